This is an optimization exercise on Yosys and OpenROAD, whose aim is small area and few clock cycles per item, not a production implementation.
Only simulation tests tie the RTL to the original design; equivalence was not proved.
Runs are listed by start time; runs that overlapped did not see each other's results, and the first one shown may already differ from the original design.
Some runs may be left out. An edit can pass the tests and still lose a function that they never use.

--- design.v ---
`default_nettype none
module lj_pair_scheduler #(
  parameter int ADDR_W       = 12,
  parameter int NUM_W        = 16,
  parameter int PIPE_LATENCY = 24,
  parameter int RING_LEN     = 13
) (
  input  logic              clock,
  input  logic              resetn,
  input  logic              start,
  input  logic [31:0]       ref_x,
  input  logic [31:0]       ref_y,
  input  logic [31:0]       ref_z,
  input  logic [ADDR_W-1:0] base_addr,
  input  logic [NUM_W-1:0]  num_neighbors,
  output logic              busy,
  output logic              done,
  output logic              nb_rd_en,
  output logic [ADDR_W-1:0] nb_rd_addr,
  input  logic [95:0]       nb_rd_data,
  output logic              pipe_ivalid,
  output logic              pipe_iready,
  output logic [31:0]       pipe_ref_x,
  output logic [31:0]       pipe_ref_y,
  output logic [31:0]       pipe_ref_z,
  output logic [31:0]       pipe_nb_x,
  output logic [31:0]       pipe_nb_y,
  output logic [31:0]       pipe_nb_z,
  input  logic              pipe_ovalid,
  input  logic [127:0]      pipe_force,
  output logic              force_valid,
  output logic [127:0]      force_data,
  output logic              force_last,
  input  logic              force_ready,
  output logic              err_unexpected
);
  localparam int L    = RING_LEN;
  localparam int CW   = $clog2(L + 1);
  localparam int GW   = $clog2(L);
  localparam int RTT  = PIPE_LATENCY + 1;
  localparam int HP0  = (L - (RTT % L)) % L;
  logic              run_q, done_q, iv_q, err_q;
  logic [CW-1:0]     cnt_q, avail_q;       
  logic [GW-1:0]     gap_q;                
  logic [L-1:0]      head_q;               
  logic [NUM_W-1:0]  rem_q;                
  logic [ADDR_W-1:0] addr_q;
  logic [95:0]       ref_q;
  logic [127:0]      ring_q [L];
  logic accept, have_work, inflight, arriving, stored, pop, empty_eff, iss, last;
  assign accept    = !run_q && !done_q && start;
  assign have_work = run_q && (rem_q != '0);
  assign inflight  = (cnt_q != avail_q);
  assign arriving  = pipe_ovalid && inflight;
  assign stored    = (avail_q != '0);
  assign pop       = (stored || arriving) && force_ready;
  assign empty_eff = (cnt_q == '0) || ((cnt_q == CW'(1)) && pop);
  assign iss       = have_work &&
                     (empty_eff || ((gap_q == '0) && ((cnt_q != CW'(L)) || pop)));
  assign last      = (rem_q == '0) && (cnt_q == CW'(1));
  always_ff @(posedge clock or negedge resetn) begin
    if (!resetn) begin
      run_q   <= 1'b0;
      done_q  <= 1'b0;
      iv_q    <= 1'b0;
      err_q   <= 1'b0;
      cnt_q   <= '0;
      avail_q <= '0;
      gap_q   <= '0;
      head_q  <= L'(1) << HP0;
      rem_q   <= '0;
      addr_q  <= '0;
    end else begin
      run_q   <= (accept && (num_neighbors != '0)) || (run_q && !(pop && last));
      done_q  <= (accept && (num_neighbors == '0)) || (run_q && pop && last);
      iv_q    <= iss;
      err_q   <= err_q || (pipe_ovalid && !inflight);
      cnt_q   <= cnt_q + CW'(iss) - CW'(pop);
      avail_q <= avail_q + CW'(arriving) - CW'(pop);
      if (iss)               gap_q <= '0;
      else if (gap_q == '0)  gap_q <= GW'(L - 1);
      else                   gap_q <= gap_q - GW'(1);
      if (iss && empty_eff)  head_q <= L'(1) << HP0;
      else if (!pop)         head_q <= {head_q[L-2:0], head_q[L-1]};
      rem_q   <= accept ? num_neighbors : (rem_q - NUM_W'(iss));
      addr_q  <= accept ? base_addr : (addr_q + ADDR_W'(iss));
    end
  end
  always_ff @(posedge clock) begin
    if (accept) ref_q <= {ref_z, ref_y, ref_x};
  end
  always_ff @(posedge clock) begin
    ring_q[0] <= arriving ? pipe_force : ring_q[L-1];
    for (int i = 1; i < L; i++) ring_q[i] <= ring_q[i-1];
  end
  always_comb begin
    force_data = stored ? '0 : pipe_force;
    for (int i = 0; i < L; i++)
      force_data = force_data | ({128{head_q[i] && stored}} & ring_q[i]);
  end
  assign busy           = run_q;
  assign done           = done_q;
  assign nb_rd_en       = iss;
  assign nb_rd_addr     = addr_q;
  assign pipe_ivalid    = iv_q;
  assign pipe_iready    = 1'b1;
  assign {pipe_ref_z, pipe_ref_y, pipe_ref_x} = ref_q;
  assign {pipe_nb_z, pipe_nb_y, pipe_nb_x}    = nb_rd_data;
  assign force_valid    = stored || arriving;
  assign force_last     = last;
  assign err_unexpected = err_q;
endmodule
`default_nettype wire
--- run.sh ---
#!/bin/bash
# synth_recipe.tcl (not shown) runs the flow's synth.tcl, then flattens the netlist and writes it again
# the make line also repeats each setting of config.mk as NAME=value (left out here)
make -C /OpenROAD-flow-scripts/flow DESIGN_CONFIG=/design/flow/config.mk WORK_HOME=/design/flow/orfs CLKGATE_MAP_FILE= SYNTH_SCRIPT=/design/flow/synth_recipe.tcl finish
--- config.mk ---
export PLATFORM = sky130hd
export DESIGN_NAME = lj_pair_scheduler
export DESIGN_NICKNAME = lj_pair_scheduler
export VERILOG_FILES = /design/flow/design.v
export SDC_FILE = /design/flow/constraint.sdc
export NUM_CORES = 4
export LEC_CHECK = 0
export CAP_MARGIN = 20
export CORE_MARGIN = 2
export CORE_UTILIZATION = 45
export PLACE_DENSITY = 0.6
export SLEW_MARGIN = 20
--- constraint.sdc ---
create_clock -name core_clock -period 6.0 [get_ports {clock}]
set_input_delay 1.2000 -clock core_clock [delete_from_list [all_inputs] [get_ports {clock}]]
set_output_delay 1.2000 -clock core_clock [all_outputs]
set_load 0.01 [all_outputs]
==> out/metrics.cfg, run 1 <==
[timing]
finalHoldViolCount = 0
slew_violations = 0
setup_tns_ns = 0
rsz0062_at_grt = false
finalCriticalPeriod_ns = 5.48
final-setup-viol-count = 0
worst_slew_pin_slew_ns = 1.04
fmax_ghz = 0.183
max_slew_margin = 0.307
clock_skew_ns = 0.0243
fin_crit_sh = 0.913

[worst_setup_path]
worstSetupEndpointType = output pin
r2r_slack_ns = 2.29
cp.arrival_ns = 4.28
startpoint_type = flip-flop
critical_path.max_fanout = 45
required_ns = 4.80
critPathKind = reg2out

[yosys]
syn_inst = 3940
synth_top_flop_cell = dfxtp_1
yosys_warnings = 2
ys_seq_area_frac = 0.736
yosysTopAreaCellShare = 0.651
ys_types = 58
synth_edf_count = 96
syn_nets = 4312
synth-seq-cells = 1817
async_flop_share = 0.0314
avgSynthCellArea_um2 = 13.0
synth_top_cell_by_area = dfxtp_1
synth_area_leaders = dfxtp_1, edfxtp_1, a22oi_1
syn_area_mm2 = 0.0511

[final_layout]
post-route-cell-area_mm2 = 0.0627
layout_commonest_cell = dfxtp_1
drive_gt1_frac = 0.0852
nets = 4701
synthToLayoutAreaGrowth_pct = 22.6
final_cell_mix = dfxtp_1, clkdlybuf4s50_1, nand2_1

[floorplan]
initial_core_util = 0.454
die_h_um = 341
num_rows = 123
core_area_mm2 = 0.113
dieArea_mm2 = 0.116
pin_count = 693
die_w_um = 341

[route]
drt_iter0_drc = 3380
vias_per_cell = 5.67
wl_um = 156000
postRouteAntennaNets = 0
drt-pass1-iter-count = 9
vias = 33900
drc = 0
drt-wirelength-per-cell_um = 26.1

[clock_network]
htree_num_levels = 4
cts_buffer_depth = 3
ctsHoldBuffers = 0
post_cts_resized = 0
cts-root-buf = clkbuf_16
cts.sinks = 1817
cts_setup_buffers = 0
cts_tree = built
cts_buffers = 173
clkTransAtPathRegs_ns = 0.06
worstSkewPairLatency_ns = 0.78

[grt]
grt_usage = 0.262
grt_pass1_wl_um = 228000
grt_pass1_vias = 34500
grt_max_degree = 130
overflow = 0
antenna_found_initial = 11

[placement]
hpwl_um = 90900
gp_congestion = 0.801
dpl_cell_area_mm2 = 0.0569
portBuffers = 499

[run]
maxCapViolations = 0

[run_status]
outcome = complete, no violations

[worst_hold_path]
min-delay-path-class = reg2reg

-- routing by layer --
metal	routed length, µm	vias to the layer above	global-route usage
met5	90	-	0
met4	3430	16	0.0746
met3	11900	246	0.0519
met2	71400	1493	0.419
met1	69000	16900	0.362
li1	-	15200	-
-- metrics by stage --
step | util | worst slack, ns | hold slack (ns) | cells
after CTS | 0.557 | 0.484 | 0.333 | 5972
after floorplan | - | 0.707 | 0.330 | 3940
after detailed placement | 0.505 | 1.32 | 0.334 | 5654
final | 0.557 | 0.521 | 0.334 | 5973
after global routing | 0.557 | 0.380 | 0.345 | 5972
after global placement | 0.505 | 1.31 | 0.332 | 5654
-- worst max-delay path, stage by stage, from the launching register on --
cell and delay [ns]:
dfstp_2 0.82, inv_1 0.16, nor2_4 0.63, buf_4 0.77, a22oi_1 0.20, nand4_1 0.30, clkdlybuf4s50_1 0.60
-- layout make-up --
class / instances / area [µm²]
inverter: 26 / 105
multi-input combinational: 1750 / 11600
antenna: 1 / 2.50
clock buffer: 257 / 5130
clock inverter: 61 / 687
tap: 1500 / 1880
timing repair buffer: 561 / 5640
fill: 9338 / 49900
sequential: 1817 / 37600
-- logic make-up after synthesis --
logic type,after synthesis,share of synthesized area
compound gates,896,0.142
xor+xnor,32,0.00548
fa+ha+maj,19,0.00494
buf+inv,373,0.0379
flops,1817,0.736
other cells,1,0.0000733
simple gates,802,0.0736
-- synthesized netlist by cell type (2+ instances only) --
| master | number |
|---|---|
| a21o_1 | 3 |
| a21oi_1 | 8 |
| a221oi_1 | 110 |
| a221oi_2 | 4 |
| a222oi_1 | 185 |
| a22o_1 | 126 |
| a22oi_1 | 356 |
| and2_1 | 10 |
| and3_1 | 4 |
| buf_1 | 11 |
| buf_2 | 45 |
| buf_4 | 98 |
| buf_6 | 13 |
| clkbuf_1 | 178 |
| dfrtp_1 | 56 |
| dfxtp_1 | 1664 |
| edfxtp_1 | 96 |
| fa_1 | 2 |
| ha_1 | 17 |
| inv_1 | 26 |
| nand2_1 | 480 |
| nand2b_1 | 47 |
| nand3_1 | 61 |
| nand4_1 | 145 |
| nor2_1 | 14 |
| nor2b_1 | 2 |
| nor3_1 | 4 |
| nor4_1 | 10 |
| o21ai_0 | 92 |
| o21ai_2 | 2 |
| or2b_1 | 11 |
| or3_1 | 3 |
| or4_4 | 2 |
| xnor2_1 | 14 |
| xor2_1 | 18 |
-- sequential cells by signal, summed over array words and instances, names as in the netlist, 4 cells and up --
name	cells
ref_q	96
ring_q	1664
gap_q	4
head_q	13
addr_q	12
cnt_q	4
avail_q	4
rem_q	16
-- path summary, 6_finish.rpt --
kind | start | to | cells past startpoint
min in group asynchronous | resetn | head_q[4] | 2
min reg2reg | ring_q[10][5] | ring_q[11][5] | 0
max | head_q[1] | force_data[0] | 6
max in group asynchronous | resetn | head_q[7] | 2
max reg2reg | avail_q[2] | avail_q[2] | 12
min | ring_q[10][5] | ring_q[11][5] | 0
Testbench counts, summed over its fixed seeds: cycles 44,607, items 18,420.
Power of run 1 is not shown: the default activity estimate is doubtful for this run.
==> run 2: changes to the inputs <==
--- a/design.v
+++ b/design.v
@@ -5,3 +5,5 @@
   parameter int PIPE_LATENCY = 24,
-  parameter int RING_LEN     = 13
+  parameter int RING_LEN     = 13,
+  parameter int STRIDE       = 2,
+  parameter int TAPS         = 2
 ) (
@@ -41,3 +43,3 @@
   localparam int HP0  = (L - (RTT % L)) % L;
-  logic              run_q, done_q, iv_q, err_q;
+  logic              run_q, done_q, iv_q, err_q, ov_q, olast_q;
   logic [CW-1:0]     cnt_q, avail_q;       
@@ -49,3 +51,4 @@
   logic [127:0]      ring_q [L];
-  logic accept, have_work, inflight, arriving, stored, pop, empty_eff, iss, last;
+  logic [127:0]      out_q;
+  logic accept, have_work, inflight, arriving, pop, ofree, at_tap, load, empty_eff, iss;
   assign accept    = !run_q && !done_q && start;
@@ -54,8 +57,12 @@
   assign arriving  = pipe_ovalid && inflight;
-  assign stored    = (avail_q != '0);
-  assign pop       = (stored || arriving) && force_ready;
-  assign empty_eff = (cnt_q == '0) || ((cnt_q == CW'(1)) && pop);
+  assign pop       = ov_q && force_ready;
+  assign ofree     = !ov_q || pop;
+  always_comb begin
+    at_tap = head_q[L-1];
+    for (int i = 0; i < TAPS - 1; i++) at_tap = at_tap || head_q[i];
+  end
+  assign load      = ofree && ((avail_q != '0) || arriving) && at_tap;
+  assign empty_eff = (cnt_q == '0) || ((cnt_q == CW'(1)) && load);
   assign iss       = have_work &&
-                     (empty_eff || ((gap_q == '0) && ((cnt_q != CW'(L)) || pop)));
-  assign last      = (rem_q == '0) && (cnt_q == CW'(1));
+                     (empty_eff || ((gap_q == '0) && ((cnt_q != CW'(L)) || load)));
   always_ff @(posedge clock or negedge resetn) begin
@@ -66,23 +73,25 @@
       err_q   <= 1'b0;
+      ov_q    <= 1'b0;
       cnt_q   <= '0;
       avail_q <= '0;
-      gap_q   <= '0;
-      head_q  <= L'(1) << HP0;
-      rem_q   <= '0;
-      addr_q  <= '0;
     end else begin
-      run_q   <= (accept && (num_neighbors != '0)) || (run_q && !(pop && last));
-      done_q  <= (accept && (num_neighbors == '0)) || (run_q && pop && last);
+      run_q   <= (accept && (num_neighbors != '0)) || (run_q && !(pop && olast_q));
+      done_q  <= (accept && (num_neighbors == '0)) || (run_q && pop && olast_q);
       iv_q    <= iss;
       err_q   <= err_q || (pipe_ovalid && !inflight);
-      cnt_q   <= cnt_q + CW'(iss) - CW'(pop);
-      avail_q <= avail_q + CW'(arriving) - CW'(pop);
-      if (iss)               gap_q <= '0;
-      else if (gap_q == '0)  gap_q <= GW'(L - 1);
-      else                   gap_q <= gap_q - GW'(1);
-      if (iss && empty_eff)  head_q <= L'(1) << HP0;
-      else if (!pop)         head_q <= {head_q[L-2:0], head_q[L-1]};
-      rem_q   <= accept ? num_neighbors : (rem_q - NUM_W'(iss));
-      addr_q  <= accept ? base_addr : (addr_q + ADDR_W'(iss));
+      ov_q    <= load || (ov_q && !pop);
+      cnt_q   <= cnt_q + CW'(iss) - CW'(load);
+      avail_q <= avail_q + CW'(arriving) - CW'(load);
     end
+  end
+  always_ff @(posedge clock) begin
+    if (iss)               gap_q <= GW'(STRIDE - 1);
+    else if (gap_q == '0)  gap_q <= GW'(L - 1);
+    else                   gap_q <= gap_q - GW'(1);
+    if (iss && empty_eff)  head_q <= L'(1) << HP0;
+    else if (!load)        head_q <= {head_q[L-2:0], head_q[L-1]};
+    else                   head_q <= {head_q[STRIDE-2:0], head_q[L-1:STRIDE-1]};
+    rem_q  <= accept ? num_neighbors : (rem_q - NUM_W'(iss));
+    addr_q <= accept ? base_addr : (addr_q + ADDR_W'(iss));
+    if (load) olast_q <= (rem_q == '0) && (cnt_q == CW'(1));
   end
@@ -95,6 +104,11 @@
   end
+  logic [127:0] tap_d;
   always_comb begin
-    force_data = stored ? '0 : pipe_force;
-    for (int i = 0; i < L; i++)
-      force_data = force_data | ({128{head_q[i] && stored}} & ring_q[i]);
+    tap_d = ({128{head_q[L-1] && arriving}} & pipe_force) |
+            ({128{head_q[L-1] && !arriving}} & ring_q[L-1]);
+    for (int i = 0; i < TAPS - 1; i++)
+      tap_d = tap_d | ({128{head_q[i]}} & ring_q[i]);
+  end
+  always_ff @(posedge clock) begin
+    if (load) out_q <= tap_d;
   end
@@ -108,4 +122,5 @@
   assign {pipe_nb_z, pipe_nb_y, pipe_nb_x}    = nb_rd_data;
-  assign force_valid    = stored || arriving;
-  assign force_last     = last;
+  assign force_valid    = ov_q;
+  assign force_data     = out_q;
+  assign force_last     = olast_q;
   assign err_unexpected = err_q;
--- a/config.mk
+++ b/config.mk
@@ -10,2 +10,4 @@
 export CORE_UTILIZATION = 45
+export CTS_CLUSTER_DIAMETER = 80
+export CTS_CLUSTER_SIZE = 25
 export PLACE_DENSITY = 0.6
==> out/metrics.cfg, run 2 <==
[timing]
finalHoldViolCount = 0  ; unchanged
fin_crit_sh = 0.800  ; -0.113
fmax_ghz = 0.208  ; +14%
rsz0062_at_grt = false
finalCriticalPeriod_ns = 4.80  ; -0.679 ns
final-setup-viol-count = 0  ; unchanged
clock_skew_ns = 0.0245  ; +0.000216 ns
max_slew_margin = 0.237  ; -0.0696
slew_violations = 0  ; unchanged
worst_slew_pin_slew_ns = 1.14  ; +0.104 ns
setup_tns_ns = 0  ; unchanged

[clock_network]
cts.sinks = 1947  ; +7.2%
ctsHoldBuffers = 0  ; unchanged
clkTransAtPathRegs_ns = 0.09  ; +0.03 ns
cts_setup_buffers = 0  ; unchanged
post_cts_resized = 0  ; unchanged
worstSkewPairLatency_ns = 0.68  ; -0.10 ns
cts_buffers = 89  ; -49%
cts_tree = built
htree_num_levels = 3  ; -1
cts_buffer_depth = 3  ; unchanged
cts-root-buf = clkbuf_16

[worst_setup_path]
cp.arrival_ns = 3.60  ; -0.68 ns
startpoint_type = input pin
slowest_delay_ns = 0.60  ; -0.22 ns
cpMostUsedCell = clkdlybuf4s50_1
path_cells = clkdlybuf4s50_1 -> o41a_2 -> o21ai_2 -> inv_6 -> o221ai_2 -> inv_2 -> clkdlybuf4s50_1
required_ns = 4.80  ; about the same
critPathKind = in2out
slowest_stage = clkdlybuf4s50_1
worstSetupEndpointType = output pin
critical_path.max_fanout = 13  ; -71%

[route]
vias = 20600  ; -39%
drt-wirelength-per-cell_um = 17.1  ; -35%
drc = 0  ; unchanged
postRouteAntennaNets = 0  ; unchanged
drt_iter0_drc = 1174  ; -65%
wl_um = 80800  ; -48%
vias_per_cell = 4.35  ; -23%
drt-pass1-iter-count = 5  ; -4

[run_status]
outcome = complete, no violations

[yosys]
ys_seq_area_frac = 0.890  ; +0.155
ys_types = 43  ; -26%
avgSynthCellArea_um2 = 16.1  ; +24%
netlist_top_cells_count = dfxtp_1, nand2_1, edfxtp_1, a22o_1, buf_4
synth_edf_count = 225  ; +130%
synth_area_leaders = dfxtp_1, edfxtp_1, nand2_1
syn_area_mm2 = 0.0464  ; -9.3%
syn_inst = 2877  ; -27%
synth_top_cell_by_area = dfxtp_1
yosysTopAreaCellShare = 0.738  ; +0.0861
synth.most_common_cell = dfxtp_1
async_flop_share = 0.00668  ; -0.0247
synth_top_flop_cell = dfxtp_1
synth-seq-cells = 1947  ; +7.2%
yosys_warnings = 2  ; unchanged
syn_nets = 3248  ; -25%

[run]
maxCapViolations = 0  ; unchanged

[floorplan]
dieArea_mm2 = 0.106  ; -9.2%
core_area_mm2 = 0.102  ; -9.4%
num_rows = 117  ; -4.9%
die_h_um = 325  ; -4.7%
die_w_um = 325  ; -4.7%
initial_core_util = 0.455  ; +0.000688
pin_count = 693  ; unchanged

[final_layout]
fill_cells = 8314  ; -11%
synthToLayoutAreaGrowth_pct = 18.2
seq_area_mm2 = 0.0413  ; +9.7%
largest-register = ring_q
multi_input_area_mm2 = 0.00399  ; -66%
drive_gt1_frac = 0.0359  ; -0.0493
final_cell_mix = dfxtp_1, clkdlybuf4s50_1, nand2_1
reg_top3 = ring_q x1664, out_q x128, ref_q x96
layout_commonest_cell = dfxtp_1
nets = 3681  ; -22%
largest_reg_flops = 1664  ; unchanged

[grt]
grt_pass1_wl_um = 124000  ; -46%
grt_usage = 0.150  ; -0.112
grt_max_degree = 146  ; +12%
grt_pass1_vias = 21000  ; -39%
overflow = 0  ; unchanged
antenna_found_initial = 6  ; -5

[placement]
gp_congestion = 0.895  ; +12%
hpwl_um = 51600  ; -43%
portBuffers = 499  ; unchanged

[worst_hold_path]
min-delay-path-class = reg2reg

==> run 2: cell types whose count changed in the layout (fill, tap and decap cells not counted), sizes merged, moves of 43 or more <==
| cell | before | now |
|---|---|---|
| dfrtp | 56 | 13 |
| o21ai | 95 | 26 |
| nand4 | 145 | 2 |
| nand2b | 47 | 2 |
| nand2 | 480 | 434 |
| buf | 63 | 8 |
| a22oi | 356 | 0 |
| a221oi | 114 | 0 |
| clkbuf | 257 | 140 |
| dfxtp | 1664 | 1709 |
| edfxtp | 96 | 225 |
| a222oi | 185 | 0 |
==> run 2: layer usage <==
| metal | track usage | vias to the layer above | part of all wire |
|---|---|---|---|
| li1 | - | 10100 | - |
| met1 | 0.214 | 9929 | 0.48 |
| met2 | 0.230 | 465 | 0.45 |
| met3 | 0.0309 | 130 | 0.045 |
| met4 | 0.0480 | 0 | 0.026 |
| met5 | 0 | - | 0 |
==> run 2: area by class of cell <==
| type | count | share of cell area |
|---|---|---|
| multi-input combinational | 739 | 0.0727 |
| antenna | 2 | 0.0000913 |
| sequential | 1947 | 0.753 |
| inverter | 26 | 0.00196 |
| tap | 1368 | 0.0312 |
| timing repair buffer | 507 | 0.0933 |
| clock buffer | 140 | 0.0449 |
| clock inverter | 11 | 0.00251 |
==> run 2: cell families (layout without fill, tap and decap cells) <==
logic type | count (synthesis) | in the layout | share of synthesized area
simple gates | 511 | 511 | 0.0441
xor+xnor | 31 | 31 | 0.00585
flops | 1947 | 1947 | 0.890
buf+inv | 191 | 684 | 0.0237
compound gates | 178 | 178 | 0.0308
fa+ha+maj | 18 | 18 | 0.00518
other cells | 1 | 3 | 0.0000809
==> run 2: worst max-delay path, delay by kind of cell <==
family	cells	cell delay (ns)
AO/OA/AOI/OAI	3	1.04
buffers and inverters	4	1.34
==> run 2: worst paths after layout <==
check / cells after the start / endpoint / slack, ns / startpoint
max: 7 / nb_rd_en / 1.20 / pipe_ovalid
min: 0 / ring_q[3][35] / 0.32 / ring_q[2][35]
max reg2reg: 13 / addr_q[8] / 2.43 / cnt_q[0]
min reg2reg: 0 / ring_q[3][35] / 0.32 / ring_q[2][35]
max in group asynchronous: 1 / cnt_q[1] / 4.35 / resetn
min in group asynchronous: 1 / avail_q[3] / 1.07 / resetn
==> run 2: per-stage QoR <==
stage	cell area [µm²]	instances	util	hold slack (ns)	worst slack [ns]
finish	54800	4740	0.537	0.316	1.20
floorplan	46400	2877	-	0.310	1.05
detailed placement	52200	4587	0.512	0.312	1.24
global placement	52200	4586	0.512	0.310	1.23
CTS	54800	4738	0.537	0.314	1.23
global route	54800	4738	0.537	0.319	1.11
Testbench counts for the RTL of run 2, summed over its fixed seeds: cycles 42,605, items 18,420.
Power of run 2 is not shown: the default activity estimate is doubtful for this run.
==> run 3: changes to the inputs <==
==> flow/run.sh (new file) <==
#!/bin/bash
# Own layout flow: the standard ORFS flow (standard.sh, all steps up to
# finish) with one change: buffer_ports, which gives every input and output
# port its own buffer during global placement, is told to use the smallest
# buffer cell (sky130_fd_sc_hd__buf_1) instead of choosing one itself. The
# resizer may still upsize any of them later. The make output goes to
# standard_flow.log here; each ORFS step also keeps its own log under orfs/logs.
set -euo pipefail
cd "$(dirname "${BASH_SOURCE[0]}")/.."
export BUFFER_PORTS_ARGS="-buffer_cell sky130_fd_sc_hd__buf_1"
bash standard.sh finish > standard_flow.log 2>&1
==> standard.sh (new file) <==
#!/bin/bash
# synth_recipe.tcl (not shown) runs the flow's synth.tcl, then flattens the netlist and writes it again
# the make line also repeats each setting of config.mk as NAME=value (left out here)
make -C /OpenROAD-flow-scripts/flow DESIGN_CONFIG=/design/flow/config.mk WORK_HOME=/design/flow/orfs CLKGATE_MAP_FILE= SYNTH_SCRIPT=/design/flow/synth_recipe.tcl "${@:-finish}"
removed: run.sh
==> out/metrics.cfg, run 3 <==
[floorplan]
initial_core_util = 0.455  ; unchanged
pin_count = 693  ; unchanged
num_rows = 117  ; unchanged
die_h_um = 325  ; unchanged
core_area_mm2 = 0.102  ; unchanged
die_w_um = 325  ; unchanged
dieArea_mm2 = 0.106  ; unchanged

[timing]
slew_violations = 0  ; unchanged
max_slew_margin = 0.283  ; +0.0457
fin_crit_sh = 0.762  ; -0.0378
rsz0062_at_grt = false
setup_tns_ns = 0  ; unchanged
finalCriticalPeriod_ns = 4.57  ; -0.227 ns
clock_skew_ns = 0.0158  ; -0.00870 ns
final-setup-viol-count = 0  ; unchanged
finalHoldViolCount = 0  ; unchanged
worst_slew_pin_slew_ns = 1.07  ; -0.0784 ns
worst_slack_ns = 1.43  ; +0.227 ns
fmax_ghz = 0.219  ; +5.0%

[final_layout]
final_cells = 4740  ; unchanged
layout_commonest_cell = dfxtp_1
largest_reg_flops = 1664  ; unchanged
multi_input_area_mm2 = 0.00399  ; unchanged
fill_cells = 8706  ; +4.7%
nets = 3684  ; +0.081%
drive_gt1_frac = 0.0362  ; +0.000307
largest-register = ring_q
final_cell_mix = dfxtp_1, buf_1, nand2_1
reg_top3 = ring_q x1664, out_q x128, ref_q x96
seq_area_mm2 = 0.0413  ; unchanged
synthToLayoutAreaGrowth_pct = 11.2
final_util = 0.506  ; -0.0318

[yosys]
synth_area_leaders = dfxtp_1, edfxtp_1, nand2_1
syn_area_mm2 = 0.0464  ; unchanged
synth_top_cell_by_area = dfxtp_1
synth_edf_count = 225  ; unchanged
async_flop_share = 0.00668  ; unchanged
syn_nets = 3248  ; unchanged
yosysTopAreaCellShare = 0.738  ; unchanged
ys_seq_area_frac = 0.890  ; unchanged
synth_top_flop_cell = dfxtp_1
synth.most_common_cell = dfxtp_1
synth-seq-cells = 1947  ; unchanged
avgSynthCellArea_um2 = 16.1  ; unchanged
yosys_warnings = 2  ; unchanged
ys_types = 43  ; unchanged
netlist_top_cells_count = dfxtp_1, nand2_1, edfxtp_1, a22o_1, buf_4
syn_inst = 2877  ; unchanged

[worst_setup_path]
startpoint_type = flip-flop
rr_endpoint = addr_q[8]
worstSetupStartpoint = avail_q[1]
critPathKind = reg2out
critical_path.max_fanout = 49  ; +36
r2r_slack_ns = 2.15  ; -0.28 ns
required_ns = 4.80  ; about the same
worstSetupEndpointType = output pin
r2r_start = avail_q[1]
worst-r2r-cell-count = 13  ; unchanged
cp.arrival_ns = 3.37  ; -0.23 ns

[clock_network]
cts_buffer_depth = 3  ; unchanged
post_cts_resized = 0  ; unchanged
clkTransAtPathRegs_ns = 0.09  ; about the same
cts-root-buf = clkbuf_16
cts.sinks = 1947  ; unchanged
worstSkewPairLatency_ns = 0.67  ; about the same
cts_tree = built
cts_buffers = 88  ; -1.1%
ctsHoldBuffers = 0  ; unchanged
htree_num_levels = 3  ; unchanged
cts_setup_buffers = 0  ; unchanged

[route]
postRouteAntennaNets = 0  ; unchanged
drt-pass1-iter-count = 5  ; unchanged
drc = 0  ; unchanged
wl_um = 76300  ; -5.6%
drt_iter0_drc = 1288  ; +9.7%
vias = 20500  ; -0.48%
vias_per_cell = 4.33  ; -0.48%
drt-wirelength-per-cell_um = 16.1  ; -5.6%

[placement]
gp_congestion = 0.826  ; -7.7%
dp.cells = 4591  ; +0.087%
hpwl_um = 49000  ; -5.0%
portBuffers = 499  ; unchanged
place_ws_ns = 1.42  ; +0.174 ns

[grt]
grt_max_degree = 99  ; -32%
antenna_found_initial = 4  ; -2
grt_pass1_vias = 19500  ; -7.0%
grt_pass1_wl_um = 114000  ; -7.3%
overflow = 0  ; unchanged
grt_usage = 0.141  ; -0.00920

[worst_hold_path]
holdPathEnd = ring_q[10][124]
min-delay-path-class = reg2reg
holdPathStages = 0  ; unchanged
hold_start = ring_q[9][124]

[run_status]
outcome = complete, no violations

[run]
maxCapViolations = 0  ; unchanged

==> run 3: cell counts after synthesis <==
Identical to the previous run, type by type.
==> run 3: worst max path at each step <==
stage	slack, ns	endpoint	depth (start not counted)
2_1_floorplan	1.05	cnt_q[2]	10
3_3_place_gp	1.37	rem_q[15]	12
3_5_place_dp	1.42	rem_q[15]	12
4_1_cts	1.29	nb_rd_en	7
5_1_grt	1.13	nb_rd_en	7
6_report	1.43	nb_rd_en	7
==> run 3: final cells by class <==
| type | count | share of cell area |
|---|---|---|
| Sequential cell | 1947 | 0.801 |
| Multi-Input combinational cell | 739 | 0.0773 |
| Clock buffer | 138 | 0.0468 |
| Timing Repair Buffer | 511 | 0.0383 |
| Tap cell | 1368 | 0.0332 |
| Inverter | 26 | 0.00209 |
| Clock inverter | 8 | 0.00141 |
| Antenna cell | 3 | 0.000146 |
==> run 3: through the flow <==
stage | hold slack [ns] | cell area (µm²)
after floorplan | 0.310 | 46400
after detailed placement | 0.312 | 49100
after global routing | 0.318 | 51600
final | 0.319 | 51600
after CTS | 0.319 | 51600
after global placement | 0.310 | 49100
==> run 3: routing by layer <==
metal	wire length (µm)	GRT usage	part of all wire	vias to the layer above
met5	57	0.00272	0.00075	-
met4	1890	0.0412	0.025	4
met3	4640	0.0402	0.061	121
met2	32400	0.206	0.43	489
met1	37300	0.204	0.49	9812
li1	-	-	-	10100
==> run 3: kinds of logic (layout without fill, tap and decap cells) <==
kind of cell / after synthesis / count (layout) / synth area share
fa+ha+maj: 18 / 18 / 0.00518
compound gates: 178 / 178 / 0.0308
buf+inv: 191 / 683 / 0.0237
flops: 1947 / 1947 / 0.890
other cells: 1 / 4 / 0.0000809
xor+xnor: 31 / 31 / 0.00585
simple gates: 511 / 511 / 0.0441
==> run 3: critical path: stages, from the launching register on <==
cell and delay [ns]:
dfrtp_1 0.47, xor2_1 0.20, o41a_2 0.51, o21ai_2 0.53, inv_6 0.31, o221ai_2 0.33
inv_2 0.14, buf_1 0.20
Power of run 3 is not shown: the default activity estimate is doubtful for this run.
==> run 4: changes to the inputs <==
--- a/config.mk
+++ b/config.mk
@@ -9,6 +9,6 @@
 export CORE_MARGIN = 2
-export CORE_UTILIZATION = 45
-export CTS_CLUSTER_DIAMETER = 80
-export CTS_CLUSTER_SIZE = 25
-export PLACE_DENSITY = 0.6
+export CORE_UTILIZATION = 60
+export CTS_CLUSTER_DIAMETER = 90
+export CTS_CLUSTER_SIZE = 28
+export PLACE_DENSITY = 0.75
 export SLEW_MARGIN = 20
==> out/metrics.cfg, run 4 <==
[yosys]
yosys.area_share.simple = 0.0441  ; unchanged
syn_nets = 3248  ; unchanged
synth_mux_area_frac = 0  ; unchanged
synth_edf_count = 225  ; unchanged
synth-compound-area-share = 0.0308  ; unchanged
avgSynthCellArea_um2 = 16.1  ; unchanged
synth_top_cell_by_area = dfxtp_1
syn_area_mm2 = 0.0464  ; unchanged
yosys_warnings = 2  ; unchanged
netlist_top_cells_count = dfxtp_1, nand2_1, edfxtp_1, a22o_1, buf_4
synth_comb_area_leader = simple AND/OR/NAND/NOR gates
syn_inst = 2877  ; unchanged
ys_types = 43  ; unchanged
yosysTopAreaCellShare = 0.738  ; unchanged
synth_fa_ha_area_frac = 0.00518  ; unchanged
synth_top_flop_cell = dfxtp_1
synth_xor_area_frac = 0.00585  ; unchanged
synth-seq-cells = 1947  ; unchanged
async_flop_share = 0.00668  ; unchanged
synth_area_leaders = dfxtp_1, edfxtp_1, nand2_1
ys_seq_area_frac = 0.890  ; unchanged
synth.most_common_cell = dfxtp_1

[floorplan]
die_w_um = 282  ; -13%
initial_core_util = 0.609  ; +0.154
dieArea_mm2 = 0.0795  ; -25%
core_area_mm2 = 0.0762  ; -25%
die_h_um = 282  ; -13%
pin_count = 693  ; unchanged
num_rows = 101  ; -14%

[timing]
fmax_ghz = 0.224  ; +2.3%
hold_slack_ns = 0.317  ; -0.00175 ns
clock_skew_ns = 0.0319  ; +0.0161 ns
final-setup-viol-count = 0  ; unchanged
worst_slew_pin_slew_ns = 1.10  ; +0.0389 ns
fin_crit_sh = 0.745  ; -0.0172
rsz0062_at_grt = false
worst_slack_ns = 1.53  ; +0.103 ns
setup_tns_ns = 0  ; unchanged
slew_violations = 0  ; unchanged
max_slew_margin = 0.263  ; -0.0194
finalHoldViolCount = 0  ; unchanged
finalCriticalPeriod_ns = 4.47  ; -0.103 ns

[worst_setup_path]
critical_path.max_fanout = 37  ; -24%
startpoint_type = flip-flop
critPathKind = reg2out
cp.arrival_ns = 3.27  ; -0.10 ns
worstSetupEndpointType = output pin
required_ns = 4.80  ; about the same

[clock_network]
cts_buffers = 81  ; -8.0%
cts_tree = built
worstSkewPairLatency_ns = 0.65  ; -0.02 ns
cts_setup_buffers = 0  ; unchanged
clkTransAtPathRegs_ns = 0.11  ; +0.02 ns
cts.sinks = 1947  ; unchanged
cts-root-buf = clkbuf_16
post_cts_resized = 0  ; unchanged
ctsHoldBuffers = 0  ; unchanged
cts_buffer_depth = 3  ; unchanged
htree_num_levels = 3  ; unchanged

[final_layout]
synthToLayoutAreaGrowth_pct = 9.94
drive_gt1_frac = 0.0337  ; -0.00254
largest-register = ring_q
reg_top3 = ring_q x1664, out_q x128, ref_q x96
largest_reg_flops = 1664  ; unchanged
nets = 3675  ; -0.24%
layout_commonest_cell = dfxtp_1
final_cell_mix = dfxtp_1, buf_1, nand2_1

[placement]
hpwl_um = 58800  ; +20%
place_ws_ns = 1.76  ; +0.339 ns
gp_congestion = 0.930  ; +13%
portBuffers = 499  ; unchanged

[grt]
grt_pass1_vias = 21200  ; +8.4%
grt_usage = 0.215  ; +0.0736
grt_max_degree = 83  ; -16%
overflow = 0  ; unchanged
antenna_found_initial = 14  ; +10
grt_pass1_wl_um = 127000  ; +11%

[route]
vias_per_cell = 4.85  ; +12%
postRouteAntennaNets = 0  ; unchanged
drt-pass1-iter-count = 7  ; +2
wl_um = 86800  ; +14%
vias = 21300  ; +3.8%
drt-wirelength-per-cell_um = 19.8  ; +23%
drt_iter0_drc = 1366  ; +6.1%
drc = 0  ; unchanged

[run_status]
outcome = complete, no violations

[worst_hold_path]
min-delay-path-class = reg2reg

[run]
maxCapViolations = 0  ; unchanged

-- run 4: path summary, 6_finish.rpt --
path | from | endpoint | slack, ns | cells after the start
max reg2reg | avail_q[1] | addr_q[8] | 2.20 | 13
max | avail_q[1] | nb_rd_en | 1.53 | 7
min | ring_q[3][9] | ring_q[4][9] | 0.32 | 0
min in group asynchronous | resetn | avail_q[1] | 0.59 | 1
max in group asynchronous | resetn | iv_q | 4.92 | 1
min reg2reg | ring_q[3][9] | ring_q[4][9] | 0.32 | 0
-- run 4: final cells by class --
cell class / count / area [µm²]
Clock buffer: 124 / 2190
Multi-Input combinational cell: 739 / 3990
Timing Repair Buffer: 509 / 1950
Inverter: 26 / 108
Clock inverter: 11 / 161
Sequential cell: 1947 / 41300
Tap cell: 1030 / 1290
Antenna cell: 3 / 7.51
Fill cell: 5201 / 25200
-- run 4: layer usage --
metal | up-vias | track usage | part of all wire
met3 | 132 | 0.0534 | 0.074
met2 | 712 | 0.322 | 0.44
li1 | 10100 | - | -
met4 | 12 | 0.0573 | 0.023
met1 | 10400 | 0.313 | 0.46
met5 | - | 0.00305 | 0.0012
-- run 4: per-stage QoR --
stage          cells  instance area, µm²   util
2_1_floorplan   2877               46400      -
3_3_place_gp    4251               48600  0.638
3_5_place_dp    4251               48600  0.638
4_1_cts         4386               51000  0.669
5_1_grt         4386               51000  0.669
6_report        4389               51000  0.669
-- run 4: cells by family after synthesis --
| family | after synthesis |
|---|---|
| adders and majority gates | 18 |
| AOI/OAI and AO/OA | 178 |
| xor gates and xnor gates | 31 |
| DFF | 1947 |
| other | 1 |
| and+or+nand+nor | 511 |
| buffers and inverters | 191 |
-- run 4: worst max-delay path: stages (launching register included) --
cell and delay [ns]:
dfrtp_1 0.47, xor2_1 0.21, o41a_2 0.50, o21ai_2 0.53, inv_6 0.28, o221ai_2 0.33
inv_2 0.13, buf_1 0.16
Power of run 4 is not shown: the default activity estimate is doubtful for this run.
==> run 5: changes to the inputs <==
--- a/config.mk
+++ b/config.mk
@@ -9,6 +9,6 @@
 export CORE_MARGIN = 2
-export CORE_UTILIZATION = 60
+export CORE_UTILIZATION = 70
 export CTS_CLUSTER_DIAMETER = 90
 export CTS_CLUSTER_SIZE = 28
-export PLACE_DENSITY = 0.75
+export PLACE_DENSITY = 0.85
 export SLEW_MARGIN = 20
==> out/metrics.cfg, run 5 <==
[floorplan]
core_area_mm2 = 0.0656  ; -14%
initial_core_util = 0.707  ; +0.0981
die_w_um = 261  ; -7.3%
dieArea_mm2 = 0.0683  ; -14%
die_h_um = 261  ; -7.3%
num_rows = 94  ; -6.9%
pin_count = 693  ; unchanged

[clock_network]
htree_num_levels = 3  ; unchanged
ctsHoldBuffers = 0  ; unchanged
cts.sinks = 1947  ; unchanged
post_cts_resized = 0  ; unchanged
worstSkewPairLatency_ns = 0.67  ; +0.02 ns
cts_tree = built
cts_buffers = 79  ; -2.5%
cts_buffer_depth = 3  ; unchanged
clkTransAtPathRegs_ns = 0.10  ; about the same
cts_setup_buffers = 0  ; unchanged
cts-root-buf = clkbuf_16

[yosys]
syn_inst = 2877  ; unchanged
yosys_warnings = 2  ; unchanged
avgSynthCellArea_um2 = 16.1  ; unchanged
async_flop_share = 0.00668  ; unchanged
synth_top_flop_cell = dfxtp_1
synth_top_cell_by_area = dfxtp_1
ys_seq_area_frac = 0.890  ; unchanged
netlist_top_cells_count = dfxtp_1, nand2_1, edfxtp_1, a22o_1, buf_4
synth_area_leaders = dfxtp_1, edfxtp_1, nand2_1
synth-seq-cells = 1947  ; unchanged
syn_nets = 3248  ; unchanged
synth_edf_count = 225  ; unchanged
syn_area_mm2 = 0.0464  ; unchanged
ys_types = 43  ; unchanged
yosysTopAreaCellShare = 0.738  ; unchanged
synth.most_common_cell = dfxtp_1

[timing]
setup_tns_ns = 0  ; unchanged
finalCriticalPeriod_ns = 4.50  ; +0.0280 ns
final-setup-viol-count = 0  ; unchanged
clock_skew_ns = 0.0308  ; -0.00104 ns
finalHoldViolCount = 0  ; unchanged
rsz0062_at_grt = false
worst_slew_pin_slew_ns = 1.03  ; -0.0703 ns
fmax_ghz = 0.222  ; -0.62%
slew_violations = 0  ; unchanged
max_slew_margin = 0.310  ; +0.0469
worst_slack_ns = 1.50  ; -0.0280 ns
hold_slack_ns = 0.321  ; +0.00358 ns
fin_crit_sh = 0.750  ; +0.00467

[placement]
hpwl_um = 56600  ; -3.7%
place_ws_ns = 1.73  ; -0.0274 ns
portBuffers = 499  ; unchanged
gp_congestion = 0.923  ; -0.69%

[final_layout]
nets = 3674  ; -0.027%
reg_top3 = ring_q x1664, out_q x128, ref_q x96
fill_cells = 3456  ; -34%
seq_area_mm2 = 0.0413  ; unchanged
largest-register = ring_q
synthToLayoutAreaGrowth_pct = 9.36
drive_gt1_frac = 0.0325  ; -0.00112
final_util = 0.773  ; +0.104
final_cell_mix = dfxtp_1, buf_1, nand2_1
layout_commonest_cell = dfxtp_1
multi_input_area_mm2 = 0.00399  ; unchanged
largest_reg_flops = 1664  ; unchanged

[route]
drt_iter0_drc = 1810  ; +33%
drc = 0  ; unchanged
vias = 21900  ; +2.7%
drt-pass1-iter-count = 6  ; -1
vias_per_cell = 5.18  ; +6.8%
drt-wirelength-per-cell_um = 22.2  ; +12%
wl_um = 93700  ; +8.0%
postRouteAntennaNets = 0  ; unchanged

[worst_setup_path]
startpoint_type = flip-flop
critical_path.max_fanout = 50  ; +35%
worstSetupStartpoint = avail_q[1]
worstSetupEndpointType = output pin
critPathKind = reg2out
required_ns = 4.80  ; about the same
cp.arrival_ns = 3.30  ; +0.03 ns
r2r_start = avail_q[1]

[grt]
antenna_found_initial = 11  ; -3
overflow = 0  ; unchanged
grt_pass1_vias = 22100  ; +4.4%
grt_usage = 0.262  ; +0.0477
grt_max_degree = 97  ; +17%
grt_pass1_wl_um = 133000  ; +4.8%

[run]
maxCapViolations = 0  ; unchanged

[worst_hold_path]
hold_start = ring_q[6][118]
min-delay-path-class = reg2reg

[run_status]
outcome = complete, no violations

==> run 5: cells by family after synthesis <==
| group | synth area share |
|---|---|
| xor+xnor | 0.00585 |
| other cells | 0.0000809 |
| simple gates | 0.0441 |
| compound gates | 0.0308 |
| buf+inv | 0.0237 |
| fa+ha+maj | 0.00518 |
| flops | 0.890 |
==> run 5: worst paths after layout <==
kind	to	slack, ns	cells past startpoint
max reg2reg	addr_q[8]	2.09	13
max in group asynchronous	avail_q[2]	4.96	1
max	nb_rd_en	1.50	7
min reg2reg	ring_q[7][118]	0.32	0
min	ring_q[7][118]	0.32	0
min in group asynchronous	done_q	0.56	1
==> run 5: cell type report <==
cell class | count | share of cell area
Clock inverter | 8 | 0.00205
Tap cell | 864 | 0.0213
Sequential cell | 1947 | 0.814
Clock buffer | 119 | 0.0419
Antenna cell | 6 | 0.000296
Timing Repair Buffer | 510 | 0.0394
Inverter | 26 | 0.00212
Multi-Input combinational cell | 739 | 0.0786
==> run 5: layer usage <==
| layer | track usage | routed length [µm] | up-vias |
|---|---|---|---|
| li1 | - | - | 10000 |
| met4 | 0.0818 | 2500 | 6 |
| met1 | 0.358 | 38800 | 10700 |
| met5 | 0 | 37 | - |
| met2 | 0.424 | 45000 | 937 |
| met3 | 0.0609 | 7280 | 173 |
==> run 5: worst max-delay path, cell delays in order (launching register included) <==
cell and delay [ns]:
dfrtp_1 0.47, xor2_1 0.20, o41a_2 0.50, o21ai_2 0.53
inv_6 0.32, o221ai_2 0.32, inv_2 0.14, buf_1 0.16
==> run 5: per-stage QoR <==
| step | cells | instance area, µm² |
|---|---|---|
| 5_1_grt | 4213 | 50700 |
| 4_1_cts | 4211 | 50600 |
| 2_1_floorplan | 2877 | 46400 |
| 6_report | 4219 | 50700 |
| 3_5_place_dp | 4084 | 48400 |
| 3_3_place_gp | 4084 | 48400 |
Power of run 5 is not shown: the default activity estimate is doubtful for this run.
==> run 6: changes to the inputs <==
--- a/design.v
+++ b/design.v
@@ -100,16 +100,17 @@
   end
+  logic [127:0] ring_in;
+  assign ring_in = arriving ? pipe_force : ring_q[L-1];
   always_ff @(posedge clock) begin
-    ring_q[0] <= arriving ? pipe_force : ring_q[L-1];
+    ring_q[0] <= ring_in;
     for (int i = 1; i < L; i++) ring_q[i] <= ring_q[i-1];
   end
-  logic [127:0] tap_d;
+  logic [127:0] out_d;
   always_comb begin
-    tap_d = ({128{head_q[L-1] && arriving}} & pipe_force) |
-            ({128{head_q[L-1] && !arriving}} & ring_q[L-1]);
+    out_d = ({128{load && head_q[L-1] && arriving}} & pipe_force) |
+            ({128{load && head_q[L-1] && !arriving}} & ring_q[L-1]) |
+            ({128{!load}} & out_q);
     for (int i = 0; i < TAPS - 1; i++)
-      tap_d = tap_d | ({128{head_q[i]}} & ring_q[i]);
+      out_d = out_d | ({128{load && head_q[i]}} & ring_q[i]);
   end
-  always_ff @(posedge clock) begin
-    if (load) out_q <= tap_d;
-  end
+  always_ff @(posedge clock) out_q <= out_d;
   assign busy           = run_q;
--- a/config.mk
+++ b/config.mk
@@ -9,6 +9,6 @@
 export CORE_MARGIN = 2
-export CORE_UTILIZATION = 70
+export CORE_UTILIZATION = 60
 export CTS_CLUSTER_DIAMETER = 90
 export CTS_CLUSTER_SIZE = 28
-export PLACE_DENSITY = 0.85
+export PLACE_DENSITY = 0.75
 export SLEW_MARGIN = 20
==> out/metrics.cfg, run 6 <==
[worst_setup_path]
critical_path.max_fanout = 8  ; -84%
worstSetupEndpointType = output pin
rr_endpoint = out_q[51]
cp.arrival_ns = 2.53  ; -0.77 ns
required_ns = 4.80  ; about the same
r2r_slack_ns = 2.61  ; +0.52 ns
worst-r2r-cell-count = 8  ; -5
critPathKind = reg2out
startpoint_type = flip-flop
r2r_start = cnt_q[0]

[final_layout]
drive_gt1_frac = 0.0666  ; +0.0340
largest_reg_flops = 1664  ; unchanged
final_cell_mix = dfxtp_1, buf_1, nand2_1
antenna_cells = 0  ; -6
largest-register = ring_q
layout_commonest_cell = dfxtp_1
fill_cells = 5313  ; +54%
synthToLayoutAreaGrowth_pct = 9.49
reg_top3 = ring_q x1664, out_q x128, ref_q x96
nets = 3794  ; +3.3%

[yosys]
syn_inst = 3016  ; +4.8%
synth_top_flop_cell = dfxtp_1
avgSynthCellArea_um2 = 15.4  ; -4.7%
yosys_warnings = 2  ; unchanged
synth_edf_count = 97  ; -57%
yosysTopAreaCellShare = 0.794  ; +0.0563
synth_area_leaders = dfxtp_1, edfxtp_1, nand2_1
synth_top_cell_by_area = dfxtp_1
async_flop_share = 0.00668  ; unchanged
ys_types = 48  ; +12%
synth-seq-cells = 1947  ; unchanged
syn_nets = 3387  ; +4.3%
synth.most_common_cell = dfxtp_1
ys_seq_area_frac = 0.864  ; -0.0265
syn_area_mm2 = 0.0463  ; -0.13%
netlist_top_cells_count = dfxtp_1, nand2_1, a22o_1, a31o_2, buf_4

[clock_network]
htree_num_levels = 3  ; unchanged
cts_setup_buffers = 0  ; unchanged
clkTransAtPathRegs_ns = 0.10  ; about the same
cts_tree = built
ctsHoldBuffers = 0  ; unchanged
cts_buffers = 79  ; unchanged
cts-root-buf = clkbuf_16
cts_buffer_depth = 3  ; unchanged
worstSkewPairLatency_ns = 0.66  ; about the same
cts.sinks = 1947  ; unchanged
post_cts_resized = 0  ; unchanged

[grt]
overflow = 0  ; unchanged
grt_usage = 0.202  ; -0.0603
grt_pass1_wl_um = 121000  ; -9.1%
grt_pass1_vias = 20600  ; -6.9%
antenna_found_initial = 4  ; -7
grt_max_degree = 98  ; +1.0%

[route]
drc = 0  ; unchanged
wl_um = 82000  ; -12%
drt-pass1-iter-count = 5  ; -1
vias = 21700  ; -0.81%
drt_iter0_drc = 1095  ; -40%
drt-wirelength-per-cell_um = 18.3  ; -17%
postRouteAntennaNets = 0  ; unchanged
vias_per_cell = 4.85  ; -6.4%

[floorplan]
initial_core_util = 0.608  ; -0.0989
dieArea_mm2 = 0.0794  ; +16%
core_area_mm2 = 0.0762  ; +16%
die_h_um = 282  ; +7.8%
pin_count = 693  ; unchanged
die_w_um = 282  ; +7.8%
num_rows = 101  ; +7.4%

[timing]
slew_violations = 0  ; unchanged
final-setup-viol-count = 0  ; unchanged
max_slew_margin = 0.219  ; -0.0909
finalCriticalPeriod_ns = 3.73  ; -0.766 ns
worst_slack_ns = 2.27  ; +0.766 ns
fmax_ghz = 0.268  ; +21%
fin_crit_sh = 0.622  ; -0.128
rsz0062_at_grt = false
setup_tns_ns = 0  ; unchanged
finalHoldViolCount = 0  ; unchanged
clock_skew_ns = 0.0319  ; +0.00106 ns
worst_slew_pin_slew_ns = 1.17  ; +0.136 ns

[run_status]
outcome = complete, no violations

[placement]
gp_congestion = 0.998  ; +8.1%
hpwl_um = 53300  ; -5.9%
portBuffers = 499  ; unchanged
place_ws_ns = 1.88  ; +0.153 ns

[worst_hold_path]
hold_start = ring_q[7][16]
holdPathStages = 0  ; unchanged
min-delay-path-class = reg2reg
holdPathEnd = ring_q[8][16]

[run]
maxCapViolations = 0  ; unchanged

==> run 6: cell count changes after synthesis, sizes merged, moves of 4 or more <==
cell and delta:
dfxtp +128, edfxtp -128, a31o +127, nand3 -21, clkbuf +15, nand2 -10, a22o +8, buf +8
xor2 +6, a21oi +4, xnor2 -4
==> run 6: through the flow <==
step | cells | hold WS [ns] | utilization | area, µm²
floorplan | 3016 | 0.310 | - | 46300
global placement | 4371 | 0.309 | 0.637 | 48500
detailed placement | 4371 | 0.312 | 0.637 | 48500
CTS | 4470 | 0.317 | 0.665 | 50700
global route | 4471 | 0.328 | 0.666 | 50700
finish | 4471 | 0.314 | 0.666 | 50700
==> run 6: cell families after synthesis <==
group	synth area share
buffers and inverters	0.0261
adders and majority gates	0.00519
xor gates and xnor gates	0.00624
AOI/OAI and AO/OA	0.0575
DFF	0.864
other	0.0000810
and+or+nand+nor	0.0411
==> run 6: layout make-up <==
cell class	instances	area, µm²	share of cell area
repair buffers	514	2020	0.0398
well taps	1030	1290	0.0254
clock inverters	7	118	0.00232
inverters	27	106	0.00210
clock buffers	92	2040	0.0401
flip-flops and latches	1947	40000	0.789
multi-input cells	854	5140	0.101
==> run 6: routing by layer <==
metal  wire length (µm)  part of all wire  global-route usage  vias to the layer above
li1                   -                 -                   -                    10500
met4               2160             0.026              0.0629                        6
met2              35700              0.44               0.302                      627
met1              38500              0.47               0.290                    10400
met5                 41           0.00050                   0                        -
met3               5580             0.068              0.0524                      127
==> run 6: worst max-delay path: stages, from the launching register on <==
cell	delay, ns
dfxtp_1	0.36
nor3_1	0.66
nand3_1	0.25
o221ai_1	0.25
a31oi_1	0.06
buf_4	0.18
buf_1	0.14
==> run 6: worst max-delay path by stage <==
stage | startpoint | endpoint | slack, ns
floorplan | start | ref_q[0] | 1.24
global placement | pipe_ovalid | out_q[76] | 1.91
detailed placement | pipe_ovalid | out_q[92] | 1.88
CTS | rem_q[7] | nb_rd_en | 2.29
global route | rem_q[7] | nb_rd_en | 2.06
finish | rem_q[7] | nb_rd_en | 2.27
Testbench counts for the RTL of run 6, summed over its fixed seeds: cycles 42,605, items 18,420.
Power of run 6 is not shown: the default activity estimate is doubtful for this run.
==> run 7: changes to the inputs <==
--- a/design.v
+++ b/design.v
@@ -7,3 +7,3 @@
   parameter int STRIDE       = 2,
-  parameter int TAPS         = 2
+  parameter int TAPS         = 3
 ) (
@@ -41,5 +41,5 @@
   localparam int GW   = $clog2(L);
-  localparam int RTT  = PIPE_LATENCY + 1;
+  localparam int RTT  = PIPE_LATENCY;
   localparam int HP0  = (L - (RTT % L)) % L;
-  logic              run_q, done_q, iv_q, err_q, ov_q, olast_q;
+  logic              run_q, done_q, pend_q, err_q, ov_q, olast_q;
   logic [CW-1:0]     cnt_q, avail_q;       
@@ -52,5 +52,4 @@
   logic [127:0]      out_q;
-  logic accept, have_work, inflight, arriving, pop, ofree, at_tap, load, empty_eff, iss;
+  logic accept, rd, inflight, arriving, pop, ofree, at_tap, load, empty_eff, iss;
   assign accept    = !run_q && !done_q && start;
-  assign have_work = run_q && (rem_q != '0);
   assign inflight  = (cnt_q != avail_q);
@@ -65,4 +64,5 @@
   assign empty_eff = (cnt_q == '0) || ((cnt_q == CW'(1)) && load);
-  assign iss       = have_work &&
+  assign iss       = pend_q &&
                      (empty_eff || ((gap_q == '0) && ((cnt_q != CW'(L)) || load)));
+  assign rd        = run_q && (rem_q != '0) && (!pend_q || iss);
   always_ff @(posedge clock or negedge resetn) begin
@@ -71,3 +71,3 @@
       done_q  <= 1'b0;
-      iv_q    <= 1'b0;
+      pend_q  <= 1'b0;
       err_q   <= 1'b0;
@@ -79,3 +79,3 @@
       done_q  <= (accept && (num_neighbors == '0)) || (run_q && pop && olast_q);
-      iv_q    <= iss;
+      pend_q  <= rd || (pend_q && !iss);
       err_q   <= err_q || (pipe_ovalid && !inflight);
@@ -93,5 +93,5 @@
     else                   head_q <= {head_q[STRIDE-2:0], head_q[L-1:STRIDE-1]};
-    rem_q  <= accept ? num_neighbors : (rem_q - NUM_W'(iss));
-    addr_q <= accept ? base_addr : (addr_q + ADDR_W'(iss));
-    if (load) olast_q <= (rem_q == '0) && (cnt_q == CW'(1));
+    rem_q  <= accept ? num_neighbors : (rem_q - NUM_W'(rd));
+    addr_q <= accept ? base_addr : (addr_q + ADDR_W'(rd));
+    if (load) olast_q <= (rem_q == '0) && !pend_q && (cnt_q == CW'(1));
   end
@@ -117,5 +117,5 @@
   assign done           = done_q;
-  assign nb_rd_en       = iss;
+  assign nb_rd_en       = rd;
   assign nb_rd_addr     = addr_q;
-  assign pipe_ivalid    = iv_q;
+  assign pipe_ivalid    = iss;
   assign pipe_iready    = 1'b1;
==> out/metrics.cfg, run 7 <==
[floorplan]
num_rows = 102  ; +0.99%
initial_core_util = 0.606  ; -0.00182
core_area_mm2 = 0.0773  ; +1.5%
die_h_um = 284  ; +0.58%
dieArea_mm2 = 0.0804  ; +1.2%
die_w_um = 284  ; +0.58%
pin_count = 693  ; unchanged

[final_layout]
fill_cells = 5540  ; +4.3%
final_cell_mix = dfxtp_1, buf_1, nand2_1
seq_area_mm2 = 0.0400  ; about the same
multi_input_area_mm2 = 0.00516  ; +0.39%
reg_top3 = ring_q x1664, out_q x128, ref_q x96
synthToLayoutAreaGrowth_pct = 9.28
drive_gt1_frac = 0.0627  ; -0.00382
largest_reg_flops = 1664  ; unchanged
nets = 3924  ; +3.4%
largest-register = ring_q
layout_commonest_cell = dfxtp_1

[yosys]
ys_types = 51  ; +6.3%
syn_inst = 3149  ; +4.4%
synth_top_flop_cell = dfxtp_1
yosys.area_share.simple = 0.0486  ; +0.00747
synth_xor_area_frac = 0.00598  ; -0.000260
synth_fa_ha_area_frac = 0.00513  ; -0.0000609
synth.most_common_cell = dfxtp_1
async_flop_share = 0.00668  ; unchanged
synth_top_cell_by_area = dfxtp_1
synth_mux_area_frac = 0  ; unchanged
synth-seq-cells = 1947  ; unchanged
synth-compound-area-share = 0.0498  ; -0.00775
avgSynthCellArea_um2 = 14.9  ; -3.1%
netlist_top_cells_count = dfxtp_1, nand2_1, o21ai_1, and2_1, a222oi_1
synth_comb_area_leader = compound AO/OA/AOI/OAI gates
syn_area_mm2 = 0.0469  ; +1.2%
syn_nets = 3520  ; +3.9%
yosys_warnings = 2  ; unchanged
ys_seq_area_frac = 0.854  ; -0.0101
yosysTopAreaCellShare = 0.785  ; -0.00932
synth_area_leaders = dfxtp_1, edfxtp_1, a222oi_1
synth_edf_count = 97  ; unchanged

[timing]
clock_skew_ns = 0.0279  ; -0.00397 ns
rsz0062_at_grt = false
fin_crit_sh = 0.716  ; +0.0939
hold_slack_ns = 0.305  ; -0.00878 ns
final-setup-viol-count = 0  ; unchanged
worst_slew_pin_slew_ns = 1.14  ; -0.0321 ns
slew_violations = 0  ; unchanged
setup_tns_ns = 0  ; unchanged
max_slew_margin = 0.241  ; +0.0214
finalCriticalPeriod_ns = 4.29  ; +0.563 ns
fmax_ghz = 0.233  ; -13%
finalHoldViolCount = 0  ; unchanged

[worst_setup_path]
slowest_stage = o41a_4
required_ns = 4.80  ; about the same
slowest_delay_ns = 0.52  ; -0.14 ns
critPathKind = reg2out
startpoint_type = flip-flop
critical_path.max_fanout = 50  ; +42
worstSetupEndpointType = output pin
cp.arrival_ns = 3.09  ; +0.56 ns
path_cells = xor2_1 -> o41a_4 -> inv_4 -> a21o_4 -> nand4_1 -> and3b_1 -> buf_1

[grt]
grt_pass1_wl_um = 127000  ; +5.5%
antenna_found_initial = 8  ; +4
grt_max_degree = 146  ; +49%
grt_pass1_vias = 21600  ; +5.2%
grt_usage = 0.206  ; +0.00450
overflow = 0  ; unchanged

[route]
vias = 22600  ; +4.2%
met1_length_um = 40000  ; +3.9%
drt-wirelength-per-cell_um = 18.4  ; +0.46%
drt-pass1-iter-count = 8  ; +3
wl_um = 85000  ; +3.6%
wl_met3_um = 6580  ; +18%
drt_iter0_drc = 1768  ; +61%
top_layer = met5
postRouteAntennaNets = 0  ; unchanged
route.met2.wl_um = 36500  ; +2.3%
vias_per_cell = 4.90  ; +1.0%
drc = 0  ; unchanged

[run_status]
outcome = complete, no violations

[clock_network]
cts_tree = built
cts_buffers = 79  ; unchanged
htree_num_levels = 3  ; unchanged
ctsHoldBuffers = 0  ; unchanged
clkTransAtPathRegs_ns = 0.10  ; about the same
post_cts_resized = 0  ; unchanged
worstSkewPairLatency_ns = 0.65  ; about the same
cts.sinks = 1947  ; unchanged
cts_setup_buffers = 0  ; unchanged
cts_buffer_depth = 3  ; unchanged
cts-root-buf = clkbuf_16

[worst_hold_path]
min-delay-path-class = reg2reg

[placement]
gp_congestion = 0.992  ; -0.62%
hpwl_um = 55200  ; +3.6%
portBuffers = 499  ; unchanged

[run]
maxCapViolations = 0  ; unchanged

-- run 7: path summary, 6_finish.rpt --
check	from	end	slack, ns	depth (start not counted)
max	cnt_q[0]	nb_rd_en	1.71	7
min	ring_q[11][25]	ring_q[12][25]	0.31	0
max reg2reg	cnt_q[0]	out_q[85]	2.32	9
min reg2reg	ring_q[11][25]	ring_q[12][25]	0.31	0
max in group asynchronous	resetn	done_q	4.76	1
min in group asynchronous	resetn	avail_q[2]	0.67	1
-- run 7: critical path, delay by kind of cell, from the launching register on --
family	cells	cell delay, ns
compound gates	2	1.02
xor+xnor	1	0.22
buf+inv	2	0.23
flops	1	0.50
simple gates	2	0.46
-- run 7: area by class of cell --
type | instances | area share
Antenna cell | 2 | 0.0000977
Tap cell | 1040 | 0.0254
Clock inverter | 8 | 0.00198
Multi-Input combinational cell | 860 | 0.101
Clock buffer | 91 | 0.0405
Timing Repair Buffer | 511 | 0.0388
Inverter | 154 | 0.0114
Sequential cell | 1947 | 0.781
-- run 7: metal layers --
metal | up-vias | global-route usage
li1 | 10900 | -
met1 | 10800 | 0.303
met2 | 741 | 0.304
met3 | 112 | 0.0541
met4 | 2 | 0.0582
met5 | - | 0.00238
-- run 7: per-stage QoR --
step,worst slack [ns],cells,utilization,cell area (µm²)
after global routing,1.54,4612,0.662,51200
after CTS,1.62,4611,0.662,51200
final,1.71,4613,0.662,51200
after global placement,1.78,4512,0.634,49000
after detailed placement,1.73,4512,0.634,49000
after floorplan,1.20,3149,-,46900
-- run 7: logic make-up after synthesis --
kind of cell	count (synthesis)
xor gates and xnor gates	32
AOI/OAI and AO/OA	320
DFF	1947
buffers and inverters	342
and+or+nand+nor	489
other	1
adders and majority gates	18
Testbench counts for the RTL of run 7, summed over its fixed seeds: cycles 42,133, items 18,420.
Power of run 7 is not shown: the default activity estimate is doubtful for this run.
==> run 8: changes to the inputs <==
--- a/design.v
+++ b/design.v
@@ -108,5 +108,3 @@
   always_comb begin
-    out_d = ({128{load && head_q[L-1] && arriving}} & pipe_force) |
-            ({128{load && head_q[L-1] && !arriving}} & ring_q[L-1]) |
-            ({128{!load}} & out_q);
+    out_d = ({128{load && head_q[L-1]}} & ring_in) | ({128{!load}} & out_q);
     for (int i = 0; i < TAPS - 1; i++)
==> out/metrics.cfg, run 8 <==
[yosys]
yosysTopAreaCellShare = 0.786  ; +0.00103
synth.most_common_cell = dfxtp_1
ys_types = 47  ; -7.8%
synth_fa_ha_area_frac = 0.00513  ; +0.00000671
synth_comb_area_leader = compound AO/OA/AOI/OAI gates
avgSynthCellArea_um2 = 14.9  ; about the same
yosys.area_share.simple = 0.0482  ; -0.000337
syn_area_mm2 = 0.0468  ; -0.13%
netlist_top_cells_count = dfxtp_1, nand2_1, inv_1, and2_1, o21ai_0
synth_top_cell_by_area = dfxtp_1
synth_edf_count = 97  ; unchanged
syn_nets = 3518  ; -0.057%
yosys_warnings = 2  ; unchanged
syn_inst = 3147  ; -0.064%
synth_top_flop_cell = dfxtp_1
async_flop_share = 0.00668  ; unchanged
synth_mux_area_frac = 0  ; unchanged
synth-compound-area-share = 0.0495  ; -0.000282
ys_seq_area_frac = 0.855  ; +0.00112
synth_xor_area_frac = 0.00599  ; +0.00000783
synth-seq-cells = 1947  ; unchanged
synth_area_leaders = dfxtp_1, edfxtp_1, a222oi_1

[clock_network]
post_cts_resized = 0  ; unchanged
worstSkewPairLatency_ns = 0.65  ; about the same
cts_buffers = 79  ; unchanged
ctsHoldBuffers = 0  ; unchanged
cts.sinks = 1947  ; unchanged
cts_buffer_depth = 3  ; unchanged
cts_setup_buffers = 0  ; unchanged
cts_tree = built
htree_num_levels = 3  ; unchanged
clkTransAtPathRegs_ns = 0.10  ; about the same
cts-root-buf = clkbuf_16

[worst_setup_path]
worstSetupEndpointType = output pin
path_cells = xor2_1 -> o41a_4 -> inv_4 -> a21o_4 -> nand4_1 -> and3b_1 -> buf_1
critPathKind = reg2out
cp_num_buf_inv = 2  ; unchanged
slowest_stage = a21o_4
slowest_delay_ns = 0.75  ; +0.23 ns
critical_path.max_fanout = 69  ; +38%
critical_path.top_delay_family = compound AO/OA/AOI/OAI gates
required_ns = 4.80  ; about the same
startpoint_type = flip-flop
cp.arrival_ns = 3.57  ; +0.48 ns

[floorplan]
die_h_um = 283  ; about the same
initial_core_util = 0.605  ; -0.000793
pin_count = 693  ; unchanged
die_w_um = 283  ; about the same
core_area_mm2 = 0.0773  ; unchanged
num_rows = 102  ; unchanged
dieArea_mm2 = 0.0803  ; -0.13%

[final_layout]
largest_reg_flops = 1664  ; unchanged
final_util = 0.662  ; about the same
layout_commonest_cell = dfxtp_1
reg_top3 = ring_q x1664, out_q x128, ref_q x96
largest-register = ring_q
final_cell_mix = dfxtp_1, buf_1, nand2_1
drive_gt1_frac = 0.0316  ; -0.0311
nets = 3925  ; +0.025%
synthToLayoutAreaGrowth_pct = 9.38  ; about the same

[timing]
fin_crit_sh = 0.795  ; +0.0787
clock_skew_ns = 0.0263  ; -0.00159 ns
rsz0062_at_grt = false
final-setup-viol-count = 0  ; unchanged
slew_violations = 0  ; unchanged
worst_slew_pin_slew_ns = 1.07  ; -0.0734 ns
finalHoldViolCount = 0  ; unchanged
finalCriticalPeriod_ns = 4.77  ; +0.472 ns
fmax_ghz = 0.210  ; -9.9%
max_slew_margin = 0.290  ; +0.0489
setup_tns_ns = 0  ; unchanged

[route]
drc = 0  ; unchanged
postRouteAntennaNets = 0  ; unchanged
drt-wirelength-per-cell_um = 18.2  ; -1.3%
vias = 22800  ; +0.71%
wl_um = 84000  ; -1.1%
drt-pass1-iter-count = 7  ; -1
vias_per_cell = 4.92  ; +0.51%
drt_iter0_drc = 1595  ; -9.8%

[grt]
overflow = 0  ; unchanged
grt_pass1_wl_um = 127000  ; -0.53%
grt_usage = 0.205  ; -0.00186
grt_max_degree = 87  ; -40%
antenna_found_initial = 8  ; unchanged
grt_pass1_vias = 22100  ; +2.1%

[placement]
hpwl_um = 54200  ; -1.8%
portBuffers = 499  ; unchanged
gp_congestion = 0.923  ; -6.9%

[run]
maxCapViolations = 0  ; unchanged

[run_status]
outcome = complete, no violations

[worst_hold_path]
min-delay-path-class = reg2reg

[run 8: cell count changes after synthesis, sizes merged, moves of 2 or more]
cell	previous run	this run
xnor2	15	18
xor2	17	14
nor3	7	5
clkbuf	45	52
buf	143	135
nor4	7	9
[run 8: kinds of logic after synthesis]
kind of cell,count (synthesis)
and+or+nand+nor,488
buffers and inverters,341
other,1
adders and majority gates,18
AOI/OAI and AO/OA,320
DFF,1947
xor gates and xnor gates,32
[run 8: worst paths after layout]
check,startpoint,endpoint,slack [ns],cells after the start
min,ring_q[3][100],ring_q[4][100],0.32,0
max reg2reg,cnt_q[0],addr_q[7],2.10,12
max in group asynchronous,resetn,cnt_q[1],4.93,1
min reg2reg,ring_q[3][100],ring_q[4][100],0.32,0
min in group asynchronous,resetn,cnt_q[2],0.59,1
max,cnt_q[0],nb_rd_en,1.23,7
[run 8: final cells by class]
cell class                 count  area (µm²)
antenna                        7        17.5
clock buffer                  95        2060
clock inverter                 7         103
fill                        5484       26100
inverter                     154         583
multi-input combinational    859        5140
sequential                  1947       40000
tap                         1040        1300
timing repair buffer         513        1990
[run 8: metrics by stage]
stage | cells | hold WS, ns | worst slack, ns | cell area (µm²)
floorplan | 3147 | 0.310 | 1.21 | 46800
global placement | 4513 | 0.309 | 1.65 | 49000
detailed placement | 4513 | 0.312 | 1.63 | 49000
CTS | 4615 | 0.320 | 1.10 | 51200
global route | 4618 | 0.325 | 0.938 | 51200
finish | 4622 | 0.319 | 1.23 | 51200
[run 8: per-layer routing]
metal	track usage	wire length (µm)	share of wire	up-vias
met2	0.313	37700	0.45	780
met4	0.0733	2280	0.027	8
met5	0.00833	137	0.0016	-
met3	0.0519	6330	0.075	142
li1	-	-	-	10900
met1	0.284	37500	0.45	10900
Testbench counts for the RTL of run 8, summed over its fixed seeds: cycles 42,133, items 18,420.
Power of run 8 is not shown: the default activity estimate is doubtful for this run.
==> run 9: changes to the inputs <==
--- a/design.v
+++ b/design.v
@@ -101,3 +101,5 @@
   logic [127:0] ring_in;
-  assign ring_in = arriving ? pipe_force : ring_q[L-1];
+  lj_pair_scheduler_mux2 u_ring_in (
+    .sel(arriving), .a(pipe_force), .b(ring_q[L-1]), .y(ring_in)
+  );
   always_ff @(posedge clock) begin
@@ -107,7 +109,9 @@
   logic [127:0] out_d;
-  always_comb begin
-    out_d = ({128{load && head_q[L-1]}} & ring_in) | ({128{!load}} & out_q);
-    for (int i = 0; i < TAPS - 1; i++)
-      out_d = out_d | ({128{load && head_q[i]}} & ring_q[i]);
-  end
+  lj_pair_scheduler_ao4 u_out_d (
+    .s0(load && head_q[L-1]), .d0(ring_in),
+    .s1(load && head_q[0]),   .d1(ring_q[0]),
+    .s2(load && head_q[1]),   .d2(ring_q[1]),
+    .s3(!load),               .d3(out_q),
+    .y(out_d)
+  );
   always_ff @(posedge clock) out_q <= out_d;
@@ -126,2 +130,17 @@
 endmodule
+module lj_pair_scheduler_mux2 (
+  input  logic         sel,
+  input  logic [127:0] a,
+  input  logic [127:0] b,
+  output logic [127:0] y
+);
+  assign y = sel ? a : b;
+endmodule
+module lj_pair_scheduler_ao4 (
+  input  logic         s0, s1, s2, s3,
+  input  logic [127:0] d0, d1, d2, d3,
+  output logic [127:0] y
+);
+  assign y = ({128{s0}} & d0) | ({128{s1}} & d1) | ({128{s2}} & d2) | ({128{s3}} & d3);
+endmodule
 `default_nettype wire
--- a/config.mk
+++ b/config.mk
@@ -14 +14,3 @@
 export SLEW_MARGIN = 20
+export SYNTH_HIERARCHICAL = 1
+export SYNTH_MINIMUM_KEEP_SIZE = 0
==> out/metrics.cfg, run 9 <==
[yosys]
avgSynthCellArea_um2 = 16.3  ; +9.7%
ys_types = 59  ; +26%
synth_edf_count = 97  ; unchanged
async_flop_share = 0.00668  ; unchanged
netlist_top_cells_count = dfxtp_1, a22oi_1, nand2_1, mux2_2, buf_4
synth.most_common_cell = dfxtp_1
synth_area_leaders = dfxtp_1, edfxtp_1, a22oi_1
syn_area_mm2 = 0.0470  ; +0.43%
syn_inst = 2882  ; -8.4%
yosys_warnings = 9  ; +7
syn_nets = 3253  ; -7.5%
synth_top_cell_by_area = dfxtp_1
ys_seq_area_frac = 0.851  ; -0.00366
synth-seq-cells = 1947  ; unchanged
yosysTopAreaCellShare = 0.782  ; -0.00337
synth_top_flop_cell = dfxtp_1

[clock_network]
clkTransAtPathRegs_ns = 0.12  ; +0.02 ns
cts_setup_buffers = 0  ; unchanged
cts_buffer_depth = 3  ; unchanged
worstSkewPairLatency_ns = 0.68  ; +0.03 ns
cts_tree = built
post_cts_resized = 0  ; unchanged
ctsHoldBuffers = 0  ; unchanged
cts-root-buf = clkbuf_16
cts.sinks = 1947  ; unchanged
cts_buffers = 80  ; +1.3%
htree_num_levels = 3  ; unchanged

[timing]
clock_skew_ns = 0.0539  ; +0.0275 ns
fmax_ghz = 0.246  ; +17%
setup_tns_ns = 0  ; unchanged
max_slew_margin = 0.297  ; +0.00697
final-setup-viol-count = 0  ; unchanged
rsz0062_at_grt = false
worst_slew_pin_slew_ns = 1.06  ; -0.0105 ns
slew_violations = 0  ; unchanged
finalHoldViolCount = 0  ; unchanged
fin_crit_sh = 0.679  ; -0.116
finalCriticalPeriod_ns = 4.07  ; -0.696 ns

[placement]
hpwl_um = 67500  ; +25%
gp_congestion = 0.960  ; +4.0%
portBuffers = 499  ; unchanged
dpl_cell_area_mm2 = 0.0489  ; -0.36%
dp.cells = 4255  ; -5.7%

[worst_setup_path]
cp.arrival_ns = 2.87  ; -0.70 ns
r2r_slack_ns = 2.25  ; +0.15 ns
startpoint_type = flip-flop
required_ns = 4.80  ; about the same
critical_path.max_fanout = 5  ; -93%
critPathKind = reg2out
worstSetupEndpointType = output pin
worst-r2r-cell-count = 12  ; unchanged

[final_layout]
layout_commonest_cell = dfxtp_1
synthToLayoutAreaGrowth_pct = 8.64
final_cell_mix = dfxtp_1, buf_1, a22oi_1
final_cells = 4359  ; -5.7%
drive_gt1_frac = 0.0763  ; +0.0447
post-route-cell-area_mm2 = 0.0511  ; -0.25%
largest_reg_flops = 1664  ; unchanged
nets = 3668  ; -6.5%
reg_top3 = ring_q x1664, out_q x128, ref_q x96
largest-register = ring_q

[route]
drt-wirelength-per-cell_um = 22.4  ; +24%
vias = 21700  ; -4.5%
postRouteAntennaNets = 0  ; unchanged
drc = 0  ; unchanged
drt-pass1-iter-count = 5  ; -2
vias_per_cell = 4.99  ; +1.3%
drt_iter0_drc = 1223  ; -23%
wl_um = 97800  ; +16%

[grt]
grt_pass1_wl_um = 144000  ; +13%
grt_max_degree = 85  ; -2.3%
grt_usage = 0.240  ; +0.0350
antenna_found_initial = 15  ; +7
overflow = 0  ; unchanged
grt_pass1_vias = 22100  ; +0.15%

[run]
maxCapViolations = 0  ; unchanged

[floorplan]
die_h_um = 284  ; +0.21%
die_w_um = 284  ; +0.21%
pin_count = 693  ; unchanged
num_rows = 102  ; unchanged
core_area_mm2 = 0.0775  ; +0.16%
dieArea_mm2 = 0.0806  ; +0.42%
initial_core_util = 0.607  ; +0.00160

[worst_hold_path]
min-delay-path-class = reg2reg
holdPathStages = 0  ; unchanged

[run_status]
outcome = complete, no violations

run 9: changes by cell type in the layout (fill, tap and decap cells not counted), moves of 107 or more:
cell,change
mux2_2,+128
a22oi_1,+247
inv_1,-128
and2_1,-129
a222oi_1,-128
nand2_1,-133
o21ai_0,-107
run 9: final cells by class:
type / count / area [µm²]
multi-input combinational: 733 / 5460
clock buffer: 92 / 2050
timing repair buffer: 510 / 1970
clock inverter: 10 / 173
sequential: 1947 / 40000
fill: 5377 / 26400
antenna: 2 / 5.00
inverter: 25 / 104
tap: 1040 / 1300
run 9: final timing paths:
kind                               start            end
setup / recovery                cnt_q[2]       nb_rd_en
hold / removal             ring_q[5][81]  ring_q[6][81]
setup reg to reg                cnt_q[2]      rem_q[10]
hold reg to reg            ring_q[5][81]  ring_q[6][81]
max in group asynchronous         resetn     avail_q[1]
min in group asynchronous         resetn     avail_q[3]
run 9: per-stage QoR:
stage / util / worst slack, ns / hold slack [ns]
detailed placement: 0.631 / 1.70 / 0.312
global placement: 0.631 / 1.69 / 0.310
finish: 0.659 / 1.93 / 0.307
CTS: 0.659 / 1.88 / 0.307
floorplan: - / 1.11 / 0.310
global route: 0.659 / 1.68 / 0.312
run 9: worst max-delay path: stages, from the launching register on:
cell and delay, ns:
dfrtp_1 0.43, inv_1 0.09, ha_1 0.18, nor2b_1 0.33
nand3_1 0.18, o2111a_1 0.27, nor3_1 0.45, buf_1 0.27
run 9: cell families after synthesis:
group,after synthesis,share of synthesized area
compound gates,324,0.0523
xor+xnor,31,0.00578
mux,128,0.0307
flops,1947,0.851
fa+ha+maj,18,0.00511
other cells,1,0.0000798
simple gates,231,0.0222
buf+inv,202,0.0328
run 9: per-module statistics from Yosys (local to each module, per instance):
module | flip-flops and latches | cell area (µm²) | cells inside | times used
lj_pair_scheduler | 1947 | 42400 | 2300 | 1
lj_pair_scheduler_mux2 | 0 | 1620 | 142 | 1
lj_pair_scheduler_ao4 | 0 | 2950 | 440 | 1
run 9: metal layers:
| layer | part of all wire | vias up | track usage |
|---|---|---|---|
| met2 | 0.47 | 582 | 0.389 |
| met3 | 0.052 | 172 | 0.0502 |
| met5 | 0 | - | 0 |
| li1 | - | 10300 | - |
| met1 | 0.45 | 10700 | 0.326 |
| met4 | 0.030 | 0 | 0.0701 |
Testbench counts for the RTL of run 9, summed over its fixed seeds: cycles 42,133, items 18,420.
Power of run 9 is not shown: the default activity estimate is doubtful for this run.
==> run 10: changes to the inputs <==
--- a/design.v
+++ b/design.v
@@ -101,4 +101,4 @@
   logic [127:0] ring_in;
-  lj_pair_scheduler_mux2 u_ring_in (
-    .sel(arriving), .a(pipe_force), .b(ring_q[L-1]), .y(ring_in)
+  lj_pair_scheduler_ao2 u_ring_in (
+    .s0(arriving), .d0(pipe_force), .s1(!arriving), .d1(ring_q[L-1]), .y(ring_in)
   );
@@ -130,9 +130,8 @@
 endmodule
-module lj_pair_scheduler_mux2 (
-  input  logic         sel,
-  input  logic [127:0] a,
-  input  logic [127:0] b,
+module lj_pair_scheduler_ao2 (
+  input  logic         s0, s1,
+  input  logic [127:0] d0, d1,
   output logic [127:0] y
 );
-  assign y = sel ? a : b;
+  assign y = ({128{s0}} & d0) | ({128{s1}} & d1);
 endmodule
==> out/metrics.cfg, run 10 <==
[timing]
setup_tns_ns = 0  ; unchanged
max_slew_margin = 0.229  ; -0.0681
rsz0062_at_grt = false
fmax_ghz = 0.205  ; -16%
final-setup-viol-count = 0  ; unchanged
clock_skew_ns = 0.0295  ; -0.0244 ns
finalHoldViolCount = 0  ; unchanged
worst_slew_pin_slew_ns = 1.16  ; +0.102 ns
fin_crit_sh = 0.812  ; +0.134
slew_violations = 0  ; unchanged
finalCriticalPeriod_ns = 4.87  ; +0.804 ns

[worst_setup_path]
cp.arrival_ns = 3.67  ; +0.80 ns
cp_num_cells = 8  ; +1
slowest_delay_ns = 0.75  ; +0.30 ns
slowest_stage = nor4_1
critical_path.top_delay_family = simple AND/OR/NAND/NOR gates
critical_path.max_fanout = 60  ; +55
worst-r2r-cell-count = 13  ; +1
critPathKind = reg2out
rr_endpoint = cnt_q[2]
required_ns = 4.80  ; about the same
worstSetupEndpointType = output pin
r2r_slack_ns = 2.02  ; -0.23 ns
cp_num_buf_inv = 3  ; +1
worstSetupStartpoint = cnt_q[1]
startpoint_type = flip-flop
r2r_start = cnt_q[1]
path_cells = xor2_1 -> nor4_1 -> nor2b_4 -> inv_4 -> buf_4 -> o211ai_1 -> and3_1 -> buf_1
timing.critical_path.to = pipe_ivalid

[yosys]
synth-seq-cells = 1947  ; unchanged
syn_nets = 3263  ; +0.31%
synth_top_cell_by_area = dfxtp_1
syn_inst = 2892  ; +0.35%
ys_types = 54  ; -8.5%
syn_area_mm2 = 0.0467  ; -0.65%
ys_seq_area_frac = 0.857  ; +0.00559
synth.most_common_cell = dfxtp_1
synth_area_leaders = dfxtp_1, edfxtp_1, a22oi_1
async_flop_share = 0.00668  ; unchanged
yosysTopAreaCellShare = 0.787  ; +0.00513
synth_edf_count = 97  ; unchanged
synth_top_flop_cell = dfxtp_1
avgSynthCellArea_um2 = 16.2  ; -1.0%
netlist_top_cells_count = dfxtp_1, a22oi_1, nand2_1, a22o_1, buf_4
yosys_warnings = 9  ; unchanged

[route]
drc = 0  ; unchanged
drt-wirelength-per-cell_um = 20.3  ; -9.4%
vias_per_cell = 5.07  ; +1.7%
vias = 22100  ; +1.6%
postRouteAntennaNets = 0  ; unchanged
drt_iter0_drc = 1249  ; +2.1%
drt-pass1-iter-count = 5  ; unchanged
wl_um = 88600  ; -9.4%

[floorplan]
num_rows = 102  ; unchanged
initial_core_util = 0.605  ; -0.00196
die_h_um = 283  ; -0.32%
dieArea_mm2 = 0.0801  ; -0.64%
pin_count = 693  ; unchanged
core_area_mm2 = 0.0772  ; -0.33%
die_w_um = 283  ; -0.32%

[placement]
portBuffers = 499  ; unchanged
gp_congestion = 0.976  ; +1.6%
hpwl_um = 57700  ; -14%

[clock_network]
worstSkewPairLatency_ns = 0.65  ; -0.03 ns
cts_setup_buffers = 0  ; unchanged
cts_buffer_depth = 3  ; unchanged
htree_num_levels = 3  ; unchanged
cts_buffers = 80  ; unchanged
post_cts_resized = 0  ; unchanged
cts_tree = built
clkTransAtPathRegs_ns = 0.11  ; about the same
cts-root-buf = clkbuf_16
cts.sinks = 1947  ; unchanged
ctsHoldBuffers = 0  ; unchanged

[grt]
grt_max_degree = 84  ; -1.2%
grt_pass1_wl_um = 133000  ; -7.1%
antenna_found_initial = 8  ; -7
overflow = 0  ; unchanged
grt_pass1_vias = 22100  ; -0.090%
grt_usage = 0.216  ; -0.0238

[worst_hold_path]
min-delay-path-class = reg2reg
hold_start = ring_q[9][58]

[run_status]
outcome = complete, no violations

[final_layout]
largest_reg_flops = 1664  ; unchanged
drive_gt1_frac = 0.0398  ; -0.0364
layout_commonest_cell = dfxtp_1
reg_top3 = ring_q x1664, out_q x128, ref_q x96
nets = 3668  ; unchanged
final_cell_mix = dfxtp_1, buf_1, a22oi_1
synthToLayoutAreaGrowth_pct = 8.65  ; about the same
largest-register = ring_q
fill_cells = 5338  ; -0.73%

[run]
maxCapViolations = 0  ; unchanged

[run 10: how the worst min path moves through the flow]
stage	end	slack, ns	depth (start not counted)
finish	ring_q[10][58]	0.32	0
global route	ring_q[6][103]	0.32	0
CTS	ring_q[11][66]	0.32	0
detailed placement	ring_q[12][10]	0.31	0
global placement	ring_q[8][101]	0.31	0
floorplan	ring_q[10][0]	0.31	0
[run 10: layout make-up]
class / instances / area [µm²] / area share
diodes: 4 / 10.0 / 0.000197
repair buffers: 514 / 2030 / 0.0400
flip-flops and latches: 1947 / 40000 / 0.788
clock inverters: 11 / 144 / 0.00284
well taps: 1040 / 1300 / 0.0256
multi-input cells: 729 / 5100 / 0.101
inverters: 25 / 101 / 0.00200
clock buffers: 88 / 2040 / 0.0402
[run 10: per-stage QoR]
step,hold slack [ns],cell area [µm²],worst slack [ns],instances,util
after CTS,0.318,50700,1.10,4353,0.657
after floorplan,0.310,46700,1.12,2892,-
after global placement,0.310,48500,1.75,4254,0.628
after detailed placement,0.312,48500,1.61,4254,0.628
after global routing,0.324,50700,0.924,4356,0.657
final,0.316,50700,1.13,4358,0.657
[run 10: logic make-up (layout without fill, tap and decap cells)]
family                   count (synthesis)  in the layout  share of synthesized area
buffers and inverters                  216            638                     0.0343
AO/OA/AOI/OAI                          456            456                     0.0770
flip-flops                            1947           1947                      0.857
XOR/XNOR                                26             26                    0.00488
AND/OR/NAND/NOR                        228            228                     0.0219
adder cells (fa/ha/maj)                 18             18                    0.00514
other                                    1              5                  0.0000803
[run 10: metal layers]
metal,GRT usage,share of wire,vias to the layer above
met2,0.346,0.47,714
met3,0.0468,0.064,140
met1,0.296,0.45,10800
met4,0.0644,0.024,2
met5,0.000595,0.00015,-
li1,-,-,10500
[run 10: per-module statistics from Yosys (local to each module, per instance)]
module                 cells  times used  flops+latches  area [µm²]
lj_pair_scheduler_ao2    156           1              0        1360
lj_pair_scheduler_ao4    440           1              0        2950
lj_pair_scheduler       2296           1           1947       42400
Testbench counts for the RTL of run 10, summed over its fixed seeds: cycles 42,133, items 18,420.
Power of run 10 is not shown: the default activity estimate is doubtful for this run.
==> run 11: changes to the inputs <==
--- a/design.v
+++ b/design.v
@@ -97,5 +97,7 @@
   end
-  always_ff @(posedge clock) begin
-    if (accept) ref_q <= {ref_z, ref_y, ref_x};
-  end
+  logic [95:0] ref_d;
+  lj_pair_scheduler_ao2 #(.W(96)) u_ref_d (
+    .s0(accept), .d0({ref_z, ref_y, ref_x}), .s1(!accept), .d1(ref_q), .y(ref_d)
+  );
+  always_ff @(posedge clock) ref_q <= ref_d;
   logic [127:0] ring_in;
@@ -130,8 +132,10 @@
 endmodule
-module lj_pair_scheduler_ao2 (
+module lj_pair_scheduler_ao2 #(
+  parameter int W = 128
+) (
   input  logic         s0, s1,
-  input  logic [127:0] d0, d1,
-  output logic [127:0] y
+  input  logic [W-1:0] d0, d1,
+  output logic [W-1:0] y
 );
-  assign y = ({128{s0}} & d0) | ({128{s1}} & d1);
+  assign y = ({W{s0}} & d0) | ({W{s1}} & d1);
 endmodule
==> out/metrics.cfg, run 11 <==
[run_status]
outcome = complete, no violations

[grt]
grt_pass1_wl_um = 126000  ; -5.2%
grt_max_degree = 85  ; +1.2%
grt_usage = 0.200  ; -0.0157
grt_pass1_vias = 22500  ; +2.0%
overflow = 0  ; unchanged
antenna_found_initial = 3  ; -5

[worst_setup_path]
startpoint_type = flip-flop
r2r_start = cnt_q[1]
worstSetupEndpointType = output pin
critical_path.top_delay_family = compound AO/OA/AOI/OAI gates
cp_num_buf_inv = 2  ; -1
critPathKind = reg2out
required_ns = 4.80  ; about the same
worst-r2r-cell-count = 10  ; -3
r2r_slack_ns = 2.29  ; +0.27 ns
cp.arrival_ns = 3.02  ; -0.65 ns
path_cells = xor2_1 -> o41a_2 -> inv_4 -> o211ai_1 -> and3_1 -> buf_1
rr_endpoint = avail_q[2]
critical_path.max_fanout = 23  ; -62%
slowest_stage = o41a_2
slowest_delay_ns = 0.77  ; +0.02 ns

[yosys]
synth_top_cell_by_area = dfxtp_1
synth_top_flop_cell = dfxtp_1
ys_seq_area_frac = 0.835  ; -0.0221
syn_inst = 3018  ; +4.4%
syn_area_mm2 = 0.0468  ; +0.18%
syn_nets = 3389  ; +3.9%
synth_edf_count = 1  ; -99%
yosysTopAreaCellShare = 0.827  ; +0.0397
synth-seq-cells = 1947  ; unchanged
async_flop_share = 0.00668  ; unchanged
synth_area_leaders = dfxtp_1, a22o_1, a22oi_1
netlist_top_cells_count = dfxtp_1, a22oi_1, a22o_1, nand2_1, buf_4
yosys_warnings = 9  ; unchanged
synth.most_common_cell = dfxtp_1
ys_types = 56  ; +3.7%
avgSynthCellArea_um2 = 15.5  ; -4.0%

[timing]
max_slew_margin = 0.309  ; +0.0806
final-setup-viol-count = 0  ; unchanged
hold_slack_ns = 0.313  ; -0.00277 ns
worst_slack_ns = 1.78  ; +0.657 ns
finalCriticalPeriod_ns = 4.22  ; -0.657 ns
setup_tns_ns = 0  ; unchanged
slew_violations = 0  ; unchanged
fmax_ghz = 0.237  ; +16%
rsz0062_at_grt = false
finalHoldViolCount = 0  ; unchanged
worst_slew_pin_slew_ns = 1.04  ; -0.121 ns
fin_crit_sh = 0.703  ; -0.109
clock_skew_ns = 0.0273  ; -0.00226 ns

[worst_hold_path]
holdPathStages = 0  ; unchanged
hold_start = ring_q[6][103]
min-delay-path-class = reg2reg
holdPathEnd = ring_q[7][103]

[floorplan]
die_w_um = 283  ; about the same
initial_core_util = 0.605  ; about the same
num_rows = 102  ; unchanged
dieArea_mm2 = 0.0802  ; +0.18%
die_h_um = 283  ; about the same
pin_count = 693  ; unchanged
core_area_mm2 = 0.0773  ; +0.17%

[clock_network]
cts_tree = built
cts-root-buf = clkbuf_16
htree_num_levels = 3  ; unchanged
ctsHoldBuffers = 0  ; unchanged
cts_buffers = 79  ; -1.3%
cts_buffer_depth = 3  ; unchanged
cts.sinks = 1947  ; unchanged
clkTransAtPathRegs_ns = 0.10  ; about the same
post_cts_resized = 0  ; unchanged
cts_setup_buffers = 0  ; unchanged
worstSkewPairLatency_ns = 0.66  ; about the same

[final_layout]
multi_input_area_mm2 = 0.00597  ; +17%
synthToLayoutAreaGrowth_pct = 8.24
seq_area_mm2 = 0.0391  ; -2.4%
nets = 3774  ; +2.9%
largest_reg_flops = 1664  ; unchanged
final_cell_mix = dfxtp_1, buf_1, a22oi_1
drive_gt1_frac = 0.0387  ; -0.00116
layout_commonest_cell = dfxtp_1
fill_cells = 5461  ; +2.3%
reg_top3 = ring_q x1664, out_q x128, ref_q x96
largest-register = ring_q
final_util = 0.655  ; -0.00239

[placement]
gp_congestion = 0.864  ; -11%
portBuffers = 499  ; unchanged
place_ws_ns = 1.72  ; +0.110 ns
hpwl_um = 51000  ; -12%

[route]
wl_um = 82100  ; -7.4%
postRouteAntennaNets = 0  ; unchanged
drc = 0  ; unchanged
vias = 22400  ; +1.5%
drt-pass1-iter-count = 5  ; unchanged
drt_iter0_drc = 1210  ; -3.1%
drt-wirelength-per-cell_um = 18.4  ; -9.5%
vias_per_cell = 5.04  ; -0.71%

[run]
maxCapViolations = 0  ; unchanged

[run 11: kinds of logic (layout without fill, tap and decap cells)]
logic type | after synthesis | in the layout | share of synthesized area
other | 1 | 4 | 0.0000801
AOI/OAI and AO/OA | 548 | 548 | 0.0940
buffers and inverters | 238 | 633 | 0.0381
DFF | 1947 | 1947 | 0.835
and+or+nand+nor | 238 | 238 | 0.0228
adders and majority gates | 18 | 18 | 0.00513
xor gates and xnor gates | 28 | 28 | 0.00524
[run 11: layout make-up]
class                           count  area share
Antenna cell                        3    0.000148
Clock buffer                       83      0.0397
Clock inverter                      8     0.00282
Inverter                           27     0.00215
Multi-Input combinational cell    833       0.118
Sequential cell                  1947       0.771
Tap cell                         1040      0.0257
Timing Repair Buffer              515      0.0405
[run 11: how the worst max path moves through the flow]
stage | slack (ns) | depth (start not counted) | end | start
3_5_place_dp | 1.72 | 10 | rem_q[7] | pipe_ovalid
6_report | 1.78 | 6 | pipe_ivalid | cnt_q[1]
5_1_grt | 1.59 | 6 | pipe_ivalid | cnt_q[1]
3_3_place_gp | 1.79 | 9 | out_q[82] | pipe_ovalid
4_1_cts | 1.73 | 6 | pipe_ivalid | cnt_q[1]
2_1_floorplan | 2.48 | 9 | rem_q[7] | force_ready
[run 11: stage by stage]
stage / cells / area (µm²)
after global placement: 4361 / 48500
final: 4456 / 50600
after CTS: 4452 / 50600
after detailed placement: 4361 / 48500
after global routing: 4456 / 50600
after floorplan: 3018 / 46800
[run 11: routing by layer]
metal	vias up	share of wire	global-route usage	routed length [µm]
li1	10800	-	-	-
met1	10800	0.46	0.277	38100
met2	630	0.45	0.316	37000
met3	134	0.056	0.0388	4590
met4	2	0.028	0.0713	2270
met5	-	0.00038	0.00774	31
[run 11: modules after synthesis, one instance, submodules excluded, excerpt]
module	flip-flops and latches	cells inside
lj_pair_scheduler	1947	2304
lj_pair_scheduler_ao2	0	156
lj_pair_scheduler_ao4	0	440
[run 11: worst reg2reg max path: stages (launching register included)]
cell	delay, ns
dfrtp_1	0.50
xor2_1	0.20
o41a_2	0.77
inv_4	0.31
buf_4	0.65
ha_1	0.38
inv_1	0.06
ha_1	0.15
inv_1	0.06
fa_1	0.40
xnor2_1	0.13
Testbench counts for the RTL of run 11, summed over its fixed seeds: cycles 42,133, items 18,420.
Power of run 11 is not shown: the default activity estimate is doubtful for this run.
==> run 12: changes to the inputs <==
--- a/config.mk
+++ b/config.mk
@@ -9,6 +9,6 @@
 export CORE_MARGIN = 2
-export CORE_UTILIZATION = 60
+export CORE_UTILIZATION = 70
 export CTS_CLUSTER_DIAMETER = 90
-export CTS_CLUSTER_SIZE = 28
-export PLACE_DENSITY = 0.75
+export CTS_CLUSTER_SIZE = 32
+export PLACE_DENSITY = 0.85
 export SLEW_MARGIN = 20
==> out/metrics.cfg, run 12 <==
[run_status]
outcome = complete, no violations

[floorplan]
core_area_mm2 = 0.0660  ; -15%
dieArea_mm2 = 0.0689  ; -14%
initial_core_util = 0.709  ; +0.104
die_h_um = 263  ; -7.3%
die_w_um = 263  ; -7.3%
num_rows = 94  ; -7.8%
pin_count = 693  ; unchanged

[yosys]
synth-seq-cells = 1947  ; unchanged
async_flop_share = 0.00668  ; unchanged
synth_area_leaders = dfxtp_1, a22o_1, a22oi_1
syn_area_mm2 = 0.0468  ; unchanged
yosysTopAreaCellShare = 0.827  ; unchanged
syn_inst = 3018  ; unchanged
netlist_top_cells_count = dfxtp_1, a22oi_1, a22o_1, nand2_1, buf_4
synth_edf_count = 1  ; unchanged
avgSynthCellArea_um2 = 15.5  ; unchanged
yosys_warnings = 9  ; unchanged
syn_nets = 3389  ; unchanged
synth_top_flop_cell = dfxtp_1
ys_types = 56  ; unchanged
synth_top_cell_by_area = dfxtp_1
synth.most_common_cell = dfxtp_1
ys_seq_area_frac = 0.835  ; unchanged

[clock_network]
ctsHoldBuffers = 0  ; unchanged
cts_setup_buffers = 0  ; unchanged
cts_tree = built
cts_buffers = 70  ; -11%
worstSkewPairLatency_ns = 0.66  ; about the same
cts.sinks = 1947  ; unchanged
cts-root-buf = clkbuf_16
clkTransAtPathRegs_ns = 0.11  ; about the same
post_cts_resized = 0  ; unchanged
cts_buffer_depth = 3  ; unchanged
htree_num_levels = 3  ; unchanged

[timing]
fmax_ghz = 0.224  ; -5.4%
rsz0062_at_grt = false
hold_slack_ns = 0.329  ; +0.0158 ns
clock_skew_ns = 0.0309  ; +0.00365 ns
final-setup-viol-count = 0  ; unchanged
max_slew_margin = 0.242  ; -0.0668
slew_violations = 0  ; unchanged
finalHoldViolCount = 0  ; unchanged
worst_slew_pin_slew_ns = 1.14  ; +0.100 ns
finalCriticalPeriod_ns = 4.46  ; +0.243 ns
setup_tns_ns = 0  ; unchanged
fin_crit_sh = 0.743  ; +0.0405

[worst_setup_path]
critPathKind = reg2out
required_ns = 4.80  ; about the same
startpoint_type = flip-flop
slowest_stage = inv_4
slowest_delay_ns = 0.60  ; -0.17 ns
worstSetupEndpointType = output pin
cp.arrival_ns = 3.26  ; +0.24 ns
worstSetupStartpoint = cnt_q[1]
critical_path.max_fanout = 59  ; +160%
path_cells = xor2_1 -> o41a_2 -> inv_4 -> o211ai_1 -> and3_1 -> buf_1
r2r_start = cnt_q[1]

[placement]
dpl_cell_area_mm2 = 0.0482  ; -0.50%
gp_congestion = 0.891  ; +3.1%
portBuffers = 499  ; unchanged
hpwl_um = 59200  ; +16%

[grt]
grt_max_degree = 104  ; +22%
grt_usage = 0.271  ; +0.0707
antenna_found_initial = 5  ; +2
grt_pass1_vias = 24500  ; +8.5%
overflow = 0  ; unchanged
grt_pass1_wl_um = 145000  ; +14%

[final_layout]
reg_top3 = ring_q x1664, out_q x128, ref_q x96
fill_cells = 3616  ; -34%
nets = 3759  ; -0.40%
layout_commonest_cell = dfxtp_1
drive_gt1_frac = 0.0344  ; -0.00426
largest-register = ring_q
synthToLayoutAreaGrowth_pct = 7.13
largest_reg_flops = 1664  ; unchanged
post-route-cell-area_mm2 = 0.0501  ; -1.0%
seq_area_mm2 = 0.0391  ; unchanged
final_cell_mix = dfxtp_1, buf_1, a22oi_1
multi_input_area_mm2 = 0.00597  ; about the same

[route]
drt_iter0_drc = 2038  ; +68%
drt-pass1-iter-count = 5  ; unchanged
wl_um = 95800  ; +17%
vias_per_cell = 5.58  ; +11%
drc = 0  ; unchanged
postRouteAntennaNets = 0  ; unchanged
vias = 23800  ; +6.1%
drt-wirelength-per-cell_um = 22.4  ; +22%

[worst_hold_path]
hold_start = ring_q[6][13]
min-delay-path-class = reg2reg

[run]
maxCapViolations = 0  ; unchanged

==> run 12: changes by cell type in the layout (fill, tap and decap cells not counted), sizes merged <==
cell | before | now
inv | 32 | 31
clkinvlp | 0 | 1
clkinv | 3 | 2
buf | 515 | 509
clkbuf | 83 | 77
diode | 3 | 6
==> run 12: final cells by class <==
| type | instances | area share |
|---|---|---|
| Tap cell | 864 | 0.0216 |
| Clock buffer | 77 | 0.0359 |
| Timing Repair Buffer | 509 | 0.0399 |
| Sequential cell | 1947 | 0.779 |
| Antenna cell | 6 | 0.000300 |
| Inverter | 27 | 0.00217 |
| Clock inverter | 7 | 0.00195 |
| Multi-Input combinational cell | 833 | 0.119 |
==> run 12: worst paths after layout <==
check / end / slack [ns] / depth (start not counted)
max reg2reg: out_q[111] / 2.05 / 8
min reg2reg: ring_q[7][13] / 0.33 / 0
min in group asynchronous: done_q / 0.60 / 1
max in group asynchronous: avail_q[3] / 4.88 / 1
min: ring_q[7][13] / 0.33 / 0
max: pipe_ivalid / 1.54 / 6
==> run 12: metal layers <==
layer | share of wire | vias to the layer above | GRT usage | routed length, µm
met5 | 0 | - | 0.00347 | 0
met4 | 0.039 | 0 | 0.113 | 3770
met3 | 0.068 | 247 | 0.0593 | 6530
met2 | 0.48 | 1008 | 0.452 | 46400
met1 | 0.41 | 11800 | 0.344 | 39100
li1 | - | 10800 | - | -
==> run 12: per-module statistics from Yosys, one instance, submodules excluded, a selection <==
module | cell area (µm²) | cells inside | flops+latches
lj_pair_scheduler | 41500 | 2304 | 1947
lj_pair_scheduler_ao2 | 1360 | 156 | 0
lj_pair_scheduler_ao4 | 2950 | 440 | 0
==> run 12: through the flow <==
step | std cells | utilization | setup WS (ns)
finish | 4270 | 0.760 | 1.54
global route | 4268 | 0.760 | 1.40
CTS | 4264 | 0.759 | 1.54
detailed placement | 4180 | 0.731 | 1.73
global placement | 4180 | 0.731 | 1.84
floorplan | 3018 | - | 2.48
==> run 12: cells by family after synthesis <==
| family | Yosys count | share of synthesized area |
|---|---|---|
| adders and majority gates | 18 | 0.00513 |
| buffers and inverters | 238 | 0.0381 |
| DFF | 1947 | 0.835 |
| other | 1 | 0.0000801 |
| AOI/OAI and AO/OA | 548 | 0.0940 |
| and+or+nand+nor | 238 | 0.0228 |
| xor gates and xnor gates | 28 | 0.00524 |
==> run 12: critical path, delay by kind of cell (launching register included) <==
kind,cells,cell delay [ns]
AO/OA/AOI/OAI,2,0.88
AND/OR/NAND/NOR,1,0.28
buffers and inverters,2,0.73
XOR/XNOR,1,0.20
flip-flops,1,0.52
Power of run 12 is not shown: the default activity estimate is doubtful for this run.
==> run 13: changes to the inputs <==
--- a/config.mk
+++ b/config.mk
@@ -11,3 +11,3 @@
 export CTS_CLUSTER_DIAMETER = 90
-export CTS_CLUSTER_SIZE = 32
+export CTS_CLUSTER_SIZE = 28
 export PLACE_DENSITY = 0.85
==> out/metrics.cfg, run 13 <==
[route]
vias_per_cell = 5.60  ; +0.36%
postRouteAntennaNets = 0  ; unchanged
wl_met3_um = 6800  ; +4.2%
drc = 0  ; unchanged
drt-pass1-iter-count = 5  ; unchanged
drt-wirelength-per-cell_um = 22.5  ; +0.27%
vias = 24000  ; +0.62%
wl_um = 96300  ; +0.52%
route.met2.wl_um = 45900  ; -1.1%
top_layer = met5
met1_length_um = 39900  ; +2.1%
drt_iter0_drc = 2055  ; +0.83%

[worst_setup_path]
cp.arrival_ns = 3.22  ; -0.04 ns
worstSetupEndpointType = output pin
startpoint_type = flip-flop
worst-r2r-cell-count = 8  ; unchanged
rr_endpoint = out_q[1]
required_ns = 4.80  ; about the same
r2r_slack_ns = 1.98  ; -0.07 ns
r2r_start = cnt_q[1]
timing.critical_path.to = nb_rd_en
worstSetupStartpoint = cnt_q[1]
critPathKind = reg2out
critical_path.max_fanout = 59  ; unchanged

[final_layout]
multi_input_area_mm2 = 0.00597  ; unchanged
reg_top3 = ring_q x1664, out_q x128, ref_q x96
layout_commonest_cell = dfxtp_1
fill_cells = 3556  ; -1.7%
seq_area_mm2 = 0.0391  ; unchanged
drive_gt1_frac = 0.0370  ; +0.00255
largest-register = ring_q
post-route-cell-area_mm2 = 0.0504  ; +0.46%
nets = 3768  ; +0.24%
final_cell_mix = dfxtp_1, buf_1, a22oi_1
largest_reg_flops = 1664  ; unchanged
synthToLayoutAreaGrowth_pct = 7.63

[grt]
antenna_found_initial = 7  ; +2
grt_pass1_wl_um = 145000  ; +0.27%
overflow = 0  ; unchanged
grt_pass1_vias = 24400  ; -0.14%
grt_max_degree = 104  ; unchanged
grt_usage = 0.271  ; +0.000647

[timing]
max_slew_margin = 0.260  ; +0.0173
finalCriticalPeriod_ns = 4.42  ; -0.0428 ns
clock_skew_ns = 0.0280  ; -0.00295 ns
hold_slack_ns = 0.316  ; -0.0122 ns
slew_violations = 0  ; unchanged
rsz0062_at_grt = false
fmax_ghz = 0.226  ; +0.97%
setup_tns_ns = 0  ; unchanged
final-setup-viol-count = 0  ; unchanged
fin_crit_sh = 0.736  ; -0.00714
finalHoldViolCount = 0  ; unchanged
worst_slew_pin_slew_ns = 1.11  ; -0.0260 ns

[worst_hold_path]
min-delay-path-class = reg2reg
hold_start = ring_q[2][124]

[yosys]
synth_top_flop_cell = dfxtp_1
ys_types = 56  ; unchanged
synth_edf_count = 1  ; unchanged
syn_area_mm2 = 0.0468  ; unchanged
synth_top_cell_by_area = dfxtp_1
syn_nets = 3389  ; unchanged
async_flop_share = 0.00668  ; unchanged
netlist_top_cells_count = dfxtp_1, a22oi_1, a22o_1, nand2_1, buf_4
yosysTopAreaCellShare = 0.827  ; unchanged
syn_inst = 3018  ; unchanged
synth_area_leaders = dfxtp_1, a22o_1, a22oi_1
synth.most_common_cell = dfxtp_1
ys_seq_area_frac = 0.835  ; unchanged
yosys_warnings = 9  ; unchanged
avgSynthCellArea_um2 = 15.5  ; unchanged
synth-seq-cells = 1947  ; unchanged

[floorplan]
core_area_mm2 = 0.0660  ; unchanged
initial_core_util = 0.709  ; unchanged
num_rows = 94  ; unchanged
pin_count = 693  ; unchanged
die_h_um = 263  ; unchanged
dieArea_mm2 = 0.0689  ; unchanged
die_w_um = 263  ; unchanged

[clock_network]
clkTransAtPathRegs_ns = 0.11  ; about the same
worstSkewPairLatency_ns = 0.67  ; about the same
post_cts_resized = 0  ; unchanged
cts-root-buf = clkbuf_16
cts_tree = built
cts_setup_buffers = 0  ; unchanged
cts_buffers = 79  ; +13%
htree_num_levels = 3  ; unchanged
ctsHoldBuffers = 0  ; unchanged
cts_buffer_depth = 3  ; unchanged
cts.sinks = 1947  ; unchanged

[run]
maxCapViolations = 0  ; unchanged

[placement]
gp_congestion = 0.891  ; unchanged
dpl_cell_area_mm2 = 0.0482  ; unchanged
hpwl_um = 59200  ; unchanged
portBuffers = 499  ; unchanged

[run_status]
outcome = complete, no violations

-- run 13: cell count changes in the layout (fill, tap and decap cells not counted), sizes merged --
cell,change
clkinvlp,-1
clkbuf,+9
inv,+1
diode,+2
-- run 13: per-stage QoR --
stage,instances,utilization,setup slack (ns)
2_1_floorplan,3018,-,2.48
3_3_place_gp,4180,0.731,1.84
3_5_place_dp,4180,0.731,1.73
4_1_cts,4273,0.763,1.59
5_1_grt,4278,0.763,1.43
6_report,4281,0.763,1.58
-- run 13: kinds of logic (layout without fill, tap and decap cells) --
| kind of cell | count (synthesis) | in the layout | synth area share |
|---|---|---|---|
| DFF | 1947 | 1947 | 0.835 |
| adders and majority gates | 18 | 18 | 0.00513 |
| AOI/OAI and AO/OA | 548 | 548 | 0.0940 |
| xor gates and xnor gates | 28 | 28 | 0.00524 |
| other | 1 | 9 | 0.0000801 |
| and+or+nand+nor | 238 | 238 | 0.0228 |
| buffers and inverters | 238 | 629 | 0.0381 |
-- run 13: area by class of cell --
cell class	instances	share of cell area
inverter	27	0.00216
timing repair buffer	509	0.0397
clock buffer	86	0.0402
tap	864	0.0215
multi-input combinational	833	0.119
antenna	8	0.000398
sequential	1947	0.775
clock inverter	7	0.00196
-- run 13: worst max-delay path, cell delays in order (launching register included) --
cell       delay, ns
dfrtp_1         0.51
xor2_1          0.20
o41a_2          0.52
inv_4           0.59
o2111ai_1       0.26
and3b_1         0.29
buf_1           0.18
-- run 13: how the worst min path moves through the flow --
stage | end | slack (ns) | cells past startpoint
6_report | ring_q[3][124] | 0.32 | 0
5_1_grt | ring_q[8][17] | 0.33 | 0
4_1_cts | ring_q[8][114] | 0.32 | 0
3_5_place_dp | ring_q[11][3] | 0.31 | 0
3_3_place_gp | ring_q[9][119] | 0.31 | 0
2_1_floorplan | ring_q[10][0] | 0.31 | 0
-- run 13: per-layer routing --
| metal | GRT usage | vias to the layer above |
|---|---|---|
| li1 | - | 10800 |
| met1 | 0.356 | 11800 |
| met2 | 0.446 | 1106 |
| met3 | 0.0579 | 246 |
| met4 | 0.103 | 2 |
| met5 | 0.00347 | - |
-- run 13: Yosys stat by module, one instance, submodules excluded, excerpt --
| module | area, µm² | cells inside | copies in the design |
|---|---|---|---|
| lj_pair_scheduler | 41500 | 2304 | 1 |
| lj_pair_scheduler_ao4 | 2950 | 440 | 1 |
| lj_pair_scheduler_ao2 | 1360 | 156 | 1 |
Power of run 13 is not shown: the default activity estimate is doubtful for this run.

[re-timing with driven ports]
How much do the figures lean on ideal ports? The routed layouts below were timed once more, with nothing changed but the port constraints. Step 1 assumes that a clkbuf_16 drives the clock port and a buf_2 every other input. Step 2 moves the port delays by t, midway between the first and last clock arrival at a register: inputs arrive t later, outputs are due t later. That takes back most of the time a late clock gives input paths. Slacks: ideal / step 1 / step 2; pairs: ideal / step 1.
| run | t, ns | slack for setup (ns) | worst data-port slew with drivers (ns) | cell pins on the clock port's net |
|---|---|---|---|---|
| run 1 | 0.839 | 0.521 / 0.447 / 1.287 | 0.18 | 1 |
| run 2 | 0.728 | 1.200 / 1.168 / 1.168 | 0.14 | 1 |
| run 3 | 0.726 | 1.427 / 1.358 / 1.438 | 0.13 | 1 |
| run 4 | 0.700 | 1.530 / 1.466 / 1.766 | 0.15 | 1 |
| run 5 | 0.716 | 1.502 / 1.439 / 1.738 | 0.15 | 1 |
| run 6 | 0.708 | 2.269 / 2.202 / 1.892 | 0.12 | 1 |
| run 7 | 0.705 | 1.705 / 1.639 / 1.756 | 0.15 | 1 |
| run 8 | 0.705 | 1.233 / 1.166 / 1.647 | 0.16 | 1 |
| run 9 | 0.724 | 1.929 / 1.860 / 1.666 | 0.26 | 1 |
| run 10 | 0.701 | 1.125 / 1.062 / 1.594 | 0.14 | 1 |
| run 11 | 0.706 | 1.782 / 1.723 / 1.736 | 0.14 | 1 |
| run 12 | 0.706 | 1.539 / 1.481 / 1.578 | 0.12 | 1 |
| run 13 | 0.708 | 1.582 / 1.522 / 1.589 | 0.13 | 1 |
After both steps every run listed still meets setup and hold. The setup slack of run 6, which loses most, moves by -0.067 ns with the drivers and by -0.377 ns with both steps.
